Background: an optimization exercise with open tools, aiming at a short achievable clock period and few clock cycles. Do not read the settings as production practice. Function was checked by simulation only, so behaviour that the tests miss may differ from the original. The runs stand in the order in which they began. Some may have run side by side, so a run need not build on the results above it, and the first need not be the original design. Not every run is shown, and edits may drop behaviour that the tests do not exercise. Power figures rest on the tool's default switching activity, not on a simulated workload.

==> flow/run.sh <==
#!/bin/bash
# synth_recipe.tcl (not shown) runs the flow's synth.tcl, then flattens the netlist and writes it again
# the make line also repeats each setting of config.mk as NAME=value (left out here)
make -C /OpenROAD-flow-scripts/flow DESIGN_CONFIG=/design/flow/config.mk WORK_HOME=/design/flow/orfs CLKGATE_MAP_FILE= SYNTH_SCRIPT=/design/flow/synth_recipe.tcl finish
==> flow/config.mk <==
export PLATFORM = sky130hd
export DESIGN_NAME = fixed_block_pool_allocator
export DESIGN_NICKNAME = fixed_block_pool_allocator
export VERILOG_FILES = /design/flow/design.v
export SDC_FILE = /design/flow/constraint.sdc
export NUM_CORES = 4
export LEC_CHECK = 0
export CAP_MARGIN = 20
export CORE_MARGIN = 2
export CORE_UTILIZATION = 40
export SLEW_MARGIN = 20
==> flow/constraint.sdc <==
create_clock -name core_clock -period 10.0 [get_ports {clk}]
set_input_delay 2.0000 -clock core_clock [delete_from_list [all_inputs] [get_ports {clk}]]
set_output_delay 2.0000 -clock core_clock [all_outputs]
set_load 0.01 [all_outputs]
==> flow/design.v <==
package fbpa_pkg;
    localparam int DEF_MAX_BLOCKS = 256;
    localparam int ADDR_W         = 32;
    localparam int SIZE_W         = 16;
    localparam int COUNT_W        = 9;
    localparam int STRIDE_W       = 17;
    localparam int FUNC_W         = 2;
    localparam int IN_TDATA_W     = 40;
    localparam int OUT_TDATA_W    = 40;
    localparam int CFG_IDX_W      = 2;
    localparam logic [ADDR_W-1:0]   FIRST_DATA = 32'd16;
    localparam logic [STRIDE_W-1:0] LINK_BYTES = 17'd4;
    localparam logic [STRIDE_W-1:0] ROUND_MASK = 17'd3;
    localparam logic [CFG_IDX_W-1:0] REG_BASE_ADDRESS = 2'd0;
    localparam logic [CFG_IDX_W-1:0] REG_BLOCK_SIZE   = 2'd1;
    localparam logic [CFG_IDX_W-1:0] REG_BLOCK_COUNT  = 2'd2;
    localparam logic [ADDR_W-1:0]  RST_BASE_ADDRESS = 32'd0;
    localparam logic [SIZE_W-1:0]  RST_BLOCK_SIZE   = 16'd4;
    localparam logic [COUNT_W-1:0] RST_BLOCK_COUNT  = 9'd1;
    localparam logic [FUNC_W-1:0] FUNC_ALLOC   = 2'd0;
    localparam logic [FUNC_W-1:0] FUNC_FREE    = 2'd1;
    localparam logic [FUNC_W-1:0] FUNC_REBUILD = 2'd2;
    localparam logic [FUNC_W-1:0] FUNC_NOP     = 2'd3;
    typedef enum logic [1:0] {
        KIND_ALLOC,
        KIND_FREE,
        KIND_REBUILD,
        KIND_NONE
    } fbpa_kind_t;
    typedef struct packed {
        fbpa_kind_t        kind;
        logic [ADDR_W-1:0] offset;
    } fbpa_req_t;
    typedef enum logic [2:0] {
        ST_IDLE,
        ST_ALLOC_FIN,
        ST_DIV,
        ST_BUILD,
        ST_RESULT
    } fbpa_state_t;
endpackage
import fbpa_pkg::*;
module fbpa_div (
    input  logic                          clk,
    input  logic                          rst_n,
    input  logic                          start,
    input  logic [fbpa_pkg::ADDR_W-1:0]   dividend,
    input  logic [fbpa_pkg::STRIDE_W-1:0] divisor,
    output logic                          done,
    output logic [fbpa_pkg::ADDR_W-1:0]   quotient,
    output logic [fbpa_pkg::STRIDE_W-1:0] remainder
);
    localparam int STEP_W = $clog2(ADDR_W);
    logic                busy_reg, busy_next;
    logic                done_reg, done_next;
    logic [STEP_W-1:0]   step_reg, step_next;
    logic [STRIDE_W:0]   rem_reg, rem_next;
    logic [ADDR_W-1:0]   quo_reg, quo_next;
    logic [STRIDE_W-1:0] dsr_reg, dsr_next;
    logic [STRIDE_W:0]   trial;
    assign trial = {rem_reg[STRIDE_W-1:0], quo_reg[ADDR_W-1]};
    always_comb
    begin
        busy_next = busy_reg;
        done_next = 1'b0;
        step_next = step_reg;
        rem_next  = rem_reg;
        quo_next  = quo_reg;
        dsr_next  = dsr_reg;
        if (start)
        begin
            busy_next = 1'b1;
            step_next = '0;
            rem_next  = '0;
            quo_next  = dividend;
            dsr_next  = divisor;
        end
        else if (busy_reg)
        begin
            if (trial >= {1'b0, dsr_reg})
            begin
                rem_next = trial - {1'b0, dsr_reg};
                quo_next = {quo_reg[ADDR_W-2:0], 1'b1};
            end
            else
            begin
                rem_next = trial;
                quo_next = {quo_reg[ADDR_W-2:0], 1'b0};
            end
            step_next = step_reg + 1'b1;
            if (step_reg == STEP_W'(ADDR_W - 1))
            begin
                busy_next = 1'b0;
                done_next = 1'b1;
            end
        end
    end
    always_ff @(posedge clk or negedge rst_n)
    begin
        if (!rst_n)
        begin
            busy_reg <= 1'b0;
            done_reg <= 1'b0;
            step_reg <= '0;
        end
        else
        begin
            busy_reg <= busy_next;
            done_reg <= done_next;
            step_reg <= step_next;
        end
    end
    always_ff @(posedge clk)
    begin
        rem_reg <= rem_next;
        quo_reg <= quo_next;
        dsr_reg <= dsr_next;
    end
    assign done      = done_reg;
    assign quotient  = quo_reg;
    assign remainder = rem_reg[STRIDE_W-1:0];
endmodule
import fbpa_pkg::*;
module fbpa_front (
    input  logic                       clk,
    input  logic                       rst_n,
    input  logic                       s_tvalid,
    output logic                       s_tready,
    input  logic [fbpa_pkg::IN_TDATA_W-1:0] s_tdata,    
    input  logic [fbpa_pkg::ADDR_W-1:0] base_address,
    output logic                       q_valid,
    input  logic                       q_pop,
    output fbpa_pkg::fbpa_req_t        q_req
);
    fbpa_pkg::fbpa_req_t         slot0_reg;
    fbpa_pkg::fbpa_req_t         slot1_reg;
    logic              wr_ptr_reg, wr_ptr_next;
    logic              rd_ptr_reg, rd_ptr_next;
    logic [1:0]        cnt_reg, cnt_next;
    logic              push;
    fbpa_pkg::fbpa_req_t         req_in;
    logic [FUNC_W-1:0] func;
    logic [ADDR_W-1:0] addr;
    logic [ADDR_W-1:0] low;
    assign func = s_tdata[FUNC_W-1:0];
    assign addr = s_tdata[FUNC_W+ADDR_W-1:FUNC_W];
    assign low  = base_address + FIRST_DATA;
    always_comb
    begin
        req_in.offset = addr - low;
        unique case (func)
            FUNC_ALLOC:   req_in.kind = KIND_ALLOC;
            FUNC_FREE:    req_in.kind = (addr >= low) ? KIND_FREE : KIND_NONE;
            FUNC_REBUILD: req_in.kind = KIND_REBUILD;
            FUNC_NOP:     req_in.kind = KIND_NONE;
            default:      req_in.kind = KIND_NONE;
        endcase
    end
    assign s_tready = (cnt_reg != 2'd2);
    assign push     = s_tvalid && s_tready;
    assign q_valid  = (cnt_reg != 2'd0);
    assign q_req    = rd_ptr_reg ? slot1_reg : slot0_reg;
    always_comb
    begin
        wr_ptr_next = wr_ptr_reg ^ push;
        rd_ptr_next = rd_ptr_reg ^ q_pop;
        cnt_next    = cnt_reg + {1'b0, push} - {1'b0, q_pop};
    end
    always_ff @(posedge clk or negedge rst_n)
    begin
        if (!rst_n)
        begin
            wr_ptr_reg <= 1'b0;
            rd_ptr_reg <= 1'b0;
            cnt_reg    <= 2'd0;
        end
        else
        begin
            wr_ptr_reg <= wr_ptr_next;
            rd_ptr_reg <= rd_ptr_next;
            cnt_reg    <= cnt_next;
        end
    end
    always_ff @(posedge clk)
    begin
        if (push && !wr_ptr_reg)
        begin
            slot0_reg <= req_in;
        end
        if (push && wr_ptr_reg)
        begin
            slot1_reg <= req_in;
        end
    end
endmodule
import fbpa_pkg::*;
module fbpa_back #(
    parameter int MAX_BLOCKS = fbpa_pkg::DEF_MAX_BLOCKS,
    parameter int IDX_W      = $clog2(MAX_BLOCKS + 1)
) (
    input  logic                            clk,
    input  logic                            rst_n,
    input  logic                            q_valid,
    output logic                            q_pop,
    input  fbpa_pkg::fbpa_req_t             q_req,
    input  logic [fbpa_pkg::ADDR_W-1:0]     base_address,
    input  logic [fbpa_pkg::STRIDE_W-1:0]   stride,
    input  logic [IDX_W-1:0]                count,
    output logic                            m_tvalid,
    input  logic                            m_tready,
    output logic [fbpa_pkg::OUT_TDATA_W-1:0] m_tdata   
);
    localparam int AW   = (MAX_BLOCKS > 1) ? $clog2(MAX_BLOCKS) : 1;
    localparam int PR_W = IDX_W + STRIDE_W;
    localparam logic [IDX_W-1:0] END_MARK = IDX_W'(MAX_BLOCKS);
    fbpa_pkg::fbpa_state_t       state_reg, state_next;
    logic [IDX_W-1:0]  head_reg, head_next;
    logic [IDX_W-1:0]  cnt_reg, cnt_next;
    logic [PR_W-1:0]   prod_reg, prod_next;
    logic [ADDR_W-1:0] res_addr_reg, res_addr_next;
    logic              res_ok_reg, res_ok_next;
    logic              m_tvalid_reg, m_tvalid_next;
    logic [ADDR_W-1:0] out_addr_reg, out_addr_next;
    logic              out_ok_reg, out_ok_next;
    logic              out_free;
    logic [IDX_W-1:0]  link_mem [MAX_BLOCKS];
    logic [IDX_W-1:0]  rd_data_reg;
    logic              wr_en;
    logic [AW-1:0]     wr_addr;
    logic [IDX_W-1:0]  wr_data;
    logic              div_start;
    logic              div_done;
    logic [ADDR_W-1:0] div_quo;
    logic [STRIDE_W-1:0] div_rem;
    logic [IDX_W-1:0]  cnt_inc;
    fbpa_div u_div (
        .clk       (clk),
        .rst_n     (rst_n),
        .start     (div_start),
        .dividend  (q_req.offset),
        .divisor   (stride),
        .done      (div_done),
        .quotient  (div_quo),
        .remainder (div_rem)
    );
    assign out_free = !m_tvalid_reg || m_tready;
    assign cnt_inc  = cnt_reg + 1'b1;
    always_comb
    begin
        state_next    = state_reg;
        head_next     = head_reg;
        cnt_next      = cnt_reg;
        prod_next     = prod_reg;
        res_addr_next = res_addr_reg;
        res_ok_next   = res_ok_reg;
        m_tvalid_next = m_tvalid_reg && !m_tready;
        out_addr_next = out_addr_reg;
        out_ok_next   = out_ok_reg;
        q_pop         = 1'b0;
        div_start     = 1'b0;
        wr_en         = 1'b0;
        wr_addr       = cnt_reg[AW-1:0];
        wr_data       = head_reg;
        unique case (state_reg)
            ST_IDLE:
            begin
                if (q_valid)
                begin
                    q_pop         = 1'b1;
                    res_addr_next = '0;
                    res_ok_next   = 1'b0;
                    state_next    = ST_RESULT;
                    unique case (q_req.kind)
                        KIND_ALLOC:
                        begin
                            if (head_reg != END_MARK)
                            begin
                                prod_next  = PR_W'(head_reg) * PR_W'(stride);
                                state_next = ST_ALLOC_FIN;
                            end
                        end
                        KIND_FREE:
                        begin
                            div_start  = 1'b1;
                            state_next = ST_DIV;
                        end
                        KIND_REBUILD:
                        begin
                            res_ok_next = 1'b1;
                            cnt_next    = '0;
                            if (count == '0)
                            begin
                                head_next = END_MARK;
                            end
                            else
                            begin
                                head_next  = '0;
                                state_next = ST_BUILD;
                            end
                        end
                        KIND_NONE:
                        begin
                            res_ok_next = 1'b0;
                        end
                        default:
                        begin
                            res_ok_next = 1'b0;
                        end
                    endcase
                end
            end
            ST_ALLOC_FIN:
            begin
                head_next     = rd_data_reg;
                res_addr_next = base_address + FIRST_DATA + ADDR_W'(prod_reg);
                res_ok_next   = 1'b1;
                state_next    = ST_RESULT;
            end
            ST_DIV:
            begin
                if (div_done)
                begin
                    if ((div_rem == '0) && (div_quo < ADDR_W'(count)))
                    begin
                        wr_en       = 1'b1;
                        wr_addr     = div_quo[AW-1:0];
                        wr_data     = head_reg;
                        head_next   = div_quo[IDX_W-1:0];
                        res_ok_next = 1'b1;
                    end
                    state_next = ST_RESULT;
                end
            end
            ST_BUILD:
            begin
                wr_en    = 1'b1;
                wr_addr  = cnt_reg[AW-1:0];
                wr_data  = (cnt_inc < count) ? cnt_inc : END_MARK;
                cnt_next = cnt_inc;
                if (cnt_inc == count)
                begin
                    state_next = ST_RESULT;
                end
            end
            ST_RESULT:
            begin
                if (out_free)
                begin
                    m_tvalid_next = 1'b1;
                    out_addr_next = res_addr_reg;
                    out_ok_next   = res_ok_reg;
                    state_next    = ST_IDLE;
                end
            end
            default:
            begin
                state_next = ST_IDLE;
            end
        endcase
    end
    always_ff @(posedge clk or negedge rst_n)
    begin
        if (!rst_n)
        begin
            state_reg    <= ST_IDLE;
            head_reg     <= END_MARK;
            m_tvalid_reg <= 1'b0;
        end
        else
        begin
            state_reg    <= state_next;
            head_reg     <= head_next;
            m_tvalid_reg <= m_tvalid_next;
        end
    end
    always_ff @(posedge clk)
    begin
        cnt_reg      <= cnt_next;
        prod_reg     <= prod_next;
        res_addr_reg <= res_addr_next;
        res_ok_reg   <= res_ok_next;
        out_addr_reg <= out_addr_next;
        out_ok_reg   <= out_ok_next;
    end
    always_ff @(posedge clk)
    begin
        if (wr_en)
        begin
            link_mem[wr_addr] <= wr_data;
        end
        rd_data_reg <= link_mem[head_reg[AW-1:0]];
    end
    assign m_tvalid = m_tvalid_reg;
    assign m_tdata  = {{(OUT_TDATA_W - ADDR_W - 1){1'b0}}, out_ok_reg, out_addr_reg};
endmodule
import fbpa_pkg::*;
module fixed_block_pool_allocator #(
    parameter int MAX_BLOCKS = fbpa_pkg::DEF_MAX_BLOCKS
) (
    input  logic                             clk,
    input  logic                             rst_n,
    input  logic                             s_tvalid,
    output logic                             s_tready,
    input  logic [fbpa_pkg::IN_TDATA_W-1:0]  s_tdata,    
    output logic                             m_tvalid,
    input  logic                             m_tready,
    output logic [fbpa_pkg::OUT_TDATA_W-1:0] m_tdata,    
    input  logic                             cfg_we,
    input  logic [fbpa_pkg::CFG_IDX_W-1:0]   cfg_index,
    input  logic [fbpa_pkg::ADDR_W-1:0]      cfg_data
);
    localparam int IDX_W = $clog2(MAX_BLOCKS + 1);
    logic [ADDR_W-1:0]   base_address_reg;
    logic [SIZE_W-1:0]   block_size_reg;
    logic [COUNT_W-1:0]  block_count_reg;
    logic [STRIDE_W-1:0] stride;
    logic [STRIDE_W-1:0] rounded;
    logic [IDX_W-1:0]    count_eff;
    logic                q_valid;
    logic                q_pop;
    fbpa_pkg::fbpa_req_t           q_req;
    always_ff @(posedge clk or negedge rst_n)
    begin
        if (!rst_n)
        begin
            base_address_reg <= RST_BASE_ADDRESS;
            block_size_reg   <= RST_BLOCK_SIZE;
            block_count_reg  <= RST_BLOCK_COUNT;
        end
        else if (cfg_we)
        begin
            case (cfg_index)
                REG_BASE_ADDRESS: base_address_reg <= cfg_data;
                REG_BLOCK_SIZE:   block_size_reg   <= cfg_data[SIZE_W-1:0];
                REG_BLOCK_COUNT:  block_count_reg  <= cfg_data[COUNT_W-1:0];
                default:          ;
            endcase
        end
    end
    always_comb
    begin
        rounded = ({1'b0, block_size_reg} + ROUND_MASK) & ~ROUND_MASK;
        stride  = rounded + LINK_BYTES;
        if (32'(block_count_reg) > 32'(MAX_BLOCKS))
        begin
            count_eff = IDX_W'(MAX_BLOCKS);
        end
        else
        begin
            count_eff = IDX_W'(block_count_reg);
        end
    end
    fbpa_front u_front (
        .clk          (clk),
        .rst_n        (rst_n),
        .s_tvalid     (s_tvalid),
        .s_tready     (s_tready),
        .s_tdata      (s_tdata),
        .base_address (base_address_reg),
        .q_valid      (q_valid),
        .q_pop        (q_pop),
        .q_req        (q_req)
    );
    fbpa_back #(
        .MAX_BLOCKS (MAX_BLOCKS),
        .IDX_W      (IDX_W)
    ) u_back (
        .clk          (clk),
        .rst_n        (rst_n),
        .q_valid      (q_valid),
        .q_pop        (q_pop),
        .q_req        (q_req),
        .base_address (base_address_reg),
        .stride       (stride),
        .count        (count_eff),
        .m_tvalid     (m_tvalid),
        .m_tready     (m_tready),
        .m_tdata      (m_tdata)
    );
endmodule
==> run summary, run 1 <==
- Kind of critical path: flop to flop
- Initial antenna violation count: 8
- Worst R2R Setup Slack: 2.35 ns
- Fin cells: 9991
- Final setup vio count: 0
- Fmax: about 130 MHz
- Mapped Cells: roughly 5800
- Yosys warnings: 4
- Largest net degree at the start of global routing: 177
- Max Cap Viol: 0
- Most frequent cells in the layout: edfxtp_1, mux4_2, nor2_1
- Fin crit period: 7.651 ns
- Seq cells post-synth: 2625
- Vias: between 50000 and 60000
- CP max FO: 10
- Die Ht: 529.8 um
- # DRC: 0
- Setup TNS: 0 ns
- Synthesized area per cell: 18.92 um2
- Synth Flop Type: edfxtp_1
- Lkg Pwr: 40.99 nW
- CTS tree: done
- Relative slew slack: 19.97%
- First-pass GRT wire length: 399100 um
- Tcrit/Tclk final: between 70% and 80%
- CP required: 10.65 ns
- Wire per inst: 27.50 um
- Overall overflow remaining after global route: 0
- Setup Skew: approximately 0.085 ns
- Hold-fix buffers, CTS: 0
- Root cell of the clock tree: clkbuf_16
- Synth unique cells: 79
- Post-CTS setup buffers: 0
- Core area: 275800 um2
- Post-DP HPWL: roughly 170000 um
- Fill count: 23310
- DR vias/cell: about 5.6
- Htree depth: 5
- I/O pins: 121
- Share of layout cells above drive strength 1: 22.01%
- Total GRT Usage: roughly a fifth
- CP Capture Type: flop
- Layout area overhead: 13.53%
- Initial Utilization: between 40% and 50%
- Status: complete, no violations
- Gpl congestion: 0.8665
- Hold Crit Class: flop to flop
- Power density cells: roughly 270 nW/um2
- Critical Path AT: 8.30 ns
- Clk buf depth: 4
- VDD IR-drop max: 0.2390 mV
- Nets: 6394
- Worst-Skew Late Latency: 0.98 ns
- Std-Cell Rows: ~190
- Synth Cell Area: ~110000 um2
- Clock sink total: 2625
- Number of port buffers: 107
- Chip Width: 529.8 um
- DRT antenna net count: 0
- DRT Pass-1 Iters: 5
- Die area: 280700 um2
- Fin. max-slew vios: 0
- Synth async-reset ratio: 3.086%
- CTS buffer count: 291
- Leading cell type in the layout, fill and taps excluded: edfxtp_1
- RSZ-0062 raised after global routing: false
- Max reg flops: approximately 2300
- Actual slew at the worst max-slew pin: 1.196 ns
- Clock transition at path regs: 0.06 ns
- Vias in the first global route: 56670
- DP Cell Count: 9490
- Startpoint types: flop
- Endpoints failing hold: 0
- CTS resizes: 0
- Seq/Total Area, Yosys: 70.69%
- Post-synth EDFFs: 2518
- Detailed Route WL: 274800 um
- First-iteration detailed-routing DRC count: 5846
==> worst max-delay path: stages, from the launching register on <==
cell and delay (ns):
dfrtp_1 0.40, o21ai_0 0.30, and2_1 0.32, ha_1 0.25, nor2_1 0.05, o21ai_0 0.22
nand4_1 0.22, nor2_1 0.25, nand3_1 0.12, xnor2_1 0.14, buf_4 0.19, nand2_1 0.09
fa_1 0.57, inv_1 0.05, fa_1 0.49, fa_1 0.57, inv_1 0.06, fa_1 0.48
inv_1 0.04, ha_1 0.34, a21o_1 0.18, a21o_1 0.16, a21o_1 0.21, a2111oi_0 0.63
o31ai_1 0.31, a2111oi_0 0.45, nor3_1 0.13, xnor2_1 0.14
==> through the flow <==
stage                     area, um2  hold WS (ns)  power, mW  setup slack, ns  utilization (%)
after floorplan              110600        0.4003      20.76           -4.789                -
after global placement       116500        0.4008      23.38            2.437            42.23
after detailed placement     116500        0.4045      23.52            2.366            42.24
after CTS                    125500        0.3966      33.78            2.303            45.50
after global routing         125500        0.4149      34.84            1.920            45.52
final                        125500        0.3888      33.47            2.349            45.52
==> layout make-up <==
cell class                 instances  area, um2  area share (%)
sequential                      2625      78180           62.27
multi-input combinational       2715      30750           24.49
clock buffer                     362       7757           6.179
tap                             3705       4636           3.693
timing repair buffer             240       2187           1.742
clock inverter                   136       1244          0.9907
inverter                         206      782.0          0.6229
antenna                            2      5.005        0.003987
==> cell families (layout without fill, tap and decap cells) <==
family	after synthesis	in the layout	share of synthesized area [%]
xor gates and xnor gates	116	116	0.9188
buffers and inverters	509	944	1.961
DFF	2625	2625	70.69
other	1	9	0.003391
and+or+nand+nor	1004	1004	4.167
muxes	877	877	16.16
AOI/OAI and AO/OA	475	475	2.782
adders and majority gates	236	236	3.315
==> layer usage <==
layer  track usage [%]  wire length (um)
met1             27.06            116100
met2             31.51            133200
met3             3.440             18050
met4             5.490              7413
met5                 0                12
==> cells in the mapped netlist, drive strengths merged (10+ instances only) <==
cell type  instances  area [um2]
nor3              51       255.2
mux4             721       16240
o21a              26       195.2
nand4             28       175.2
nor4              18       133.9
xor2              51       446.7
dfxtp             26       520.5
mux2              60       675.7
o221ai            16       140.1
nor2             410        1539
dfrtp             78        1952
fa                95        1902
clkbuf           168       630.6
mux2i             96       960.9
and2              92       575.6
ha               141        1764
o21ai            103       515.5
nand3             53       265.3
edfxtp          2518       75610
inv              203       762.0
o31ai             12       90.09
nand2b            28       175.2
a21oi            135       675.7
and3              23       143.9
a21o              35       262.8
a22oi             11       82.58
or3               22       137.6
nor2b             25       156.4
nand2            228       855.8
o21bai            10       75.07
a31oi             25       156.4
buf              135       764.5
xnor2             65       569.3
a211oi            14       110.1
==> worst paths after layout <==
path                                                       start                                end  cells past startpoint
max reg2reg                        block_size_reg[1]$_DFFE_PN0P_      u_back.prod_reg[25]$_DFFE_PP_                     27
max                                block_size_reg[1]$_DFFE_PN0P_      u_back.prod_reg[25]$_DFFE_PP_                     27
min in group asynchronous                                  rst_n    u_back.state_reg[2]$_DFFE_PN0P_                      1
min reg2reg                u_back.res_addr_reg[14]$_SDFFCE_PN0P_  u_back.out_addr_reg[14]$_DFFE_PP_                      0
max in group asynchronous                                  rst_n     u_back.head_reg[3]$_DFFE_PN0P_                      2
min                        u_back.res_addr_reg[14]$_SDFFCE_PN0P_  u_back.out_addr_reg[14]$_DFFE_PP_                      0
==> report_power, final <==
part           internal, mW  total [mW]  switching (mW)
sequential             13.6        14.0           0.415
combinational          3.65        9.20            5.55
clock                  6.06        10.2            4.18
total                  23.3        33.5            10.1
Testbench counts, summed over its fixed seeds: cycles 463,716.
==> run 2: changes to the inputs <==
==> flow/design.v (replaced) <==
package fbpa_pkg;
    localparam int DEF_MAX_BLOCKS = 256;
    localparam int ADDR_W         = 32;
    localparam int SIZE_W         = 16;
    localparam int COUNT_W        = 9;
    localparam int STRIDE_W       = 17;
    localparam int SQ_W           = 15;    
    localparam int FUNC_W         = 2;
    localparam int IN_TDATA_W     = 40;
    localparam int OUT_TDATA_W    = 40;
    localparam int CFG_IDX_W      = 2;
    localparam int IDX_W          = 9;     
    localparam logic [ADDR_W-1:0]   FIRST_DATA = 32'd16;
    localparam logic [CFG_IDX_W-1:0] REG_BASE_ADDRESS = 2'd0;
    localparam logic [CFG_IDX_W-1:0] REG_BLOCK_SIZE   = 2'd1;
    localparam logic [CFG_IDX_W-1:0] REG_BLOCK_COUNT  = 2'd2;
    localparam logic [ADDR_W-1:0]  RST_BASE_ADDRESS = 32'd0;
    localparam logic [SIZE_W-1:0]  RST_BLOCK_SIZE   = 16'd4;
    localparam logic [COUNT_W-1:0] RST_BLOCK_COUNT  = 9'd1;
    localparam logic [FUNC_W-1:0] FUNC_ALLOC   = 2'd0;
    localparam logic [FUNC_W-1:0] FUNC_FREE    = 2'd1;
    localparam logic [FUNC_W-1:0] FUNC_REBUILD = 2'd2;
    localparam logic [FUNC_W-1:0] FUNC_NOP     = 2'd3;
    localparam logic [IDX_W-1:0] END_MARK = 9'd256;
    localparam int CREDITS  = 14;
    localparam int FIFO_AW  = 4;
endpackage
import fbpa_pkg::*;
module fbpa_div (
    input  logic                          clk,
    input  logic                          rst_n,
    input  logic                          v0,
    input  logic [fbpa_pkg::FUNC_W-1:0]   func0,
    input  logic [fbpa_pkg::ADDR_W-1:0]   addr0,
    input  logic [fbpa_pkg::ADDR_W-1:0]   low,         
    input  logic [fbpa_pkg::SQ_W-1:0]     sq,          
    input  logic [fbpa_pkg::IDX_W-1:0]    count,       
    output logic                          v6,
    output logic                          alloc6,      
    output logic                          set6,        
    output logic [fbpa_pkg::IDX_W-1:0]    setval6,     
    output logic                          rb6,         
    output logic                          okna6,       
    output logic                          fok6,        
    output logic [7:0]                    q6           
);
    logic              v1;
    logic [1:0]        func1;
    logic [ADDR_W-1:0] off1;
    logic              ge1;
    logic [ADDR_W:0]   diff0;
    assign diff0 = {1'b0, addr0} - {1'b0, low};
    always_ff @(posedge clk or negedge rst_n)
    begin
        if (!rst_n)
            v1 <= 1'b0;
        else
            v1 <= v0;
    end
    always_ff @(posedge clk)
    begin
        func1 <= func0;
        off1  <= diff0[ADDR_W-1:0];
        ge1   <= !diff0[ADDR_W];
    end
    logic [SQ_W-1:0] r2a, r2b, r3a, r3b, r4a, r4b, r5a, r5b;
    logic            d2a, d2b, d3a, d3b, d4a, d4b, d5a, d5b;
    logic              v2, v3, v4, v5;
    logic [1:0]        func2, func3, func4, func5;
    logic              pre2, pre3, pre4, pre5;
    logic [SQ_W-1:0]   rem2, rem3, rem4, rem5;
    logic [7:0]        lo2, lo3, lo4;           
    logic [1:0]        q2;
    logic [3:0]        q3;
    logic [5:0]        q4;
    logic [7:0]        q5;
    logic [SQ_W:0]   t2a, t2b, t3a, t3b, t4a, t4b, t5a, t5b;
    logic [SQ_W+1:0] s2a, s2b, s3a, s3b, s4a, s4b, s5a, s5b;
    logic inrange1;
    assign inrange1 = (off1[31:25] == '0) && (off1[24:10] < sq);
    assign t2a = {off1[24:10], off1[9]};
    assign s2a = {1'b0, t2a} - {2'b0, sq};
    assign d2a = !s2a[SQ_W+1];
    assign r2a = d2a ? s2a[SQ_W-1:0] : t2a[SQ_W-1:0];
    assign t2b = {r2a, off1[8]};
    assign s2b = {1'b0, t2b} - {2'b0, sq};
    assign d2b = !s2b[SQ_W+1];
    assign r2b = d2b ? s2b[SQ_W-1:0] : t2b[SQ_W-1:0];
    assign t3a = {rem2, lo2[5]};
    assign s3a = {1'b0, t3a} - {2'b0, sq};
    assign d3a = !s3a[SQ_W+1];
    assign r3a = d3a ? s3a[SQ_W-1:0] : t3a[SQ_W-1:0];
    assign t3b = {r3a, lo2[4]};
    assign s3b = {1'b0, t3b} - {2'b0, sq};
    assign d3b = !s3b[SQ_W+1];
    assign r3b = d3b ? s3b[SQ_W-1:0] : t3b[SQ_W-1:0];
    assign t4a = {rem3, lo3[3]};
    assign s4a = {1'b0, t4a} - {2'b0, sq};
    assign d4a = !s4a[SQ_W+1];
    assign r4a = d4a ? s4a[SQ_W-1:0] : t4a[SQ_W-1:0];
    assign t4b = {r4a, lo3[2]};
    assign s4b = {1'b0, t4b} - {2'b0, sq};
    assign d4b = !s4b[SQ_W+1];
    assign r4b = d4b ? s4b[SQ_W-1:0] : t4b[SQ_W-1:0];
    assign t5a = {rem4, lo4[1]};
    assign s5a = {1'b0, t5a} - {2'b0, sq};
    assign d5a = !s5a[SQ_W+1];
    assign r5a = d5a ? s5a[SQ_W-1:0] : t5a[SQ_W-1:0];
    assign t5b = {r5a, lo4[0]};
    assign s5b = {1'b0, t5b} - {2'b0, sq};
    assign d5b = !s5b[SQ_W+1];
    assign r5b = d5b ? s5b[SQ_W-1:0] : t5b[SQ_W-1:0];
    always_ff @(posedge clk or negedge rst_n)
    begin
        if (!rst_n)
        begin
            v2 <= 1'b0;
            v3 <= 1'b0;
            v4 <= 1'b0;
            v5 <= 1'b0;
        end
        else
        begin
            v2 <= v1;
            v3 <= v2;
            v4 <= v3;
            v5 <= v4;
        end
    end
    always_ff @(posedge clk)
    begin
        func2 <= func1;
        pre2  <= (func1 == FUNC_FREE) && ge1 && (off1[1:0] == 2'b00) && inrange1;
        rem2  <= r2b;
        q2    <= {d2a, d2b};
        lo2   <= off1[9:2];
        func3 <= func2;
        pre3  <= pre2;
        rem3  <= r3b;
        q3    <= {q2, d3a, d3b};
        lo3   <= lo2;
        func4 <= func3;
        pre4  <= pre3;
        rem4  <= r4b;
        q4    <= {q3, d4a, d4b};
        lo4   <= lo3;
        func5 <= func4;
        pre5  <= pre4;
        rem5  <= r5b;
        q5    <= {q4, d5a, d5b};
    end
    logic       fok5;
    logic [8:0] qx5;
    assign qx5  = {1'b0, q5};
    assign fok5 = pre5 && (rem5 == '0) && (qx5 < count);
    always_ff @(posedge clk or negedge rst_n)
    begin
        if (!rst_n)
            v6 <= 1'b0;
        else
            v6 <= v5;
    end
    always_ff @(posedge clk)
    begin
        alloc6  <= v5 && (func5 == FUNC_ALLOC);
        set6    <= v5 && (fok5 || (func5 == FUNC_REBUILD));
        setval6 <= fok5 ? qx5 : ((count == '0) ? END_MARK : '0);
        rb6     <= v5 && (func5 == FUNC_REBUILD) && (count != '0);
        okna6   <= fok5 || (func5 == FUNC_REBUILD);
        fok6    <= v5 && fok5;
        q6      <= q5;
    end
endmodule
import fbpa_pkg::*;
module fbpa_front (
    input  logic                             clk,
    input  logic                             rst_n,
    input  logic                             s_tvalid,
    output logic                             s_tready,
    input  logic [fbpa_pkg::IN_TDATA_W-1:0]  s_tdata,
    input  logic                             pop,        
    output logic                             v0,
    output logic [fbpa_pkg::FUNC_W-1:0]      func0,
    output logic [fbpa_pkg::ADDR_W-1:0]      addr0
);
    localparam int CW = 6;
    logic          ready_reg;
    logic [CW-1:0] total_reg;
    logic [CW-1:0] t_inc, t_dec;
    logic          r_same, r_inc, r_dec;
    logic          push;
    assign push = s_tvalid && ready_reg;
    assign t_inc  = total_reg + 1'b1;
    assign t_dec  = total_reg - 1'b1;
    assign r_same = (total_reg < CW'(CREDITS));
    assign r_inc  = (t_inc < CW'(CREDITS));
    assign r_dec  = (t_dec < CW'(CREDITS));
    always_ff @(posedge clk or negedge rst_n)
    begin
        if (!rst_n)
        begin
            ready_reg <= 1'b1;
            total_reg <= '0;
            v0        <= 1'b0;
        end
        else
        begin
            v0 <= push;
            if (push && !pop)
            begin
                total_reg <= t_inc;
                ready_reg <= r_inc;
            end
            else if (!push && pop)
            begin
                total_reg <= t_dec;
                ready_reg <= r_dec;
            end
            else
            begin
                ready_reg <= r_same;
            end
        end
    end
    always_ff @(posedge clk)
    begin
        func0 <= s_tdata[FUNC_W-1:0];
        addr0 <= s_tdata[FUNC_W+ADDR_W-1:FUNC_W];
    end
    assign s_tready = ready_reg;
endmodule
import fbpa_pkg::*;
module fbpa_back (
    input  logic                             clk,
    input  logic                             rst_n,
    input  logic                             v6,
    input  logic                             alloc6,
    input  logic                             set6,
    input  logic [fbpa_pkg::IDX_W-1:0]       setval6,
    input  logic                             rb6,
    input  logic                             okna6,
    input  logic                             fok6,
    input  logic [7:0]                       q6,
    input  logic [255:0]                     below,       
    input  logic [fbpa_pkg::ADDR_W-1:0]      low,
    input  logic [fbpa_pkg::SQ_W-1:0]        sq,
    output logic                             m_tvalid,
    input  logic                             m_tready,
    output logic [fbpa_pkg::OUT_TDATA_W-1:0] m_tdata,
    output logic                             pop
);
    logic [IDX_W-1:0] head_reg;
    logic [IDX_W-1:0] rd;
    logic [255:0]     hsel;
    logic [255:0][IDX_W-1:0] link;
    logic             alloc_hit;
    genvar gi;
    generate
        for (gi = 0; gi < 256; gi++)
        begin : g_link
            logic [IDX_W-1:0] l;
            logic             last;
            if (gi == 255)
                assign last = below[gi];
            else
                assign last = below[gi] && !below[gi + 1];
            always_ff @(posedge clk)
            begin
                if (fok6 && (q6 == 8'(gi)))
                    l <= head_reg;
                else if (rb6 && below[gi])
                    l <= last ? END_MARK : IDX_W'(gi + 1);
            end
            assign link[gi] = l;
            assign hsel[gi] = (head_reg[7:0] == 8'(gi));
        end
    endgenerate
    always_comb
    begin
        rd = '0;
        for (int i = 0; i < 256; i++)
            rd = rd | ({IDX_W{hsel[i]}} & link[i]);
    end
    assign alloc_hit = alloc6 && !head_reg[8];
    always_ff @(posedge clk or negedge rst_n)
    begin
        if (!rst_n)
            head_reg <= END_MARK;
        else if (alloc_hit)
            head_reg <= rd;
        else if (set6)
            head_reg <= setval6;
    end
    logic              v7, v8, v9;
    logic              aok7, aok8, aok9;
    logic              ok7, ok8, ok9;
    logic [7:0]        idx7;
    logic [18:0]       pl8, ph8;
    logic [22:0]       prod9;
    logic [ADDR_W-1:0] addr9;
    always_ff @(posedge clk or negedge rst_n)
    begin
        if (!rst_n)
        begin
            v7 <= 1'b0;
            v8 <= 1'b0;
            v9 <= 1'b0;
        end
        else
        begin
            v7 <= v6;
            v8 <= v7;
            v9 <= v8;
        end
    end
    always_ff @(posedge clk)
    begin
        aok7  <= alloc_hit;
        ok7   <= alloc6 ? !head_reg[8] : okna6;
        idx7  <= head_reg[7:0];
        aok8  <= aok7;
        ok8   <= ok7;
        pl8   <= 19'(idx7[3:0]) * 19'(sq);
        ph8   <= 19'(idx7[7:4]) * 19'(sq);
        aok9  <= aok8;
        ok9   <= ok8;
        prod9 <= 23'(pl8) + {ph8, 4'b0};
    end
    assign addr9 = aok9 ? (low + {7'b0, prod9, 2'b00}) : '0;
    logic [(1 << FIFO_AW)-1:0][ADDR_W:0] fifo;
    logic [FIFO_AW-1:0]    wp_reg, rp_reg;
    logic [FIFO_AW:0]      fcnt_reg, fc_a, fc_b;
    logic                  fne_reg;
    logic                  ov_reg;
    logic [ADDR_W:0]       od_reg;
    logic                  take;
    logic                  load;
    always_ff @(posedge clk)
    begin
        if (v9)
            fifo[wp_reg] <= {ok9, addr9};
    end
    assign take = !ov_reg || m_tready;
    assign load = take && fne_reg;
    assign fc_a = fcnt_reg + {{FIFO_AW{1'b0}}, v9};
    assign fc_b = fc_a - 1'b1;
    always_ff @(posedge clk or negedge rst_n)
    begin
        if (!rst_n)
        begin
            wp_reg   <= '0;
            rp_reg   <= '0;
            fcnt_reg <= '0;
            fne_reg  <= 1'b0;
            ov_reg   <= 1'b0;
        end
        else
        begin
            if (v9)
                wp_reg <= wp_reg + 1'b1;
            if (load)
            begin
                rp_reg   <= rp_reg + 1'b1;
                fcnt_reg <= fc_b;
                fne_reg  <= (fc_b != '0);
            end
            else
            begin
                fcnt_reg <= fc_a;
                fne_reg  <= (fc_a != '0);
            end
            if (take)
                ov_reg <= fne_reg;
        end
    end
    always_ff @(posedge clk)
    begin
        if (load)
            od_reg <= fifo[rp_reg];
    end
    assign pop      = ov_reg && m_tready;
    assign m_tvalid = ov_reg;
    assign m_tdata  = {{(OUT_TDATA_W - ADDR_W - 1){1'b0}}, od_reg};
endmodule
import fbpa_pkg::*;
module fixed_block_pool_allocator #(
    parameter int MAX_BLOCKS = fbpa_pkg::DEF_MAX_BLOCKS
) (
    input  logic                             clk,
    input  logic                             rst_n,
    input  logic                             s_tvalid,
    output logic                             s_tready,
    input  logic [fbpa_pkg::IN_TDATA_W-1:0]  s_tdata,    
    output logic                             m_tvalid,
    input  logic                             m_tready,
    output logic [fbpa_pkg::OUT_TDATA_W-1:0] m_tdata,    
    input  logic                             cfg_we,
    input  logic [fbpa_pkg::CFG_IDX_W-1:0]   cfg_index,
    input  logic [fbpa_pkg::ADDR_W-1:0]      cfg_data
);
    logic [ADDR_W-1:0]   base_address_reg;
    logic [SIZE_W-1:0]   block_size_reg;
    logic [COUNT_W-1:0]  block_count_reg;
    always_ff @(posedge clk or negedge rst_n)
    begin
        if (!rst_n)
        begin
            base_address_reg <= RST_BASE_ADDRESS;
            block_size_reg   <= RST_BLOCK_SIZE;
            block_count_reg  <= RST_BLOCK_COUNT;
        end
        else if (cfg_we)
        begin
            case (cfg_index)
                REG_BASE_ADDRESS: base_address_reg <= cfg_data;
                REG_BLOCK_SIZE:   block_size_reg   <= cfg_data[SIZE_W-1:0];
                REG_BLOCK_COUNT:  block_count_reg  <= cfg_data[COUNT_W-1:0];
                default:          ;
            endcase
        end
    end
    logic [ADDR_W-1:0] low_reg;
    logic [SQ_W-1:0]   sq_reg;
    logic [IDX_W-1:0]  count_reg;
    logic [255:0]      below_reg;
    always_ff @(posedge clk)
    begin
        low_reg   <= base_address_reg + FIRST_DATA;
        sq_reg    <= SQ_W'(({1'b0, block_size_reg} + 17'd3) >> 2) + 1'b1;
        count_reg <= block_count_reg[8] ? END_MARK : block_count_reg;
        for (int i = 0; i < 256; i++)
            below_reg[i] <= block_count_reg > 9'(i);
    end
    logic                v0;
    logic [FUNC_W-1:0]   func0;
    logic [ADDR_W-1:0]   addr0;
    logic                pop;
    logic                v6, alloc6, set6, rb6, okna6;
    logic [IDX_W-1:0]    setval6;
    logic                fok6;
    logic [7:0]          q6;
    fbpa_front u_front (
        .clk      (clk),
        .rst_n    (rst_n),
        .s_tvalid (s_tvalid),
        .s_tready (s_tready),
        .s_tdata  (s_tdata),
        .pop      (pop),
        .v0       (v0),
        .func0    (func0),
        .addr0    (addr0)
    );
    fbpa_div u_div (
        .clk     (clk),
        .rst_n   (rst_n),
        .v0      (v0),
        .func0   (func0),
        .addr0   (addr0),
        .low     (low_reg),
        .sq      (sq_reg),
        .count   (count_reg),
        .v6      (v6),
        .alloc6  (alloc6),
        .set6    (set6),
        .setval6 (setval6),
        .rb6     (rb6),
        .okna6   (okna6),
        .fok6    (fok6),
        .q6      (q6)
    );
    fbpa_back u_back (
        .clk      (clk),
        .rst_n    (rst_n),
        .v6       (v6),
        .alloc6   (alloc6),
        .set6     (set6),
        .setval6  (setval6),
        .rb6      (rb6),
        .okna6    (okna6),
        .fok6     (fok6),
        .q6       (q6),
        .below    (below_reg),
        .low      (low_reg),
        .sq       (sq_reg),
        .m_tvalid (m_tvalid),
        .m_tready (m_tready),
        .m_tdata  (m_tdata),
        .pop      (pop)
    );
endmodule
--- a/flow/config.mk
+++ b/flow/config.mk
@@ -5,7 +5,9 @@
 export SDC_FILE = /design/flow/constraint.sdc
 export NUM_CORES = 4
 export LEC_CHECK = 0
+export ABC_CLOCK_PERIOD_IN_PS = 2500
 export CAP_MARGIN = 20
 export CORE_MARGIN = 2
-export CORE_UTILIZATION = 40
+export CORE_UTILIZATION = 55
+export SETUP_SLACK_MARGIN = 5
 export SLEW_MARGIN = 20
==> run summary, run 2 <==
- Seq/Total Area, Yosys: 61.02%
- Hold-fix buffers, CTS: 0
- Htree depth: 5
- CTS buffer count: 376
- I/O pins: 121
- Vias in the first global route: between 150k and 200k
- Overall overflow remaining after global route: approximately 2600
- Synth cell count leaders: edfxtp_1, nand2_1, nor2_1, o21a_1, a22oi_1
- Chip Width: 550.3 um
- Gpl congestion: roughly 1.6
- Synth top area share: between 50% and 60%
- Status: did not finish
- Clk buf depth: 4
- Synth Cell Area: about 160000 um2
- Simple-Gate Fraction of Synth Area: 12.46%
- Seq cells post-synth: 3545
- XOR/XNOR Fraction of Synth Area: between 1 and 1.5%
- Synthesized area per cell: approximately 12 um2
- Largest net degree at the start of global routing: 113
- Error: [ERROR GRT-0116] Global routing finished with congestion. Check the congestion regions in the DRC Viewer.
- Complex-gate fraction of the synthesized area: 16.60%
- Clock sink total: roughly 3500
- Fail Step: 5_1_grt
- Mapped Cells: roughly 14000
- Ranking of synthesized cells by area: edfxtp_1, dfxtp_1, o21a_1, a22oi_1, nand2_1
- Synth Flop Type: edfxtp_1
- Number of port buffers: between 100 and 150
- Area leader, netlist: edfxtp_1
- Adder-Cell Fraction of Synth Area: 2.857%
- Synth async-reset ratio: 2.764%
- Top-count cell post-synth: edfxtp_1
- First-pass GRT wire length: 1517000 um
- Post-synth EDFFs: about 2900
- Yosys warnings: 4
- Die Ht: 550.3 um
- Initial Utilization: a little under three fifths
- Std-Cell Rows: 200
- Total GRT Usage: 75.93%
- Root cell of the clock tree: clkbuf_16
- Synth unique cells: 96
- Largest family of logic cells by synthesized area: compound AO/OA/AOI/OAI gates
- Post-DP HPWL: 775900 um
- Mux share of post-synthesis cell area: 3.141%
run 2: changes by cell type after synthesis, sizes merged, moves of 397 or more:
| cell | before | now |
|---|---|---|
| a22oi | 11 | 850 |
| clkbuf | 168 | 790 |
| dfxtp | 26 | 582 |
| and3 | 23 | 420 |
| o21ai | 103 | 850 |
| o21a | 26 | 1013 |
| mux4 | 721 | 165 |
| nand2 | 228 | 1682 |
| nor2 | 410 | 1181 |
run 2: timing repair:
item / 4_1_cts
endpoints found under the setup margin: 73
setup buffers: 40
gates resized for setup: 146
pin swaps: 33
cloned: 7
run 2: cells by family after synthesis:
| group | count (synthesis) |
|---|---|
| and+or+nand+nor | 4363 |
| buffers and inverters | 1166 |
| muxes | 294 |
| adders and majority gates | 337 |
| xor gates and xnor gates | 224 |
| DFF | 3545 |
| other | 1 |
| AOI/OAI and AO/OA | 3909 |
run 2: per-layer routing:
| metal | global-route usage (%) | GRT overflow |
|---|---|---|
| met1 | 78.98 | 234 |
| met5 | 50.20 | 25 |
| met3 | 66.31 | 238 |
| met2 | 87.52 | 1451 |
| met4 | 64.93 | 602 |
run 2: power by group through the flow:
stage               Sequential [mW]  Combinational, mW  Clock (mW)
CTS                            20.3               22.1        14.8
global placement               20.5               20.4           0
detailed placement             20.6               21.1           0
floorplan                      19.5               12.9           0
run 2: stage by stage:
stage	util [%]	hold WS (ns)	cells	worst slack, ns	area (um2)
after global placement	57.88	0.3110	17480	3.474	171800
after floorplan	-	0.3096	13850	4.269	164300
after detailed placement	57.92	0.3120	17490	3.349	171900
after CTS	62.69	0.3141	18240	4.989	186100
run 2: worst min-delay path by stage:
stage | to | cells past startpoint
after detailed placement | u_back.aok9$_DFF_P_ | 0
after global placement | u_div.lo3[2]$_DFF_P_ | 0
after CTS | u_div.lo2[0]$_DFF_P_ | 0
after floorplan | u_back.aok8$_DFF_P_ | 0
Testbench counts for the RTL of run 2, summed over its fixed seeds: cycles 24,624.
==> run 3: changes to the inputs <==
--- a/flow/design.v
+++ b/flow/design.v
@@ -34,6 +34,7 @@
     input  logic [fbpa_pkg::ADDR_W-1:0]   addr0,
     input  logic [fbpa_pkg::ADDR_W-1:0]   low,         
     input  logic [fbpa_pkg::SQ_W-1:0]     sq,          
+    input  logic [fbpa_pkg::SQ_W+1:0]     sq3,         
     input  logic [fbpa_pkg::IDX_W-1:0]    count,       
     output logic                          v6,
     output logic                          alloc6,      
@@ -63,53 +64,25 @@
         off1  <= diff0[ADDR_W-1:0];
         ge1   <= !diff0[ADDR_W];
     end
-    logic [SQ_W-1:0] r2a, r2b, r3a, r3b, r4a, r4b, r5a, r5b;
-    logic            d2a, d2b, d3a, d3b, d4a, d4b, d5a, d5b;
     logic              v2, v3, v4, v5;
     logic [1:0]        func2, func3, func4, func5;
     logic              pre2, pre3, pre4, pre5;
     logic [SQ_W-1:0]   rem2, rem3, rem4, rem5;
-    logic [7:0]        lo2, lo3, lo4;           
+    logic [5:0]        lo2;           
+    logic [3:0]        lo3;
+    logic [1:0]        lo4;
     logic [1:0]        q2;
     logic [3:0]        q3;
     logic [5:0]        q4;
     logic [7:0]        q5;
-    logic [SQ_W:0]   t2a, t2b, t3a, t3b, t4a, t4b, t5a, t5b;
-    logic [SQ_W+1:0] s2a, s2b, s3a, s3b, s4a, s4b, s5a, s5b;
+    logic [SQ_W-1:0]   r2, r3, r4, r5;
+    logic [1:0]        d2, d3, d4, d5;
     logic inrange1;
     assign inrange1 = (off1[31:25] == '0) && (off1[24:10] < sq);
-    assign t2a = {off1[24:10], off1[9]};
-    assign s2a = {1'b0, t2a} - {2'b0, sq};
-    assign d2a = !s2a[SQ_W+1];
-    assign r2a = d2a ? s2a[SQ_W-1:0] : t2a[SQ_W-1:0];
-    assign t2b = {r2a, off1[8]};
-    assign s2b = {1'b0, t2b} - {2'b0, sq};
-    assign d2b = !s2b[SQ_W+1];
-    assign r2b = d2b ? s2b[SQ_W-1:0] : t2b[SQ_W-1:0];
-    assign t3a = {rem2, lo2[5]};
-    assign s3a = {1'b0, t3a} - {2'b0, sq};
-    assign d3a = !s3a[SQ_W+1];
-    assign r3a = d3a ? s3a[SQ_W-1:0] : t3a[SQ_W-1:0];
-    assign t3b = {r3a, lo2[4]};
-    assign s3b = {1'b0, t3b} - {2'b0, sq};
-    assign d3b = !s3b[SQ_W+1];
-    assign r3b = d3b ? s3b[SQ_W-1:0] : t3b[SQ_W-1:0];
-    assign t4a = {rem3, lo3[3]};
-    assign s4a = {1'b0, t4a} - {2'b0, sq};
-    assign d4a = !s4a[SQ_W+1];
-    assign r4a = d4a ? s4a[SQ_W-1:0] : t4a[SQ_W-1:0];
-    assign t4b = {r4a, lo3[2]};
-    assign s4b = {1'b0, t4b} - {2'b0, sq};
-    assign d4b = !s4b[SQ_W+1];
-    assign r4b = d4b ? s4b[SQ_W-1:0] : t4b[SQ_W-1:0];
-    assign t5a = {rem4, lo4[1]};
-    assign s5a = {1'b0, t5a} - {2'b0, sq};
-    assign d5a = !s5a[SQ_W+1];
-    assign r5a = d5a ? s5a[SQ_W-1:0] : t5a[SQ_W-1:0];
-    assign t5b = {r5a, lo4[0]};
-    assign s5b = {1'b0, t5b} - {2'b0, sq};
-    assign d5b = !s5b[SQ_W+1];
-    assign r5b = d5b ? s5b[SQ_W-1:0] : t5b[SQ_W-1:0];
+    fbpa_div_step u_s2 (.rem(off1[24:10]), .bits(off1[9:8]), .sq(sq), .sq3(sq3), .q(d2), .rem_out(r2));
+    fbpa_div_step u_s3 (.rem(rem2),        .bits(lo2[5:4]),  .sq(sq), .sq3(sq3), .q(d3), .rem_out(r3));
+    fbpa_div_step u_s4 (.rem(rem3),        .bits(lo3[3:2]),  .sq(sq), .sq3(sq3), .q(d4), .rem_out(r4));
+    fbpa_div_step u_s5 (.rem(rem4),        .bits(lo4[1:0]),  .sq(sq), .sq3(sq3), .q(d5), .rem_out(r5));
     always_ff @(posedge clk or negedge rst_n)
     begin
         if (!rst_n)
@@ -131,23 +104,23 @@
     begin
         func2 <= func1;
         pre2  <= (func1 == FUNC_FREE) && ge1 && (off1[1:0] == 2'b00) && inrange1;
-        rem2  <= r2b;
-        q2    <= {d2a, d2b};
-        lo2   <= off1[9:2];
+        rem2  <= r2;
+        q2    <= d2;
+        lo2   <= off1[7:2];
         func3 <= func2;
         pre3  <= pre2;
-        rem3  <= r3b;
-        q3    <= {q2, d3a, d3b};
-        lo3   <= lo2;
+        rem3  <= r3;
+        q3    <= {q2, d3};
+        lo3   <= lo2[3:0];
         func4 <= func3;
         pre4  <= pre3;
-        rem4  <= r4b;
-        q4    <= {q3, d4a, d4b};
-        lo4   <= lo3;
+        rem4  <= r4;
+        q4    <= {q3, d4};
+        lo4   <= lo3[1:0];
         func5 <= func4;
         pre5  <= pre4;
-        rem5  <= r5b;
-        q5    <= {q4, d5a, d5b};
+        rem5  <= r5;
+        q5    <= {q4, d5};
     end
     logic       fok5;
     logic [8:0] qx5;
@@ -171,6 +144,44 @@
         q6      <= q5;
     end
 endmodule
+module fbpa_div_step (
+    input  logic [fbpa_pkg::SQ_W-1:0]   rem,
+    input  logic [1:0]                  bits,
+    input  logic [fbpa_pkg::SQ_W-1:0]   sq,
+    input  logic [fbpa_pkg::SQ_W+1:0]   sq3,
+    output logic [1:0]                  q,
+    output logic [fbpa_pkg::SQ_W-1:0]   rem_out
+);
+    localparam int W = fbpa_pkg::SQ_W + 3;
+    logic [W-1:0] t, s1, s2, s3;
+    assign t  = {1'b0, rem, bits};
+    assign s1 = t - W'(sq);
+    assign s2 = t - W'({sq, 1'b0});
+    assign s3 = t - W'(sq3);
+    always_comb
+    begin
+        if (!s3[W-1])
+        begin
+            q       = 2'd3;
+            rem_out = s3[fbpa_pkg::SQ_W-1:0];
+        end
+        else if (!s2[W-1])
+        begin
+            q       = 2'd2;
+            rem_out = s2[fbpa_pkg::SQ_W-1:0];
+        end
+        else if (!s1[W-1])
+        begin
+            q       = 2'd1;
+            rem_out = s1[fbpa_pkg::SQ_W-1:0];
+        end
+        else
+        begin
+            q       = 2'd0;
+            rem_out = t[fbpa_pkg::SQ_W-1:0];
+        end
+    end
+endmodule
 import fbpa_pkg::*;
 module fbpa_front (
     input  logic                             clk,
@@ -184,12 +195,12 @@
     output logic [fbpa_pkg::ADDR_W-1:0]      addr0
 );
     localparam int CW = 6;
-    logic          ready_reg;
+    logic          busy_reg;      
     logic [CW-1:0] total_reg;
     logic [CW-1:0] t_inc, t_dec;
     logic          r_same, r_inc, r_dec;
     logic          push;
-    assign push = s_tvalid && ready_reg;
+    assign push = s_tvalid && !busy_reg;
     assign t_inc  = total_reg + 1'b1;
     assign t_dec  = total_reg - 1'b1;
     assign r_same = (total_reg < CW'(CREDITS));
@@ -199,7 +210,7 @@
     begin
         if (!rst_n)
         begin
-            ready_reg <= 1'b1;
+            busy_reg  <= 1'b0;
             total_reg <= '0;
             v0        <= 1'b0;
         end
@@ -209,16 +220,16 @@
             if (push && !pop)
             begin
                 total_reg <= t_inc;
-                ready_reg <= r_inc;
+                busy_reg  <= !r_inc;
             end
             else if (!push && pop)
             begin
                 total_reg <= t_dec;
-                ready_reg <= r_dec;
+                busy_reg  <= !r_dec;
             end
             else
             begin
-                ready_reg <= r_same;
+                busy_reg  <= !r_same;
             end
         end
     end
@@ -227,7 +238,7 @@
         func0 <= s_tdata[FUNC_W-1:0];
         addr0 <= s_tdata[FUNC_W+ADDR_W-1:FUNC_W];
     end
-    assign s_tready = ready_reg;
+    assign s_tready = !busy_reg;
 endmodule
 import fbpa_pkg::*;
 module fbpa_back (
@@ -241,7 +252,7 @@
     input  logic                             okna6,
     input  logic                             fok6,
     input  logic [7:0]                       q6,
-    input  logic [255:0]                     below,       
+    input  logic [fbpa_pkg::IDX_W-1:0]       count,       
     input  logic [fbpa_pkg::ADDR_W-1:0]      low,
     input  logic [fbpa_pkg::SQ_W-1:0]        sq,
     output logic                             m_tvalid,
@@ -251,36 +262,63 @@
 );
     logic [IDX_W-1:0] head_reg;
     logic [IDX_W-1:0] rd;
-    logic [255:0]     hsel;
     logic [255:0][IDX_W-1:0] link;
+    logic [63:0][IDX_W-1:0]  rd1;
+    logic [15:0][IDX_W-1:0]  rd2;
+    logic [3:0][IDX_W-1:0]   rd3;
     logic             alloc_hit;
+    logic [16:0]      cnt_gt_hi;    
+    logic [16:0]      cnt_eq_hi;    
+    logic [15:0]      cnt_gt_lo;    
+    always_comb
+    begin
+        for (int a = 0; a < 17; a++)
+        begin
+            cnt_gt_hi[a] = (count[8:4] > 5'(a));
+            cnt_eq_hi[a] = (count[8:4] == 5'(a));
+        end
+        for (int b = 0; b < 16; b++)
+            cnt_gt_lo[b] = (count[3:0] > 4'(b));
+    end
     genvar gi;
     generate
         for (gi = 0; gi < 256; gi++)
         begin : g_link
             logic [IDX_W-1:0] l;
-            logic             last;
-            if (gi == 255)
-                assign last = below[gi];
+            logic             below;    
+            logic             last;     
+            assign below = cnt_gt_hi[gi / 16] || (cnt_eq_hi[gi / 16] && cnt_gt_lo[gi % 16]);
+            if ((gi % 16) == 15)
+                assign last = cnt_eq_hi[gi / 16 + 1] && (count[3:0] == 4'd0);
             else
-                assign last = below[gi] && !below[gi + 1];
+                assign last = cnt_eq_hi[gi / 16] && (count[3:0] == 4'((gi % 16) + 1));
             always_ff @(posedge clk)
             begin
                 if (fok6 && (q6 == 8'(gi)))
                     l <= head_reg;
-                else if (rb6 && below[gi])
+                else if (rb6 && below)
                     l <= last ? END_MARK : IDX_W'(gi + 1);
             end
             assign link[gi] = l;
-            assign hsel[gi] = (head_reg[7:0] == 8'(gi));
+        end
+        for (gi = 0; gi < 64; gi++)
+        begin : g_rd1
+            assign rd1[gi] = head_reg[1] ? (head_reg[0] ? link[4*gi+3] : link[4*gi+2])
+                                         : (head_reg[0] ? link[4*gi+1] : link[4*gi]);
+        end
+        for (gi = 0; gi < 16; gi++)
+        begin : g_rd2
+            assign rd2[gi] = head_reg[3] ? (head_reg[2] ? rd1[4*gi+3] : rd1[4*gi+2])
+                                         : (head_reg[2] ? rd1[4*gi+1] : rd1[4*gi]);
+        end
+        for (gi = 0; gi < 4; gi++)
+        begin : g_rd3
+            assign rd3[gi] = head_reg[5] ? (head_reg[4] ? rd2[4*gi+3] : rd2[4*gi+2])
+                                         : (head_reg[4] ? rd2[4*gi+1] : rd2[4*gi]);
         end
     endgenerate
-    always_comb
-    begin
-        rd = '0;
-        for (int i = 0; i < 256; i++)
-            rd = rd | ({IDX_W{hsel[i]}} & link[i]);
-    end
+    assign rd = head_reg[7] ? (head_reg[6] ? rd3[3] : rd3[2])
+                            : (head_reg[6] ? rd3[1] : rd3[0]);
     assign alloc_hit = alloc6 && !head_reg[8];
     always_ff @(posedge clk or negedge rst_n)
     begin
@@ -421,15 +459,16 @@
     end
     logic [ADDR_W-1:0] low_reg;
     logic [SQ_W-1:0]   sq_reg;
+    logic [SQ_W+1:0]   sq3_reg;
+    logic [SQ_W-1:0]   sq_cfg;
     logic [IDX_W-1:0]  count_reg;
-    logic [255:0]      below_reg;
+    assign sq_cfg = SQ_W'(({1'b0, block_size_reg} + 17'd3) >> 2) + 1'b1;
     always_ff @(posedge clk)
     begin
         low_reg   <= base_address_reg + FIRST_DATA;
-        sq_reg    <= SQ_W'(({1'b0, block_size_reg} + 17'd3) >> 2) + 1'b1;
+        sq_reg    <= sq_cfg;
+        sq3_reg   <= {1'b0, sq_cfg, 1'b0} + {2'b0, sq_cfg};
         count_reg <= block_count_reg[8] ? END_MARK : block_count_reg;
-        for (int i = 0; i < 256; i++)
-            below_reg[i] <= block_count_reg > 9'(i);
     end
     logic                v0;
     logic [FUNC_W-1:0]   func0;
@@ -458,6 +497,7 @@
         .addr0   (addr0),
         .low     (low_reg),
         .sq      (sq_reg),
+        .sq3     (sq3_reg),
         .count   (count_reg),
         .v6      (v6),
         .alloc6  (alloc6),
@@ -479,7 +519,7 @@
         .okna6    (okna6),
         .fok6     (fok6),
         .q6       (q6),
-        .below    (below_reg),
+        .count    (count_reg),
         .low      (low_reg),
         .sq       (sq_reg),
         .m_tvalid (m_tvalid),
==> flow/flow/run.sh (new file) <==
#!/bin/bash
# The standard layout, with timing repair aimed at a setup slack of 6.5 ns
# (a 3.5 ns period) instead of stopping once the 10 ns clock is met.
# make's output goes to standard.log; each ORFS step keeps its own log under orfs/logs.
set -euo pipefail
bash standard.sh SETUP_SLACK_MARGIN=6.5 finish > standard.log 2>&1
==> flow/standard.sh (new file) <==
#!/bin/bash
# synth_recipe.tcl (not shown) runs the flow's synth.tcl, then flattens the netlist and writes it again
# the make line also repeats each setting of config.mk as NAME=value (left out here)
make -C /OpenROAD-flow-scripts/flow DESIGN_CONFIG=/design/flow/config.mk WORK_HOME=/design/flow/orfs CLKGATE_MAP_FILE= SYNTH_SCRIPT=/design/flow/synth_recipe.tcl "${@:-finish}"
--- a/flow/config.mk
+++ b/flow/config.mk
@@ -8,6 +8,6 @@
 export ABC_CLOCK_PERIOD_IN_PS = 2500
 export CAP_MARGIN = 20
 export CORE_MARGIN = 2
-export CORE_UTILIZATION = 55
-export SETUP_SLACK_MARGIN = 5
+export CORE_UTILIZATION = 50
 export SLEW_MARGIN = 20
+export TNS_END_PERCENT = 10
removed: flow/run.sh
==> run summary, run 3 <==
- Endpoints failing hold: 0
- Seq/Total Area, Yosys: 57.77%
- Area leader, netlist: edfxtp_1
- DR vias/cell: 6.589
- Die area: 334600 um2
- Worst-Skew Late Latency: 0.97 ns
- Share of layout cells above drive strength 1: 18.92%
- Top-count cell post-synth: edfxtp_1
- Synth unique cells: 87
- DRT Pass-1 Iters: 7
- Total GRT Usage: 31.54%
- Seq cells post-synth: 3305
- Nets: 13110
- Dpl ws: around 5.1 ns
- Status: complete, no violations
- Clock power frac: 25.0%
- Tcrit/Tclk final: 39.14%
- Lkg Pwr: between 60 and 70 nW
- Setup WS post-layout: between 6 and 7 ns
- Clock transition at path regs: 0.06 ns
- Max reg flops: 2304
- DRT antenna net count: 0
- Kind of critical path: flop to flop
- Critical Path AT: about 4.6 ns
- Synthesized area per cell: between 10 and 15 um2
- First-iteration detailed-routing DRC count: 15920
- Switch share: 38.03%
- Power density cells: 289.6 nW/um2
- Initial antenna violation count: 40
- Fill count: 26000
- Chip Width: 578.5 um
- Startpoint types: flop
- CP Capture Type: flop
- Std-Cell Rows: between 200 and 250
- Setup TNS: 0 ns
- Initial Utilization: 50.32%
- Comb pwr share: 41.5%
- Core area: 327900 um2
- Detailed Route WL: 534300 um
- Mapped Cells: around 13000
- Clock sink total: approximately 3300
- Die Ht: 578.5 um
- Fin crit period: a little under 4 ns
- Synth async-reset ratio: 2.965%
- Synth Cell Area: roughly 170000 um2
- Post-synth EDFFs: 2865
- Vias in the first global route: 110900
- Final setup vio count: 0
- Seq pwr share: 33.6%
- Number of port buffers: 107
- Yosys warnings: 5
- Max Cap Viol: 0
- Fmax: 255.5 MHz
- CP max FO: 15
- # DRC: 0
- Internal Power: 33.59 mW
- Vias: 113900
- CTS buffer count: approximately 360
- Htree depth: 5
- Layout area overhead: 13.42%
- Net switching power: 20.61 mW
- Leading cell type in the layout, fill and taps excluded: edfxtp_1
- Setup Skew: 0.06225 ns
- Clk buf depth: 4
- RSZ-0062 raised after global routing: true
- Actual slew at the worst max-slew pin: 1.339 ns
- Wire per inst: 30.90 um
- Post-DP HPWL: 332100 um
- Synth cell count leaders: edfxtp_1, nand2_1, o21a_1, o21ai_0, mux4_2
- Largest net degree at the start of global routing: between 200 and 250
- Gpl congestion: 0.8880
- Relative slew slack: 10.76%
- Most frequent cells in the layout: edfxtp_1, nand2_1, o21a_1
- Overall overflow remaining after global route: 0
- Hold Crit Class: flop to flop
- Root cell of the clock tree: clkbuf_16
- CP required: 10.68 ns
- Ranking of synthesized cells by area: edfxtp_1, mux4_2, o21a_1, dfxtp_1, o21ai_0
- First-pass GRT wire length: between 700000 and 800000 um
- Final hold slack: 0.3014 ns
- Fin. max-slew vios: 0
- VDD IR-drop max: 0.2397 mV
- CTS tree: done
- I/O pins: roughly 120
- Synth top area share: 52.14%
- Synth Flop Type: edfxtp_1
-- run 3: metal layers --
layer	track usage (%)	vias to the layer above	part of all wire (%)
li1	-	48090	-
met3	7.509	991	12
met4	10.87	24	3.7
met2	47.45	6818	45
met1	45.07	57990	40
met5	0	-	0.039
-- run 3: cell type report --
| class | count | area, um2 | share of cell area, % |
|---|---|---|---|
| Clock buffer | 445 | 9620 | 5.140 |
| Antenna cell | 24 | 60.06 | 0.03209 |
| Clock inverter | 220 | 2202 | 1.177 |
| Multi-Input combinational cell | 8002 | 66440 | 35.50 |
| Inverter | 244 | 980.9 | 0.5241 |
| Tap cell | 4346 | 5438 | 2.905 |
| Sequential cell | 3305 | 95440 | 50.99 |
| Timing Repair Buffer | 704 | 6987 | 3.733 |
-- run 3: worst max-delay path, cell delays in order (launching register included) --
cell and delay (ns):
dfxtp_1 0.31, buf_4 0.37, inv_1 0.15, nor2_1 0.88, nand3_1 1.01, nor2_1 0.40
o21ai_0 0.24, buf_4 0.26
-- run 3: cell families after synthesis --
family	synth area share (%)
buffers and inverters	2.843
muxes	13.37
and+or+nand+nor	9.937
DFF	57.77
AOI/OAI and AO/OA	10.97
xor gates and xnor gates	1.623
adders and majority gates	3.480
other	0.002273
-- run 3: per-stage QoR --
step | cell area (um2) | instances | power (mW) | util [%]
3_5_place_dp | 171600 | 16410 | 38.78 | 52.34
2_1_floorplan | 165100 | 12530 | 31.84 | -
3_3_place_gp | 171600 | 16410 | 38.42 | 52.33
6_report | 187200 | 17290 | 54.20 | 57.08
4_1_cts | 186100 | 17230 | 53.64 | 56.77
5_1_grt | 187100 | 17270 | 56.41 | 57.06
-- run 3: repair_timing --
item / 4_1_cts / 5_1_grt
cloned: 19 / 1
setup buffers: 137 / 34
endpoints found under the setup margin: 2317 / 2061
hold buffers: 0 / 0
pin swaps: 72 / 29
gates resized for setup: 223 / 165
hold endpoints to repair: 0 / 0
-- run 3: final timing paths --
| path | startpoint | end | slack, ns | cells past startpoint |
|---|---|---|---|---|
| max | count_reg[4]$_SDFF_PP0_ | u_back.g_link[85].l[1]$_DFFE_PP_ | 6.09 | 7 |
| min | u_div.off1[5]$_DFF_P_ | u_div.lo2[3]$_DFF_P_ | 0.30 | 0 |
| max reg2reg | count_reg[4]$_SDFF_PP0_ | u_back.g_link[85].l[1]$_DFFE_PP_ | 6.09 | 7 |
| min reg2reg | u_div.off1[5]$_DFF_P_ | u_div.lo2[3]$_DFF_P_ | 0.30 | 0 |
| max in group asynchronous | rst_n | u_back.head_reg[7]$_DFFE_PN0P_ | 7.56 | 2 |
| min in group asynchronous | rst_n | u_front.total_reg[4]$_DFFE_PN0P_ | 1.02 | 1 |
-- run 3: power by group through the flow --
| stage | combinational [mW] | sequential, mW | clock, mW |
|---|---|---|---|
| final | 22.5 | 18.2 | 13.5 |
| after global routing | 23.9 | 18.3 | 14.2 |
| after CTS | 21.8 | 18.1 | 13.7 |
| after detailed placement | 20.3 | 18.5 | 0 |
| after global placement | 20.0 | 18.4 | 0 |
| after floorplan | 14.1 | 17.7 | 0 |
Testbench counts for the RTL of run 3, summed over its fixed seeds: cycles 24,624.
==> run 4: changes to the inputs <==
--- a/flow/design.v
+++ b/flow/design.v
@@ -29,10 +29,10 @@
 module fbpa_div (
     input  logic                          clk,
     input  logic                          rst_n,
-    input  logic                          v0,
-    input  logic [fbpa_pkg::FUNC_W-1:0]   func0,
-    input  logic [fbpa_pkg::ADDR_W-1:0]   addr0,
-    input  logic [fbpa_pkg::ADDR_W-1:0]   low,         
+    input  logic                          v1,
+    input  logic [fbpa_pkg::FUNC_W-1:0]   func1,
+    input  logic [fbpa_pkg::ADDR_W-1:0]   off1,        
+    input  logic                          ge1,         
     input  logic [fbpa_pkg::SQ_W-1:0]     sq,          
     input  logic [fbpa_pkg::SQ_W+1:0]     sq3,         
     input  logic [fbpa_pkg::IDX_W-1:0]    count,       
@@ -42,28 +42,9 @@
     output logic [fbpa_pkg::IDX_W-1:0]    setval6,     
     output logic                          rb6,         
     output logic                          okna6,       
-    output logic                          fok6,        
-    output logic [7:0]                    q6           
+    output logic [15:0]                   qhi6,        
+    output logic [15:0]                   qlo6         
 );
-    logic              v1;
-    logic [1:0]        func1;
-    logic [ADDR_W-1:0] off1;
-    logic              ge1;
-    logic [ADDR_W:0]   diff0;
-    assign diff0 = {1'b0, addr0} - {1'b0, low};
-    always_ff @(posedge clk or negedge rst_n)
-    begin
-        if (!rst_n)
-            v1 <= 1'b0;
-        else
-            v1 <= v0;
-    end
-    always_ff @(posedge clk)
-    begin
-        func1 <= func0;
-        off1  <= diff0[ADDR_W-1:0];
-        ge1   <= !diff0[ADDR_W];
-    end
     logic              v2, v3, v4, v5;
     logic [1:0]        func2, func3, func4, func5;
     logic              pre2, pre3, pre4, pre5;
@@ -75,6 +56,7 @@
     logic [3:0]        q3;
     logic [5:0]        q4;
     logic [7:0]        q5;
+    logic              qlt5, qeq5;    
     logic [SQ_W-1:0]   r2, r3, r4, r5;
     logic [1:0]        d2, d3, d4, d5;
     logic inrange1;
@@ -121,11 +103,13 @@
         pre5  <= pre4;
         rem5  <= r5;
         q5    <= {q4, d5};
+        qlt5  <= {1'b0, q4} < count[8:2];
+        qeq5  <= {1'b0, q4} == count[8:2];
     end
     logic       fok5;
     logic [8:0] qx5;
     assign qx5  = {1'b0, q5};
-    assign fok5 = pre5 && (rem5 == '0) && (qx5 < count);
+    assign fok5 = pre5 && (rem5 == '0) && (qlt5 || (qeq5 && (q5[1:0] < count[1:0])));
     always_ff @(posedge clk or negedge rst_n)
     begin
         if (!rst_n)
@@ -140,8 +124,11 @@
         setval6 <= fok5 ? qx5 : ((count == '0) ? END_MARK : '0);
         rb6     <= v5 && (func5 == FUNC_REBUILD) && (count != '0);
         okna6   <= fok5 || (func5 == FUNC_REBUILD);
-        fok6    <= v5 && fok5;
-        q6      <= q5;
+        for (int i = 0; i < 16; i++)
+        begin
+            qhi6[i] <= v5 && fok5 && (q5[7:4] == 4'(i));
+            qlo6[i] <= (q5[3:0] == 4'(i));
+        end
     end
 endmodule
 module fbpa_div_step (
@@ -189,10 +176,12 @@
     input  logic                             s_tvalid,
     output logic                             s_tready,
     input  logic [fbpa_pkg::IN_TDATA_W-1:0]  s_tdata,
+    input  logic [fbpa_pkg::ADDR_W-1:0]      low,        
     input  logic                             pop,        
-    output logic                             v0,
-    output logic [fbpa_pkg::FUNC_W-1:0]      func0,
-    output logic [fbpa_pkg::ADDR_W-1:0]      addr0
+    output logic                             v1,
+    output logic [fbpa_pkg::FUNC_W-1:0]      func1,
+    output logic [fbpa_pkg::ADDR_W-1:0]      off1,       
+    output logic                             ge1         
 );
     localparam int CW = 6;
     logic          busy_reg;      
@@ -200,6 +189,8 @@
     logic [CW-1:0] t_inc, t_dec;
     logic          r_same, r_inc, r_dec;
     logic          push;
+    logic [ADDR_W:0] diff;
+    assign diff = {1'b0, s_tdata[FUNC_W+ADDR_W-1:FUNC_W]} - {1'b0, low};
     assign push = s_tvalid && !busy_reg;
     assign t_inc  = total_reg + 1'b1;
     assign t_dec  = total_reg - 1'b1;
@@ -212,11 +203,11 @@
         begin
             busy_reg  <= 1'b0;
             total_reg <= '0;
-            v0        <= 1'b0;
+            v1        <= 1'b0;
         end
         else
         begin
-            v0 <= push;
+            v1 <= push;
             if (push && !pop)
             begin
                 total_reg <= t_inc;
@@ -235,8 +226,9 @@
     end
     always_ff @(posedge clk)
     begin
-        func0 <= s_tdata[FUNC_W-1:0];
-        addr0 <= s_tdata[FUNC_W+ADDR_W-1:FUNC_W];
+        func1 <= s_tdata[FUNC_W-1:0];
+        off1  <= diff[ADDR_W-1:0];
+        ge1   <= !diff[ADDR_W];
     end
     assign s_tready = !busy_reg;
 endmodule
@@ -250,11 +242,15 @@
     input  logic [fbpa_pkg::IDX_W-1:0]       setval6,
     input  logic                             rb6,
     input  logic                             okna6,
-    input  logic                             fok6,
-    input  logic [7:0]                       q6,
-    input  logic [fbpa_pkg::IDX_W-1:0]       count,       
+    input  logic [15:0]                      qhi6,        
+    input  logic [15:0]                      qlo6,        
+    input  logic [16:0]                      cnt_gt_hi,   
+    input  logic [16:0]                      cnt_eq_hi,   
+    input  logic [15:0]                      cnt_gt_lo,   
+    input  logic [15:0]                      cnt_eq_lo,   
     input  logic [fbpa_pkg::ADDR_W-1:0]      low,
     input  logic [fbpa_pkg::SQ_W-1:0]        sq,
+    input  logic [fbpa_pkg::SQ_W+1:0]        sq3,
     output logic                             m_tvalid,
     input  logic                             m_tready,
     output logic [fbpa_pkg::OUT_TDATA_W-1:0] m_tdata,
@@ -267,19 +263,8 @@
     logic [15:0][IDX_W-1:0]  rd2;
     logic [3:0][IDX_W-1:0]   rd3;
     logic             alloc_hit;
-    logic [16:0]      cnt_gt_hi;    
-    logic [16:0]      cnt_eq_hi;    
-    logic [15:0]      cnt_gt_lo;    
-    always_comb
-    begin
-        for (int a = 0; a < 17; a++)
-        begin
-            cnt_gt_hi[a] = (count[8:4] > 5'(a));
-            cnt_eq_hi[a] = (count[8:4] == 5'(a));
-        end
-        for (int b = 0; b < 16; b++)
-            cnt_gt_lo[b] = (count[3:0] > 4'(b));
-    end
+    logic [IDX_W-1:0] head_n_reg;   
+    logic [IDX_W-1:0] head_next;
     genvar gi;
     generate
         for (gi = 0; gi < 256; gi++)
@@ -289,13 +274,13 @@
             logic             last;     
             assign below = cnt_gt_hi[gi / 16] || (cnt_eq_hi[gi / 16] && cnt_gt_lo[gi % 16]);
             if ((gi % 16) == 15)
-                assign last = cnt_eq_hi[gi / 16 + 1] && (count[3:0] == 4'd0);
+                assign last = cnt_eq_hi[gi / 16 + 1] && cnt_eq_lo[0];
             else
-                assign last = cnt_eq_hi[gi / 16] && (count[3:0] == 4'((gi % 16) + 1));
+                assign last = cnt_eq_hi[gi / 16] && cnt_eq_lo[(gi % 16) + 1];
             always_ff @(posedge clk)
             begin
-                if (fok6 && (q6 == 8'(gi)))
-                    l <= head_reg;
+                if (qhi6[gi / 16] && qlo6[gi % 16])
+                    l <= ~head_n_reg;
                 else if (rb6 && below)
                     l <= last ? END_MARK : IDX_W'(gi + 1);
             end
@@ -320,68 +305,89 @@
     assign rd = head_reg[7] ? (head_reg[6] ? rd3[3] : rd3[2])
                             : (head_reg[6] ? rd3[1] : rd3[0]);
     assign alloc_hit = alloc6 && !head_reg[8];
+    always_comb
+    begin
+        if (alloc_hit)
+            head_next = rd;
+        else if (set6)
+            head_next = setval6;
+        else
+            head_next = head_reg;
+    end
     always_ff @(posedge clk or negedge rst_n)
     begin
         if (!rst_n)
-            head_reg <= END_MARK;
-        else if (alloc_hit)
-            head_reg <= rd;
-        else if (set6)
-            head_reg <= setval6;
+        begin
+            head_reg   <= END_MARK;
+            head_n_reg <= ~END_MARK;
+        end
+        else
+        begin
+            head_reg   <= head_next;
+            head_n_reg <= ~head_next;
+        end
+    end
+    logic              v7, v8;
+    logic              aok7;
+    logic              ok7, ok8;
+    logic [18:0]       pl7, ph7;
+    logic [ADDR_W-1:0] addr8;
+    logic [7:0]        head_idx;
+    logic [3:0][SQ_W+1:0] pp;
+    assign head_idx = ~head_n_reg[7:0];
+    always_comb
+    begin
+        for (int k = 0; k < 4; k++)
+        begin
+            case (head_idx[2*k +: 2])
+                2'd0:    pp[k] = '0;
+                2'd1:    pp[k] = {2'b0, sq};
+                2'd2:    pp[k] = {1'b0, sq, 1'b0};
+                default: pp[k] = sq3;
+            endcase
+        end
     end
-    logic              v7, v8, v9;
-    logic              aok7, aok8, aok9;
-    logic              ok7, ok8, ok9;
-    logic [7:0]        idx7;
-    logic [18:0]       pl8, ph8;
-    logic [22:0]       prod9;
-    logic [ADDR_W-1:0] addr9;
     always_ff @(posedge clk or negedge rst_n)
     begin
         if (!rst_n)
         begin
             v7 <= 1'b0;
             v8 <= 1'b0;
-            v9 <= 1'b0;
         end
         else
         begin
             v7 <= v6;
             v8 <= v7;
-            v9 <= v8;
         end
     end
     always_ff @(posedge clk)
     begin
         aok7  <= alloc_hit;
         ok7   <= alloc6 ? !head_reg[8] : okna6;
-        idx7  <= head_reg[7:0];
-        aok8  <= aok7;
+        pl7   <= 19'(pp[0]) + {pp[1], 2'b00};
+        ph7   <= 19'(pp[2]) + {pp[3], 2'b00};
         ok8   <= ok7;
-        pl8   <= 19'(idx7[3:0]) * 19'(sq);
-        ph8   <= 19'(idx7[7:4]) * 19'(sq);
-        aok9  <= aok8;
-        ok9   <= ok8;
-        prod9 <= 23'(pl8) + {ph8, 4'b0};
+        addr8 <= aok7 ? (low + {11'b0, pl7, 2'b00} + {7'b0, ph7, 6'b0}) : '0;
     end
-    assign addr9 = aok9 ? (low + {7'b0, prod9, 2'b00}) : '0;
     logic [(1 << FIFO_AW)-1:0][ADDR_W:0] fifo;
-    logic [FIFO_AW-1:0]    wp_reg, rp_reg;
-    logic [FIFO_AW:0]      fcnt_reg, fc_a, fc_b;
-    logic                  fne_reg;
+    logic [FIFO_AW-1:0]    wp_reg, rp_reg, rp_inc;
+    logic [FIFO_AW:0]      fcnt_reg, fc_hold, fc_pop;
     logic                  ov_reg;
     logic [ADDR_W:0]       od_reg;
-    logic                  take;
-    logic                  load;
+    logic [ADDR_W:0]       wdata;
+    logic [ADDR_W:0]       cand_hold, cand_pop;
+    assign wdata  = {ok8, addr8};
+    assign rp_inc = rp_reg + 1'b1;
+    assign pop    = ov_reg && m_tready;
     always_ff @(posedge clk)
     begin
-        if (v9)
-            fifo[wp_reg] <= {ok9, addr9};
+        if (v8)
+            fifo[wp_reg] <= wdata;
     end
-    assign take = !ov_reg || m_tready;
-    assign load = take && fne_reg;
-    assign fc_a = fcnt_reg + {{FIFO_AW{1'b0}}, v9};
-    assign fc_b = fc_a - 1'b1;
+    assign fc_hold   = fcnt_reg + {{FIFO_AW{1'b0}}, v8};
+    assign fc_pop    = fc_hold - 1'b1;
+    assign cand_hold = (fcnt_reg == '0) ? wdata : fifo[rp_reg];
+    assign cand_pop  = (fcnt_reg == (FIFO_AW+1)'(1)) ? wdata : fifo[rp_inc];
     always_ff @(posedge clk or negedge rst_n)
     begin
         if (!rst_n)
@@ -389,34 +395,29 @@
             wp_reg   <= '0;
             rp_reg   <= '0;
             fcnt_reg <= '0;
-            fne_reg  <= 1'b0;
             ov_reg   <= 1'b0;
         end
         else
         begin
-            if (v9)
+            if (v8)
                 wp_reg <= wp_reg + 1'b1;
-            if (load)
+            if (pop)
             begin
-                rp_reg   <= rp_reg + 1'b1;
-                fcnt_reg <= fc_b;
-                fne_reg  <= (fc_b != '0);
+                rp_reg   <= rp_inc;
+                fcnt_reg <= fc_pop;
+                ov_reg   <= (fc_pop != '0);
             end
             else
             begin
-                fcnt_reg <= fc_a;
-                fne_reg  <= (fc_a != '0);
+                fcnt_reg <= fc_hold;
+                ov_reg   <= (fc_hold != '0);
             end
-            if (take)
-                ov_reg <= fne_reg;
         end
     end
     always_ff @(posedge clk)
     begin
-        if (load)
-            od_reg <= fifo[rp_reg];
+        od_reg <= pop ? cand_pop : cand_hold;
     end
-    assign pop      = ov_reg && m_tready;
     assign m_tvalid = ov_reg;
     assign m_tdata  = {{(OUT_TDATA_W - ADDR_W - 1){1'b0}}, od_reg};
 endmodule
@@ -436,66 +437,82 @@
     input  logic [fbpa_pkg::CFG_IDX_W-1:0]   cfg_index,
     input  logic [fbpa_pkg::ADDR_W-1:0]      cfg_data
 );
-    logic [ADDR_W-1:0]   base_address_reg;
-    logic [SIZE_W-1:0]   block_size_reg;
     logic [COUNT_W-1:0]  block_count_reg;
+    localparam logic [SQ_W-1:0] RST_SQ = SQ_W'((RST_BLOCK_SIZE + 16'd3) >> 2) + 1'b1;
+    logic [ADDR_W-1:0] low_reg;
+    logic [SQ_W-1:0]   sq_x_reg;
+    logic [SQ_W-1:0]   sq_reg;
     always_ff @(posedge clk or negedge rst_n)
     begin
         if (!rst_n)
         begin
-            base_address_reg <= RST_BASE_ADDRESS;
-            block_size_reg   <= RST_BLOCK_SIZE;
             block_count_reg  <= RST_BLOCK_COUNT;
+            low_reg          <= RST_BASE_ADDRESS + FIRST_DATA;
+            sq_x_reg         <= '0;
         end
         else if (cfg_we)
         begin
             case (cfg_index)
-                REG_BASE_ADDRESS: base_address_reg <= cfg_data;
-                REG_BLOCK_SIZE:   block_size_reg   <= cfg_data[SIZE_W-1:0];
-                REG_BLOCK_COUNT:  block_count_reg  <= cfg_data[COUNT_W-1:0];
+                REG_BASE_ADDRESS: low_reg <= cfg_data + FIRST_DATA;
+                REG_BLOCK_SIZE:   sq_x_reg <= (SQ_W'(({1'b0, cfg_data[SIZE_W-1:0]} + 17'd3) >> 2) + 1'b1) ^ RST_SQ;
+                REG_BLOCK_COUNT:  block_count_reg <= cfg_data[COUNT_W-1:0];
                 default:          ;
             endcase
         end
     end
-    logic [ADDR_W-1:0] low_reg;
-    logic [SQ_W-1:0]   sq_reg;
+    assign sq_reg = sq_x_reg ^ RST_SQ;
     logic [SQ_W+1:0]   sq3_reg;
-    logic [SQ_W-1:0]   sq_cfg;
+    logic [IDX_W-1:0]  count_cfg;
+    logic [16:0]       cnt_gt_hi;    
+    logic [16:0]       cnt_eq_hi;    
+    logic [15:0]       cnt_gt_lo;    
+    logic [15:0]       cnt_eq_lo;    
     logic [IDX_W-1:0]  count_reg;
-    assign sq_cfg = SQ_W'(({1'b0, block_size_reg} + 17'd3) >> 2) + 1'b1;
+    assign count_cfg = block_count_reg[8] ? END_MARK : block_count_reg;
     always_ff @(posedge clk)
     begin
-        low_reg   <= base_address_reg + FIRST_DATA;
-        sq_reg    <= sq_cfg;
-        sq3_reg   <= {1'b0, sq_cfg, 1'b0} + {2'b0, sq_cfg};
-        count_reg <= block_count_reg[8] ? END_MARK : block_count_reg;
-    end
-    logic                v0;
-    logic [FUNC_W-1:0]   func0;
-    logic [ADDR_W-1:0]   addr0;
+        sq3_reg   <= {1'b0, sq_reg, 1'b0} + {2'b0, sq_reg};
+        count_reg <= count_cfg;
+        for (int a = 0; a < 17; a++)
+        begin
+            cnt_gt_hi[a] <= (count_cfg[8:4] > 5'(a));
+            cnt_eq_hi[a] <= (count_cfg[8:4] == 5'(a));
+        end
+        for (int b = 0; b < 16; b++)
+        begin
+            cnt_gt_lo[b] <= (count_cfg[3:0] > 4'(b));
+            cnt_eq_lo[b] <= (count_cfg[3:0] == 4'(b));
+        end
+    end
+    logic                v1;
+    logic [FUNC_W-1:0]   func1;
+    logic [ADDR_W-1:0]   off1;
+    logic                ge1;
     logic                pop;
     logic                v6, alloc6, set6, rb6, okna6;
     logic [IDX_W-1:0]    setval6;
-    logic                fok6;
-    logic [7:0]          q6;
+    logic [15:0]         qhi6;
+    logic [15:0]         qlo6;
     fbpa_front u_front (
         .clk      (clk),
         .rst_n    (rst_n),
         .s_tvalid (s_tvalid),
         .s_tready (s_tready),
         .s_tdata  (s_tdata),
+        .low      (low_reg),
         .pop      (pop),
-        .v0       (v0),
-        .func0    (func0),
-        .addr0    (addr0)
+        .v1       (v1),
+        .func1    (func1),
+        .off1     (off1),
+        .ge1      (ge1)
     );
     fbpa_div u_div (
         .clk     (clk),
         .rst_n   (rst_n),
-        .v0      (v0),
-        .func0   (func0),
-        .addr0   (addr0),
-        .low     (low_reg),
+        .v1      (v1),
+        .func1   (func1),
+        .off1    (off1),
+        .ge1     (ge1),
         .sq      (sq_reg),
         .sq3     (sq3_reg),
         .count   (count_reg),
@@ -505,8 +522,8 @@
         .setval6 (setval6),
         .rb6     (rb6),
         .okna6   (okna6),
-        .fok6    (fok6),
-        .q6      (q6)
+        .qhi6    (qhi6),
+        .qlo6    (qlo6)
     );
     fbpa_back u_back (
         .clk      (clk),
@@ -517,11 +534,15 @@
         .setval6  (setval6),
         .rb6      (rb6),
         .okna6    (okna6),
-        .fok6     (fok6),
-        .q6       (q6),
-        .count    (count_reg),
+        .qhi6     (qhi6),
+        .qlo6     (qlo6),
+        .cnt_gt_hi (cnt_gt_hi),
+        .cnt_eq_hi (cnt_eq_hi),
+        .cnt_gt_lo (cnt_gt_lo),
+        .cnt_eq_lo (cnt_eq_lo),
         .low      (low_reg),
         .sq       (sq_reg),
+        .sq3      (sq3_reg),
         .m_tvalid (m_tvalid),
         .m_tready (m_tready),
         .m_tdata  (m_tdata),
==> flow/flow/run.sh (replaced) <==
#!/bin/bash
# The standard layout, with two changes to how it is made:
# - timing repair aims at a setup slack of 6.5 ns (a 3.5 ns period) instead of
#   stopping once the 10 ns clock is met;
# - the port buffers are buf_4 cells rather than the delay cells buffer_ports
#   picks by default.
# make's output goes to standard.log; each ORFS step keeps its own log under orfs/logs.
set -euo pipefail
bash standard.sh SETUP_SLACK_MARGIN=6.5 "BUFFER_PORTS_ARGS=-buffer_cell sky130_fd_sc_hd__buf_4" finish > standard.log 2>&1
--- a/flow/config.mk
+++ b/flow/config.mk
@@ -8,6 +8,7 @@
 export ABC_CLOCK_PERIOD_IN_PS = 2500
 export CAP_MARGIN = 20
 export CORE_MARGIN = 2
-export CORE_UTILIZATION = 50
+export CORE_UTILIZATION = 40
+export PLACE_DENSITY = 0.5
 export SLEW_MARGIN = 20
 export TNS_END_PERCENT = 10
==> run summary, run 4 <==
- Status: complete, no violations
- Max reg flops: 2304
- Relative slew slack: 17.70%
- Vias in the first global route: 114900
- Most frequent cells in the layout: edfxtp_1, nor2_1, mux4_2
- CTS buffer count: 377
- Critical Path AT: 4.54 ns
- Largest net degree at the start of global routing: 174
- Number of port buffers: ~110
- Dpl ws: 4.820 ns
- First-iteration detailed-routing DRC count: between 15000 and 20000
- XOR/XNOR Fraction of Synth Area: 1.422%
- Wire per inst: 32.64 um
- Gpl congestion: 0.8659
- CP max FO: 16
- Synth async-reset ratio: a little over 3%
- Synth Flop Type: edfxtp_1
- Yosys warnings: 5
- Seq cells post-synth: between 3000 and 4000
- Clk buf depth: 4
- I/O pins: ~120
- Htree depth: 5
- Post-synth EDFFs: 2832
- Reg2reg path depth: 5
- DR vias/cell: 6.401
- VDD IR-drop max: 0.2230 mV
- DP Cell Count: 17360
- Seq/Total Area, Yosys: 57.08%
- Total GRT Usage: 27.48%
- Largest family of logic cells by synthesized area: multiplexers
- Leading cell type in the layout, fill and taps excluded: edfxtp_1
- Layout Cell Area excl Fill: 188900 um2
- Complex-gate fraction of the synthesized area: 10.39%
- Initial antenna violation count: 47
- Clock sink total: 3315
- Final setup vio count: 0
- Top-count cell post-synth: edfxtp_1
- Root cell of the clock tree: clkbuf_16
- Mapped Cells: between 10000 and 15000
- Area leader, netlist: edfxtp_1
- # DRC: 0
- Fin crit period: between 3 and 4 ns
- Fmax: 265.0 MHz
- Core area: 416000 um2
- DRT antenna net count: 0
- Fin cells: 18340
- Layout area overhead: 13.21%
- Fin. max-slew vios: 0
- Initial Utilization: 40.11%
- Setup WS post-layout: 6.226 ns
- Worst-Skew Late Latency: 1.00 ns
- Share of layout cells above drive strength 1: 20.42%
- Kind of critical path: flop to flop
- Mux share of post-synthesis cell area: ~16%
- Vias: 117400
- Setup TNS: 0 ns
- Synth cell count leaders: edfxtp_1, nor2_1, mux4_2, clkbuf_1, nand2_1
- Final hold slack: between 0.3 and 0.4 ns
- CP required: 10.76 ns
- Hold-fix buffers, CTS: 0
- Overall overflow remaining after global route: 0
- Clock transition at path regs: ~0.060 ns
- Post-DP HPWL: between 300000 and 400000 um
- Simple-Gate Fraction of Synth Area: 9.042%
- RSZ-0062 raised after global routing: true
- CTS tree: done
- Setup Skew: 0.08842 ns
- DRT Pass-1 Iters: 8
- Die area: 422300 um2
- CP Capture Type: flop
- Hold depth: 0
- Synthesized area per cell: between 10 and 15 um2
- Startpoint types: flop
- Post-Place Cell Area: between 150000 and 200000 um2
- Nets: 12900
- Max Cap Viol: 0
- Power density cells: about 300 nW/um2
- Actual slew at the worst max-slew pin: 1.235 ns
- Tcrit/Tclk final: 37.74%
- Hold Crit Class: flop to flop
- Ranking of synthesized cells by area: edfxtp_1, mux4_2, dfxtp_1, nor2_1, a31oi_1
- Adder-Cell Fraction of Synth Area: 2.888%
- Synth top area share: 50.97%
- Die Ht: between 600 and 700 um
- Endpoints failing hold: 0
- Lkg Pwr: 66.15 nW
- Std-Cell Rows: 237
- Detailed Route WL: roughly 600000 um
- Chip Width: 649.9 um
- First-pass GRT wire length: 846600 um
- Synth unique cells: 86
- Synth Cell Area: 166900 um2
run 4: changes by cell type in the layout (fill, tap and decap cells not counted), sizes merged, moves of 71 or more:
cell           before   now
o21ai            1030   340
and3              798   296
clkdlybuf4s50      71     0
nand2            1100   953
mux2i              42   120
mux4              921  1055
o21a             1032    60
mux2               80   154
a21oi             205   491
nor2              755  1376
a22o               72   295
a31oi              50   769
o21bai             31   280
run 4: cells by family after synthesis:
| family | count (synthesis) |
|---|---|
| AOI/OAI and AO/OA | 2649 |
| xor gates and xnor gates | 271 |
| adders and majority gates | 366 |
| buffers and inverters | 1374 |
| DFF | 3315 |
| muxes | 1329 |
| other | 1 |
| and+or+nand+nor | 3414 |
run 4: critical path: stages, from the launching register on:
cell and delay (ns):
dfrtp_1 0.57, inv_1 0.21, ha_1 0.43, mux2i_1 0.79, nand3_1 1.04, o21ai_0 0.50
run 4: final timing paths:
check	start	endpoint	slack (ns)
max	u_back.wp_reg[0]$_DFFE_PN0P_	u_back.fifo[41]$_DFFE_PP_	6.23
min	u_div.q3[2]$_DFF_P_	u_div.q4[4]$_DFF_P_	0.32
max reg2reg	u_back.wp_reg[0]$_DFFE_PN0P_	u_back.fifo[41]$_DFFE_PP_	6.23
min reg2reg	u_div.q3[2]$_DFF_P_	u_div.q4[4]$_DFF_P_	0.32
max in group asynchronous	rst_n	u_back.head_reg[2]$_DFF_PN0_	7.61
min in group asynchronous	rst_n	u_back.fcnt_reg[4]$_DFF_PN0_	0.99
run 4: through the flow:
step	utilization, %	total power [mW]
floorplan	-	33.16
global placement	41.40	40.47
detailed placement	41.42	40.71
CTS	44.99	56.20
global route	45.37	59.02
finish	45.41	56.87
run 4: cell type report:
cell class | instances | area [um2]
well taps | 5497 | 6878
inverters | 181 | 719.4
repair buffers | 539 | 6027
multi-input cells | 8037 | 67380
clock buffers | 502 | 10480
fillers | 36830 | 227100
flip-flops and latches | 3315 | 95450
clock inverters | 195 | 1798
diodes | 69 | 172.7
run 4: what timing repair did:
| action | in CTS | in global routing |
|---|---|---|
| endpoints found under the hold margin | 0 | 0 |
| setup buffers | 64 | 104 |
| pin swaps | 15 | 52 |
| gates cloned | 35 | 4 |
| endpoints found under the setup margin | 623 | 497 |
| gates resized for setup | 167 | 168 |
run 4: per-layer routing:
metal | wire length [um] | GRT usage (%) | vias to the layer above | part of all wire (%)
met5 | 33 | 0 | - | 0.0055
li1 | - | - | 48870 | -
met2 | 279000 | 43.70 | 6709 | 47
met1 | 239100 | 37.85 | 60660 | 40
met3 | 58240 | 5.099 | 1120 | 9.7
met4 | 22160 | 9.519 | 4 | 3.7
run 4: power breakdown:
part           internal, mW  switching, mW  leakage, nW
Sequential             16.6           1.57         31.8
Clock                  8.06           5.93         6.03
Combinational          10.1           14.6         28.3
Testbench counts for the RTL of run 4, summed over its fixed seeds: cycles 24,480.

==> port drivers added, routing unchanged <==
The flow's constraints put no driver on any port. The routed layouts listed below were extracted and timed again, unchanged, in two steps.
Step 1 assumes that a clkbuf_16 drives the clock port and a buf_2 every other input.
Step 2 also shifts input and output timing later by t, the mid clock arrival at the registers, as if the neighbouring blocks saw the same clock.
Three values: ideal ports, drivers, drivers and shift; two values: the first two.
run	t, ns	setup slack, ns	clock arrival spread, ns	worst data-port slew with drivers (ns)
run 1	1.006	2.349 / 2.349 / 2.349	0.120 / 0.119	0.08
run 3	1.046	6.086 / 6.086 / 5.616	0.079 / 0.078	0.10
run 4	1.069	6.226 / 6.195 / 5.318	0.089 / 0.089	0.08
After both steps setup and hold are still met in every run listed. The setup slack of run 4, which loses most, moves by -0.031 ns with the drivers and by -0.908 ns with both steps.
